Source: an optimization exercise on an open RTL-to-GDS flow (aim: small area). Production flows keep margins and buffers that such runs may drop.
The RTL was checked by simulation tests, not by an equivalence proof against the original design.
Order is by start time. A run may have started before the one above it ended, and the first run may already hold edits.
Some runs may be left out. An edit can pass the tests and still lose a function that they never use.
No activity file was given, so power comes from the tool's default toggle rates.

===== config.mk =====
export PLATFORM = sky130hd
export DESIGN_NAME = decode
export DESIGN_NICKNAME = decode
export VERILOG_FILES = /design/flow/design.v
export SDC_FILE = /design/flow/constraint.sdc
export NUM_CORES = 4
export LEC_CHECK = 0
export CAP_MARGIN = 20
export CORE_MARGIN = 2
export CORE_UTILIZATION = 45
export PLACE_DENSITY = 0.6
export SLEW_MARGIN = 20

===== design.v =====
module decode #(
  parameter int WIDTH  = 32,
  parameter int REG_AW = 5
) (
  input  logic              clk,
  input  logic              rst,
  input  logic [31:0]       if_id_instr,
  input  logic [WIDTH-1:0]  if_id_npc,
  input  logic              id_flush,
  input  logic              mem_wb_reg_write,
  input  logic [REG_AW-1:0] mem_wb_write_reg,
  input  logic [WIDTH-1:0]  wb_write_data,
  output logic [1:0]        id_ex_wb,
  output logic [2:0]        id_ex_m,
  output logic [3:0]        id_ex_ex,
  output logic [WIDTH-1:0]  id_ex_npc,
  output logic [WIDTH-1:0]  id_ex_readdat1,
  output logic [WIDTH-1:0]  id_ex_readdat2,
  output logic [WIDTH-1:0]  id_ex_sign_ext,
  output logic [4:0]        id_ex_instr_2016,
  output logic [4:0]        id_ex_instr_1511
);
  localparam int NREGS = 1 << REG_AW;
  logic [WIDTH-1:0]  regs_r [NREGS];
  logic [5:0]        opcode_s;
  logic [REG_AW-1:0] rs_s;
  logic [REG_AW-1:0] rt_s;
  logic [4:0]        rd_s;
  logic              wb_we_s;
  logic [WIDTH-1:0]  readdat1_s;
  logic [WIDTH-1:0]  readdat2_s;
  logic [WIDTH-1:0]  sign_ext_s;
  logic [1:0]        wb_ctl_s;
  logic [2:0]        m_ctl_s;
  logic [3:0]        ex_ctl_s;
  assign opcode_s   = if_id_instr[31:26];
  assign rs_s       = if_id_instr[25:21];
  assign rt_s       = if_id_instr[20:16];
  assign rd_s       = if_id_instr[15:11];
  assign sign_ext_s = {{16{if_id_instr[15]}}, if_id_instr[15:0]};
  assign wb_we_s    = mem_wb_reg_write && (mem_wb_write_reg != {REG_AW{1'b0}});
  always_comb begin
    readdat1_s = {WIDTH{1'b0}};
    readdat2_s = {WIDTH{1'b0}};
    if (rs_s == {REG_AW{1'b0}}) begin
      readdat1_s = {WIDTH{1'b0}};
    end else if (wb_we_s && (mem_wb_write_reg == rs_s)) begin
      readdat1_s = wb_write_data;
    end else begin
      readdat1_s = regs_r[rs_s];
    end
    if (rt_s == {REG_AW{1'b0}}) begin
      readdat2_s = {WIDTH{1'b0}};
    end else if (wb_we_s && (mem_wb_write_reg == rt_s)) begin
      readdat2_s = wb_write_data;
    end else begin
      readdat2_s = regs_r[rt_s];
    end
  end
  always_comb begin
    wb_ctl_s = 2'b00;
    m_ctl_s  = 3'b000;
    ex_ctl_s = 4'b0000;
    case (opcode_s)
      6'h00: begin wb_ctl_s = 2'b10; m_ctl_s = 3'b000; ex_ctl_s = 4'b1100; end
      6'h23: begin wb_ctl_s = 2'b11; m_ctl_s = 3'b010; ex_ctl_s = 4'b0001; end
      6'h2B: begin wb_ctl_s = 2'b00; m_ctl_s = 3'b001; ex_ctl_s = 4'b0001; end
      6'h04: begin wb_ctl_s = 2'b00; m_ctl_s = 3'b100; ex_ctl_s = 4'b0010; end
      default: begin wb_ctl_s = 2'b00; m_ctl_s = 3'b000; ex_ctl_s = 4'b0000; end
    endcase
  end
  always_ff @(posedge clk) begin
    if (!rst) begin
      for (int i = 0; i < NREGS; i++) begin
        regs_r[i] <= {WIDTH{1'b0}};
      end
    end else if (wb_we_s) begin
      regs_r[mem_wb_write_reg] <= wb_write_data;
    end
  end
  always_ff @(posedge clk) begin
    if (!rst) begin
      id_ex_wb         <= 2'b00;
      id_ex_m          <= 3'b000;
      id_ex_ex         <= 4'b0000;
      id_ex_npc        <= {WIDTH{1'b0}};
      id_ex_readdat1   <= {WIDTH{1'b0}};
      id_ex_readdat2   <= {WIDTH{1'b0}};
      id_ex_sign_ext   <= {WIDTH{1'b0}};
      id_ex_instr_2016 <= 5'd0;
      id_ex_instr_1511 <= 5'd0;
    end else begin
      if (id_flush) begin
        id_ex_wb <= 2'b00;
        id_ex_m  <= 3'b000;
        id_ex_ex <= 4'b0000;
      end else begin
        id_ex_wb <= wb_ctl_s;
        id_ex_m  <= m_ctl_s;
        id_ex_ex <= ex_ctl_s;
      end
      id_ex_npc        <= if_id_npc;
      id_ex_readdat1   <= readdat1_s;
      id_ex_readdat2   <= readdat2_s;
      id_ex_sign_ext   <= sign_ext_s;
      id_ex_instr_2016 <= if_id_instr[20:16];
      id_ex_instr_1511 <= rd_s;
    end
  end
endmodule

===== run.sh =====
#!/bin/bash
# synth_recipe.tcl (not shown) runs the flow's synth.tcl, then flattens the netlist and writes it again
# the make line also repeats each setting of config.mk as NAME=value (left out here)
make -C /OpenROAD-flow-scripts/flow DESIGN_CONFIG=/design/flow/config.mk WORK_HOME=/design/flow/orfs CLKGATE_MAP_FILE= SYNTH_SCRIPT=/design/flow/synth_recipe.tcl finish

===== constraint.sdc =====
create_clock -name core_clock -period 6.0 [get_ports {clk}]
set_input_delay 1.2000 -clock core_clock [delete_from_list [all_inputs] [get_ports {clk}]]
set_output_delay 1.2000 -clock core_clock [all_outputs]
set_load 0.01 [all_outputs]

==> results of run 1 <==
worst paths after layout:
path                             from            endpoint  slack, ns  cells after the start
hold reg to reg        regs_r[28][27]  id_ex_readdat2[27]       0.86                      4
hold / removal         regs_r[28][27]  id_ex_readdat2[27]       0.86                      4
setup reg to reg        regs_r[3][28]  id_ex_readdat1[28]       3.57                      5
setup / recovery  mem_wb_write_reg[3]       regs_r[24][5]       2.01                      7
tightest hold or removal path: cells and delay by family, from the launching register on:
kind	cells	cell delay [ns]
AOI/OAI and AO/OA	2	0.21
muxes	1	0.23
DFF	1	0.34
and+or+nand+nor	1	0.07
power breakdown:
group	internal, uW	switching (uW)	total, uW	leakage, uW
clock network	4840	3410	8250	0.00215
logic	987	1370	2360	0.0110
registers	9160	273	9430	0.0108
total	15000	5050	20000	0.0239
kinds of logic (layout without fill, tap and decap cells):
family,after synthesis,in the layout,synth area share
AOI/OAI and AO/OA,517,517,0.0676
muxes,671,671,0.198
DFF,1148,1148,0.570
buffers and inverters,452,664,0.0364
and+or+nand+nor,1211,1211,0.127
xor gates and xnor gates,10,10,0.00150
other,1,43,0.0000643
registers in the layout, indices dropped and copies added, names as in the netlist:
signal / count
id_ex_ex: 3
id_ex_readdat1: 32
id_ex_wb: 2
id_ex_m: 2
id_ex_sign_ext: 15
id_ex_instr_2016: 5
id_ex_instr_1511: 1
id_ex_readdat2: 32
id_ex_npc: 32
regs_r: 1024
through the flow:
step,setup WS (ns),area [um2]
finish,2.01,67900
floorplan,1.26,58400
CTS,2.07,67800
global placement,1.26,63200
detailed placement,1.25,63400
global route,1.94,67900
cell type report:
cell class / instances / area, um2 / share of cell area
tap: 1742 / 2180 / 0.0321
sequential: 1148 / 33200 / 0.490
multi-input combinational: 2441 / 23700 / 0.349
antenna: 11 / 27.5 / 0.000406
inverter: 3 / 11.3 / 0.000166
clock inverter: 55 / 571 / 0.00841
clock buffer: 185 / 3820 / 0.0563
timing repair buffer: 421 / 4320 / 0.0636
routing by layer:
metal / up-vias / global-route usage
met5: - / 0.0160
met4: 12 / 0.109
met3: 395 / 0.0807
met2: 2448 / 0.472
met1: 19900 / 0.433
li1: 15600 / -
layout by cell type, fill, tap and decap left out, types with 37 or more instances in the layout:
cell             count
a211oi_1            95
a21oi_1             63
a221oi_1            54
a22oi_1            102
and2_1            1046
buf_12              37
buf_4              133
clkbuf_16          138
clkdlybuf4s50_1    238
dfxtp_1            124
edfxtp_1          1024
mux2i_1            285
mux4_2             386
nand2_1             57
==> flow_summary_export.csv, run 1 <==
group,metric,value,unit
final_layout,final_util,0.526,
drt,finalWirelength,206000,um
drt,wl_per_cell,34.3,um
yosys,avgSynthCellArea,14.5,um2
drt,drtPass1Iterations,6,
placed_design,io_buffers,251,
yosys,synthArstFlopShare,0,
final_layout,fill_cells,10500,
floorplan,initial_utilization,0.452,
yosys,post_synth_num_cell_types,50,
placed_design,dp_hpwl,126000,um
placed_design,globalplace.congestion,0.850,
floorplan,die_x,364,um
yosys,yosys-top-cells-count,"and2_1 (1047), edfxtp_1 (1024), mux4_2 (386)",
drt,drc_errors,0,
timing,slew_headroom,0.195,
yosys,synth_flop_cell,"edfxtp_1",
clocking,post-cts-setup-buffers,0,
worst_setup_path,crit_family,"buffers and inverters",
power,power.total,20000,uW
timing,finalHoldViolCount,0,
final_layout,fin_nets,4252,
yosys,mappedNetlistArea,0.0583,mm2
clocking,cts_num_sinks,1148,
worst_setup_path,worst-setup-path-type,"input pin to flop",
worst_setup_path,crit_path_start_kind,"input pin",
clocking,cts_tree,"built",
worst_setup_path,end_kind,"flop",
clocking,hold_buffers,0,
yosys,synth_most_common_cell,"and2_1",
yosys,ys_seq_area_frac,0.570,
timing,fin_crit_sh,0.665,
yosys,synth_top_area_frac,0.527,
worst_setup_path,path_buf_inv,4,
clocking,clk_latency,0.79,ns
timing,rsz0062_at_grt,"false",
drt,first_iter_violations,5344,
global_routing,grt_max_degree,84,
clocking,clk_path_buf_depth,3,
worst_setup_path,cp_cell_sequence,"clkdlybuf4s50_1 -> buf_4 -> or3_1 -> nand3b_1 -> buf_4 -> o21ai_4 -> buf_12",
final_layout,area_growth,16.4,%
power,vdd_drop_max,0.271,mV
yosys,synth_top_cell_by_area,"edfxtp_1",
worst_setup_path,slowest_stage,"or3_1",
floorplan,core_area,0.129,mm2
timing,whs,0.863,ns
clocking,cts_buffers,132,
yosys,synth_edf_count,1024,
power,leakagePower,0.0239,uW
yosys,yosys_warnings,1,
global_routing,antenna_found_initial,17,
floorplan,pin_count,252,
drt,ant_nets,0,
drt,route.met2.wl,93700,um
global_routing,grt_usage,0.311,
worst_setup_path,required,6.47,ns
timing,setup_viol,0,
yosys,ys_seq_elements,1148,
floorplan,dieArea,0.132,mm2
yosys,syn_inst,4010,
global_routing,grt-ovfl-total,0,
timing,tightest_slew,1.20,ns
worst_setup_path,cp_max_fo,19,
final_layout,final_layout_size_suffix_gt1_frac,0.201,
drt,vias_per_cell,6.38,
drt,topRoutingLayerUsed,"met5",
clocking,clk_pin_slew,0.06,ns
timing,period_needed,3.99,ns
run,max_cap_violations,0,
power,powerDensity,295,mW/mm2
hold_path,min_path_type,"flop to flop",
worst_setup_path,arrival,4.46,ns
timing,finClkSkew,0.0274,ns
placed_design,dp.cells,5753,
global_routing,grt_pass1_vias,37300,
floorplan,rows,132,
worst_setup_path,path_common_cell,"buf_4",
run_status,status,"timing/DRC/antenna clean",
timing,max_freq,251,MHz
clocking,h-tree-depth,4,
yosys,synth.top_cells.by_area,"edfxtp_1 (53%), mux4_2 (15%), and2_1 (11%)",
drt,wl_met3,23300,um
timing,tns,0,ns
clocking,cts_root_buf,"clkbuf_16",
worst_setup_path,critPathMaxStageDelay,0.65,ns
final_layout,layoutNonFillerInstCount,6006,
clocking,postCtsResizedCells,0,
timing,drv_slew,0,
global_routing,grt_pass1_wl,289000,um
floorplan,die_y,364,um
drt,met1Wirelength,82100,um
drt,vias,38300,
==> run 2, diff against run 1 <==
==> design.v (replaced) <==
module decode #(
  parameter int WIDTH  = 32,
  parameter int REG_AW = 5
) (
  input  logic              clk,
  input  logic              rst,
  input  logic [31:0]       if_id_instr,
  input  logic [WIDTH-1:0]  if_id_npc,
  input  logic              id_flush,
  input  logic              mem_wb_reg_write,
  input  logic [REG_AW-1:0] mem_wb_write_reg,
  input  logic [WIDTH-1:0]  wb_write_data,
  output logic [1:0]        id_ex_wb,
  output logic [2:0]        id_ex_m,
  output logic [3:0]        id_ex_ex,
  output logic [WIDTH-1:0]  id_ex_npc,
  output logic [WIDTH-1:0]  id_ex_readdat1,
  output logic [WIDTH-1:0]  id_ex_readdat2,
  output logic [WIDTH-1:0]  id_ex_sign_ext,
  output logic [4:0]        id_ex_instr_2016,
  output logic [4:0]        id_ex_instr_1511
);
  localparam int NREGS = 1 << REG_AW;
  logic [WIDTH-1:0]  regs_r [1:NREGS-1];
  logic [WIDTH-1:0]  regs_d [1:NREGS-1];
  logic [REG_AW-1:0] rs_r;
  logic [REG_AW-1:0] rt_r;
  logic [15:0]       imm_r;
  logic [WIDTH-1:0]  npc_r;
  logic              rtype_r, lw_r, sw_r, beq_r;
  logic [5:0]        opcode_s;
  logic [WIDTH-1:0]  wdata_s;
  logic [NREGS-1:1]  wsel_s, wsel_n_s;
  logic [NREGS-1:1]  sel1_s, sel2_s;
  assign opcode_s = if_id_instr[31:26];
  assign wdata_s  = wb_write_data & {WIDTH{rst}};
  decode_wsel #(.AW(REG_AW)) u_wsel (
    .rst(rst), .we(mem_wb_reg_write), .addr(mem_wb_write_reg),
    .sel(wsel_s), .sel_n(wsel_n_s));
  for (genvar i = 1; i < NREGS; i++) begin : g_reg
    for (genvar b = 0; b < WIDTH; b++) begin : g_bit
      decode_wmux u_wmux (.s(wsel_s[i]), .s_n(wsel_n_s[i]), .d(wdata_s[b]),
                          .q(regs_r[i][b]), .y(regs_d[i][b]));
    end
  end
  always_ff @(posedge clk) begin
    for (int i = 1; i < NREGS; i++) begin
      regs_r[i] <= regs_d[i];
    end
  end
  always_ff @(posedge clk) begin
    rs_r <= if_id_instr[25:21];
    if (!rst) begin
      rt_r    <= '0;
      imm_r   <= '0;
      npc_r   <= '0;
      rtype_r <= 1'b0;
      lw_r    <= 1'b0;
      sw_r    <= 1'b0;
      beq_r   <= 1'b0;
    end else begin
      rt_r    <= if_id_instr[20:16];
      imm_r   <= if_id_instr[15:0];
      npc_r   <= if_id_npc;
      rtype_r <= !id_flush && (opcode_s == 6'h00);
      lw_r    <= !id_flush && (opcode_s == 6'h23);
      sw_r    <= !id_flush && (opcode_s == 6'h2B);
      beq_r   <= !id_flush && (opcode_s == 6'h04);
    end
  end
  decode_onehot #(.AW(REG_AW)) u_dec1 (.addr(rs_r), .sel(sel1_s));
  decode_onehot #(.AW(REG_AW)) u_dec2 (.addr(rt_r), .sel(sel2_s));
  for (genvar b = 0; b < WIDTH; b++) begin : g_rd
    logic [NREGS-1:1] col_s;
    for (genvar i = 1; i < NREGS; i++) begin : g_col
      assign col_s[i] = regs_r[i][b];
    end
    decode_rdbit u_rd1 (.sel(sel1_s), .d(col_s), .y(id_ex_readdat1[b]));
    decode_rdbit u_rd2 (.sel(sel2_s), .d(col_s), .y(id_ex_readdat2[b]));
  end
  assign id_ex_wb         = {rtype_r | lw_r, lw_r};
  assign id_ex_m          = {beq_r, lw_r, sw_r};
  assign id_ex_ex         = {rtype_r, rtype_r, beq_r, lw_r | sw_r};
  assign id_ex_npc        = npc_r;
  assign id_ex_sign_ext   = {{16{imm_r[15]}}, imm_r};
  assign id_ex_instr_2016 = rt_r;
  assign id_ex_instr_1511 = imm_r[15:11];
endmodule
module decode_wsel #(
  parameter int AW = 5
) (
  input  logic               rst,
  input  logic               we,
  input  logic [AW-1:0]      addr,
  output logic [(1<<AW)-1:1] sel,
  output logic [(1<<AW)-1:1] sel_n
);
  always_comb begin
    for (int i = 1; i < (1 << AW); i++) begin
      sel[i]   = !rst || (we && addr == i);
      sel_n[i] = !sel[i];
    end
  end
endmodule
module decode_wmux (
  input  logic s,
  input  logic s_n,
  input  logic d,
  input  logic q,
  output logic y
);
  assign y = (s & d) | (s_n & q);
endmodule
module decode_onehot #(
  parameter int AW = 5
) (
  input  logic [AW-1:0]       addr,
  output logic [(1<<AW)-1:1]  sel
);
  always_comb begin
    for (int i = 1; i < (1 << AW); i++) begin
      sel[i] = (addr == i);
    end
  end
endmodule
module decode_rdbit (
  input  logic [31:1] sel,
  input  logic [31:1] d,
  output logic        y
);
  logic [10:0] g_n;
  logic [2:0]  h;
  for (genvar k = 0; k < 10; k++) begin : g_aoi
    decode_aoi222 u_aoi (
      .a0(sel[3*k+1]), .b0(d[3*k+1]), .a1(sel[3*k+2]), .b1(d[3*k+2]),
      .a2(sel[3*k+3]), .b2(d[3*k+3]), .y(g_n[k]));
  end
  decode_nand2 u_n31 (.a(sel[31]), .b(d[31]), .y(g_n[10]));
  decode_nand4 u_h0 (.a(g_n[0]), .b(g_n[1]), .c(g_n[2]), .d(g_n[3]), .y(h[0]));
  decode_nand4 u_h1 (.a(g_n[4]), .b(g_n[5]), .c(g_n[6]), .d(g_n[7]), .y(h[1]));
  decode_nand3 u_h2 (.a(g_n[8]), .b(g_n[9]), .c(g_n[10]), .y(h[2]));
  decode_or3   u_o  (.a(h[0]), .b(h[1]), .c(h[2]), .y(y));
endmodule
module decode_aoi222 (
  input  logic a0, b0, a1, b1, a2, b2,
  output logic y
);
  assign y = !((a0 & b0) | (a1 & b1) | (a2 & b2));
endmodule
module decode_nand2 (input logic a, b, output logic y);
  assign y = !(a & b);
endmodule
module decode_nand3 (input logic a, b, c, output logic y);
  assign y = !(a & b & c);
endmodule
module decode_nand4 (input logic a, b, c, d, output logic y);
  assign y = !(a & b & c & d);
endmodule
module decode_or3 (input logic a, b, c, output logic y);
  assign y = a | b | c;
endmodule
--- a/config.mk
+++ b/config.mk
@@ -10,3 +10,5 @@
 export CORE_UTILIZATION = 45
 export PLACE_DENSITY = 0.6
 export SLEW_MARGIN = 20
+export SYNTH_HIERARCHICAL = 1
+export SYNTH_MINIMUM_KEEP_SIZE = 0
==> run 2 against run 1 <==
Net effect: still clean; first-iteration DRC count is 95% higher; die area is 31% lower; non-clock buffer count fell by 3; fmax down 29%; critical path depth unchanged; design area decreased by 27%; via count rose by 7.8%; critical endpoint is now id_ex_readdat2[12]; largest cell class unchanged.
==> flow_summary_export.csv, run 2 <==
group,metric,value,unit
drt,first_iter_violations,10400,
hold_path,min_path_type,"flop to flop",
drt,drtPass1Iterations,15,
worst_setup_path,crit_family,"simple AND/OR/NAND/NOR gates",
placed_design,place_area,0.0457,mm2
timing,setup_viol,0,
timing,tightest_slew,1.32,ns
yosys,synth.top_cells.by_area,"dfxtp_1 (53%), a22o_1 (22%), a222oi_1 (16%)",
worst_setup_path,critPathMaxStageDelay,0.74,ns
yosys,syn_inst,3319,
global_routing,grt-ovfl-total,0,
clocking,cts_tree,"built",
yosys,synth_flop_cell,"dfxtp_1",
timing,drv_slew,0,
yosys,post_synth_num_cell_types,27,
timing,slew_headroom,0.115,
global_routing,grt_pass1_wl,286000,um
yosys,synth_top_cell_by_area,"dfxtp_1",
placed_design,io_buffers,251,
drt,finalWirelength,203000,um
clocking,clk_path_buf_depth,3,
worst_setup_path,arrival,4.45,ns
final_layout,area_growth,24.2,%
worst_setup_path,worstSetupStartpoint,"rt_r[4]",
final_layout,final_layout_size_suffix_gt1_frac,0.115,
clocking,cts_root_buf,"clkbuf_16",
yosys,yosys-top-cells-count,"dfxtp_1 (1054), a22o_1 (992), a222oi_1 (640)",
yosys,yosys_warnings,12,
worst_setup_path,required,4.80,ns
final_layout,fin_area,0.0494,mm2
final_layout,regMostFlops,"regs_r",
floorplan,dieArea,0.0908,mm2
floorplan,rows,109,
yosys,ys_seq_elements,1054,
power,powerDensity,344,mW/mm2
run,max_cap_violations,0,
placed_design,globalplace.congestion,0.970,
clocking,cts_buffers,109,
floorplan,initial_utilization,0.452,
worst_setup_path,setup.worst_path.end,"id_ex_readdat2[12]",
clocking,h-tree-depth,3,
drt,wl_per_cell,40.2,um
clocking,clk_pin_slew,0.06,ns
timing,rsz0062_at_grt,"false",
global_routing,antenna_found_initial,18,
clocking,cts_num_sinks,1054,
yosys,synth_top_area_frac,0.530,
timing,fin_crit_sh,0.941,
timing,max_freq,177,MHz
worst_setup_path,crit_cells,7,
power,leakagePower,0.0187,uW
floorplan,die_y,301,um
placed_design,dp_hpwl,123000,um
final_layout,final_common_cell,"dfxtp_1",
run_status,status,"timing/DRC/antenna clean",
power,vdd_drop_max,0.255,mV
final_layout,fin_nets,3899,
yosys,synth_edf_count,0,
floorplan,pin_count,252,
timing,period_needed,5.65,ns
worst_setup_path,reg2regPathDepth,1,
timing,finClkSkew,0,ns
worst_setup_path,worst-setup-path-type,"flop to output port",
global_routing,grt_usage,0.428,
clocking,post-cts-setup-buffers,0,
worst_setup_path,end_kind,"output port",
worst_setup_path,slowest_stage,"nand2b_1",
floorplan,core_area,0.0880,mm2
worst_setup_path,crit_path_start_kind,"flop",
global_routing,grt_pass1_vias,39000,
yosys,ys_seq_area_frac,0.530,
clocking,postCtsResizedCells,0,
worst_setup_path,cp_cell_sequence,"nand2b_1 -> nor2_4 -> buf_4 -> a222oi_1 -> nand4_1 -> or3_1 -> clkdlybuf4s50_1",
clocking,hold_buffers,0,
final_layout,final_cell_mix,"dfxtp_1 (1054), a22o_1 (992), a222oi_1 (640)",
global_routing,grt_max_degree,65,
drt,vias,41300,
final_layout,fill_cells,7260,
final_layout,largest_reg_flops,992,
clocking,clk_latency,0.71,ns
drt,drc_errors,0,
worst_setup_path,r2r_start,"regs_r[3][19]",
drt,vias_per_cell,8.17,
final_layout,reg_top3,"regs_r (992), npc_r (32), imm_r (16)",
yosys,avgSynthCellArea,12.0,um2
worst_setup_path,ff2ff_setup_slack,5.25,ns
yosys,mappedNetlistArea,0.0398,mm2
worst_setup_path,path_buf_inv,2,
worst_setup_path,crit-reg2reg-capture,"regs_r[3][19]",
timing,finalHoldViolCount,0,
yosys,synthArstFlopShare,0,
floorplan,die_x,301,um
drt,ant_nets,0,
worst_setup_path,cp_max_fo,18,
timing,tns,0,ns
yosys,synth_most_common_cell,"dfxtp_1",
==> run 2: cell families after synthesis <==
kind of cell	after synthesis	synth area share
AOI/OAI and AO/OA	1694	0.389
DFF	1054	0.530
and+or+nand+nor	516	0.0730
buffers and inverters	55	0.00786
==> run 2: stage by stage <==
| stage | hold slack [ns] | utilization | total power [uW] | std cells | setup WS (ns) |
|---|---|---|---|---|---|
| final | 0.498 | 0.562 | 17000 | 5054 | 0.353 |
| after floorplan | 0.460 | - | 9020 | 3319 | 2.23 |
| after global routing | 0.508 | 0.562 | 17300 | 5048 | 0.336 |
| after CTS | 0.497 | 0.560 | 16800 | 5043 | 0.562 |
| after detailed placement | 0.478 | 0.519 | 10100 | 4843 | 1.31 |
| after global placement | 0.472 | 0.517 | 9990 | 4834 | 1.32 |
==> run 2: per-layer routing <==
| metal | wire length, um | track usage | vias to the layer above |
|---|---|---|---|
| met5 | 92 | 0 | - |
| met4 | 14700 | 0.248 | 14 |
| met3 | 33900 | 0.158 | 823 |
| met2 | 81400 | 0.600 | 4182 |
| met1 | 72800 | 0.561 | 20200 |
| li1 | - | - | 16100 |
==> run 2: worst min path at each step <==
stage	start	to	slack (ns)	depth (start not counted)
2_1_floorplan	regs_r[10][0]	regs_r[10][0]	0.46	1
5_1_grt	regs_r[31][23]	regs_r[31][23]	0.51	1
3_3_place_gp	regs_r[19][17]	regs_r[19][17]	0.47	1
6_report	regs_r[5][26]	regs_r[5][26]	0.50	1
3_5_place_dp	regs_r[19][0]	regs_r[19][0]	0.48	1
4_1_cts	regs_r[24][27]	regs_r[24][27]	0.50	1
==> run 2: Yosys stat by module, one instance, submodules excluded, excerpt <==
module | cells | flip-flops and latches
decode_aoi222 | 1 | 0
decode_nand4 | 1 | 0
decode_wmux | 1 | 0
decode_nand3 | 1 | 0
decode_nand2 | 1 | 0
decode_or3 | 1 | 0
decode | 1186 | 1054
==> run 2: where the power goes <==
group | internal, uW | switching [uW]
Sequential | 7590 | 489
Combinational | 809 | 1190
Clock | 3900 | 3000
Total | 12300 | 4680
==> run 2: final cells by class <==
cell class	instances	area (um2)	area share
Timing Repair Buffer	418	4090	0.0827
Inverter	1	3.75	0.0000760
Tap cell	1165	1460	0.0295
Antenna cell	6	15.0	0.000304
Clock inverter	40	423	0.00856
Sequential cell	1054	21100	0.427
Clock buffer	160	3150	0.0638
Multi-Input combinational cell	2210	19200	0.388
==> run 3, diff against run 2 <==
==> flow/run.sh (new file) <==
#!/bin/bash
# The standard layout, with two changes that only pick smaller cells:
#  - the port buffers that buffer_ports inserts on every input and output
#    are sky130_fd_sc_hd__buf_1 instead of the default choice;
#  - clock tree synthesis runs without dummy loads.
# Every tool's output stays in orfs/logs/; make's own output goes to
# standard.log in this folder.
set -euo pipefail
bash standard.sh \
  "BUFFER_PORTS_ARGS=-buffer_cell sky130_fd_sc_hd__buf_1" \
  "CTS_ARGS=-sink_clustering_enable -repair_clock_nets -dont_use_dummy_load -buf_list sky130_fd_sc_hd__clkbuf_4" \
  finish > standard.log 2>&1
==> standard.sh (new file) <==
#!/bin/bash
# synth_recipe.tcl (not shown) runs the flow's synth.tcl, then flattens the netlist and writes it again
# the make line also repeats each setting of config.mk as NAME=value (left out here)
make -C /OpenROAD-flow-scripts/flow DESIGN_CONFIG=/design/flow/config.mk WORK_HOME=/design/flow/orfs CLKGATE_MAP_FILE= SYNTH_SCRIPT=/design/flow/synth_recipe.tcl "${@:-finish}"
--- a/config.mk
+++ b/config.mk
@@ -8,6 +8,7 @@
 export CAP_MARGIN = 20
 export CORE_MARGIN = 2
 export CORE_UTILIZATION = 45
+export CTS_BUF_LIST = sky130_fd_sc_hd__clkbuf_4
 export PLACE_DENSITY = 0.6
 export SLEW_MARGIN = 20
 export SYNTH_HIERARCHICAL = 1
removed: run.sh
==> run 3 against run 2 <==
Net effect: still clean on timing, DRC and antenna; power fell by 12%; setup slack got worse by 0.098 ns; sequential cell count unchanged; count of clock-buffer cells in the layout up 133; utilization is 3.5 points lower; cell count up 1.6%; sequential power barely moved; synthesized area unchanged; clock skew did not move; critical path type unchanged; critical endpoint is now id_ex_readdat2[19]; largest cell class unchanged; largest power group unchanged.
==> flow_summary_export.csv, run 3 <==
group,metric,value,unit
run_status,status,"timing/DRC/antenna clean",
global_routing,grt_pass1_wl,282000,um
yosys,synth_mux_area_frac,0,
timing,tightest_slew,1.29,ns
timing,period_needed,5.75,ns
worst_setup_path,arrival,4.55,ns
global_routing,grt_usage,0.422,
global_routing,antenna_found_initial,11,
yosys,ys_seq_area_frac,0.530,
clocking,h-tree-depth,5,
yosys,avgSynthCellArea,12.0,um2
yosys,ys_seq_elements,1054,
timing,rsz0062_at_grt,"false",
drt,vias,42000,
hold_path,min_path_type,"input pin to flop",
yosys,synth_top_area_frac,0.530,
clocking,clk_latency,1.11,ns
yosys,synth_compound_area_frac,0.389,
power,vdd_drop_max,0.178,mV
yosys,synth_most_common_cell,"dfxtp_1",
final_layout,final_util,0.526,
global_routing,grt_max_degree,61,
worst_setup_path,ff2ff_setup_slack,5.32,ns
yosys,yosys_warnings,12,
final_layout,final_common_cell,"dfxtp_1",
yosys,yosys.area_share.xor_xnor,0,
worst_setup_path,end_kind,"output port",
final_layout,fin_nets,4076,
worst_setup_path,cp_cell_sequence,"nand2b_1 -> nor2_4 -> buf_4 -> a222oi_1 -> nand4_1 -> or3_1 -> buf_1",
timing,finClkSkew,0,ns
clocking,cts_root_buf,"clkbuf_4",
drt,ant_nets,0,
worst_setup_path,cp_max_fo,18,
clocking,clk_path_buf_depth,4,
timing,tns,0,ns
clocking,clk_pin_slew,0.06,ns
clocking,hold_buffers,0,
worst_setup_path,crit_path_start_kind,"flop",
placed_design,io_buffers,251,
clocking,cts_buffers,293,
yosys,synth.top_cells.by_area,"dfxtp_1 (53%), a22o_1 (22%), a222oi_1 (16%)",
power,leakagePower,0.0176,uW
drt,finalWirelength,201000,um
worst_setup_path,worst-setup-path-type,"flop to output port",
global_routing,grt-ovfl-total,0,
floorplan,rows,109,
drt,drc_errors,0,
final_layout,final_cell_mix,"dfxtp_1 (1054), a22o_1 (992), a222oi_1 (640)",
worst_setup_path,r2r_start,"regs_r[11][19]",
drt,drtPass1Iterations,14,
placed_design,globalplace.congestion,0.953,
yosys,synthAdderAreaFrac,0,
clocking,post-cts-setup-buffers,0,
final_layout,area_growth,16.4,%
worst_setup_path,critPathMaxStageDelay,0.73,ns
timing,max_freq,174,MHz
yosys,post_synth_num_cell_types,27,
floorplan,dieArea,0.0908,mm2
yosys,synth_edf_count,0,
final_layout,regMostFlops,"regs_r",
power,power.total,14900,uW
yosys,yosys-top-cells-count,"dfxtp_1 (1054), a22o_1 (992), a222oi_1 (640)",
worst_setup_path,required,4.80,ns
power,powerDensity,321,mW/mm2
drt,vias_per_cell,8.18,
clocking,postCtsResizedCells,0,
yosys,syn_inst,3319,
floorplan,pin_count,252,
final_layout,reg_top3,"regs_r (992), npc_r (32), imm_r (16)",
final_layout,final_layout_size_suffix_gt1_frac,0.141,
timing,whs,0.164,ns
placed_design,place_area,0.0439,mm2
floorplan,die_y,301,um
worst_setup_path,worstSetupStartpoint,"rt_r[4]",
global_routing,grt_pass1_vias,40700,
drt,first_iter_violations,9635,
timing,finalHoldViolCount,0,
placed_design,dp_hpwl,123000,um
timing,slew_headroom,0.136,
floorplan,core_area,0.0880,mm2
clocking,cts_tree,"built",
floorplan,initial_utilization,0.452,
yosys,synth_flop_cell,"dfxtp_1",
yosys,synth_comb_area_leader,"compound AO/OA/AOI/OAI gates",
yosys,synthArstFlopShare,0,
floorplan,die_x,301,um
run,max_cap_violations,0,
timing,fin_crit_sh,0.958,
drt,wl_per_cell,39.1,um
timing,setup_viol,0,
hold_path,min_from,"if_id_instr[23]",
final_layout,largest_reg_flops,992,
yosys,synth_top_cell_by_area,"dfxtp_1",
clocking,cts_num_sinks,1054,
worst_setup_path,slowest_stage,"nand2b_1",
yosys,mappedNetlistArea,0.0398,mm2
timing,drv_slew,0,
final_layout,fin_area,0.0463,mm2
yosys,synth-simple-area-share,0.0730,
==> run 3: cell counts after synthesis <==
Identical to the previous run, type by type.
==> run 3: cell families (layout without fill, tap and decap cells) <==
group,count (synthesis),after routing
AOI/OAI and AO/OA,1694,1694
buffers and inverters,55,705
DFF,1054,1054
other,0,3
and+or+nand+nor,516,516
==> run 3: final timing paths <==
| path | end | cells after the start |
|---|---|---|
| worst min register to register | regs_r[31][29] | 1 |
| worst min-delay path | rs_r[2] | 1 |
| worst max-delay path | id_ex_readdat2[19] | 7 |
| worst max register to register | regs_r[11][19] | 1 |
==> run 3: stage by stage <==
step | cells | setup slack [ns]
CTS | 5127 | 0.334
global placement | 4830 | 1.66
finish | 5137 | 0.254
global route | 5135 | 0.220
detailed placement | 4834 | 1.60
floorplan | 3319 | 2.23
==> run 3: critical path: cells and delay by family (launching register included) <==
| kind | cells | cell delay, ns |
|---|---|---|
| AO/OA/AOI/OAI | 1 | 0.51 |
| buffers and inverters | 2 | 0.47 |
| flip-flops | 1 | 0.42 |
| AND/OR/NAND/NOR | 4 | 1.98 |
==> run 3: modules after synthesis, one instance, submodules excluded, excerpt <==
module	area [um2]	cells	flops+latches
decode	22000	1186	1054
decode_aoi222	10.0	1	0
decode_nand2	3.75	1	0
decode_nand3	5.00	1	0
decode_nand4	6.26	1	0
decode_or3	6.26	1	0
decode_wmux	8.76	1	0
==> run 3: per-layer routing <==
layer,track usage,wire [um],share of wire
met5,0.00265,30,0.00015
met4,0.289,15000,0.075
met3,0.180,34000,0.17
met2,0.575,80000,0.40
met1,0.536,71700,0.36
==> run 3: report_power, final <==
part | switching (uW) | internal, uW | total, uW | leakage, uW
combinational | 1190 | 654 | 1850 | 0.00748
clock | 2730 | 2220 | 4960 | 0.00135
sequential | 479 | 7590 | 8070 | 0.00876
total | 4400 | 10500 | 14900 | 0.0176
==> run 3: layout make-up <==
cell class	instances	area (um2)
inverters	1	3.75
multi-input cells	2210	19200
well taps	1165	1460
flip-flops and latches	1054	21100
fillers	7713	41700
diodes	3	7.51
repair buffers	411	2360
clock buffers	293	2200
==> run 4, diff against run 3 <==
==> flow/run.sh (replaced) <==
#!/bin/bash
# The standard layout (standard.sh, all ORFS steps), with two changes that
# only pick smaller cells:
#  - the buffers that buffer_ports puts on every input and output port are
#    sky130_fd_sc_hd__buf_1 instead of the default choice;
#  - clock tree synthesis uses clkbuf_8 leaf/tree buffers in clusters of up
#    to 14 sinks, without dummy loads.
# Each tool's log stays in orfs/logs/; make's own output goes to
# standard.log in this folder.
set -euo pipefail
bash standard.sh \
  "BUFFER_PORTS_ARGS=-buffer_cell sky130_fd_sc_hd__buf_1" \
  "CTS_ARGS=-sink_clustering_enable -repair_clock_nets -dont_use_dummy_load -buf_list sky130_fd_sc_hd__clkbuf_8 -sink_clustering_size 14 -sink_clustering_max_diameter 80" \
  finish > standard.log 2>&1
--- a/config.mk
+++ b/config.mk
@@ -8,7 +8,6 @@
 export CAP_MARGIN = 20
 export CORE_MARGIN = 2
 export CORE_UTILIZATION = 45
-export CTS_BUF_LIST = sky130_fd_sc_hd__clkbuf_4
 export PLACE_DENSITY = 0.6
 export SLEW_MARGIN = 20
 export SYNTH_HIERARCHICAL = 1
==> run 4 against run 3 <==
Net effect: sequential power is essentially flat; critical path type unchanged; design area shrank 2.2%; global-route usage down 0.61 points; hold slack better by 0.34 ns; synthesized cell count is the same; count of clock-buffer cells in the layout decreased by 208; sequential cell count stayed put.
==> flow_summary_export.csv, run 4 <==
group,metric,value,unit
clocking,cts_buffers,85,
final_layout,area_growth,13.8,%
power,switching_power,4040,uW
yosys,post_synth_num_cell_types,27,
timing,fin_crit_sh,0.887,
worst_setup_path,crit_path_start_kind,"flop",
drt,vias,40600,
global_routing,grt_pass1_wl,278000,um
drt,ant_nets,0,
yosys,synth_most_common_cell,"dfxtp_1",
worst_setup_path,worst-setup-path-type,"flop to output port",
floorplan,die_x,301,um
run_status,status,"timing/DRC/antenna clean",
power,powerDensity,299,mW/mm2
power,power_frac_seq,0.595,
power,clkPwrFrac,0.269,
clocking,post-cts-setup-buffers,0,
drt,wl_per_cell,40.1,um
timing,tns,0,ns
final_layout,reg_top3,"regs_r (992), npc_r (32), imm_r (16)",
final_layout,largest_reg_flops,992,
run,max_cap_violations,0,
final_layout,fin_area,0.0453,mm2
power,switching_share,0.298,
worst_setup_path,slowest_stage,"a222oi_1",
worst_setup_path,cp_cell_sequence,"nand3b_1 -> nor2_4 -> buf_4 -> a222oi_1 -> nand4_1 -> or3_1 -> buf_1",
timing,finalHoldViolCount,0,
floorplan,rows,109,
clocking,cts_root_buf,"clkbuf_8",
timing,timing.final.ws_setup,0.679,ns
drt,first_iter_violations,9299,
worst_setup_path,end_kind,"output port",
final_layout,final_cell_mix,"dfxtp_1 (1054), a22o_1 (992), a222oi_1 (640)",
floorplan,die_y,301,um
floorplan,initial_utilization,0.452,
placed_design,io_buffers,251,
timing,max_freq,188,MHz
final_layout,fin_nets,3868,
placed_design,place_ws,1.60,ns
timing,slew_headroom,0.156,
clocking,cts_tree,"built",
yosys,yosys.area_share.xor_xnor,0,
final_layout,fill_cells,7721,
yosys,mappedNetlistArea,0.0398,mm2
hold_path,min_path_type,"flop to flop",
global_routing,grt-ovfl-total,0,
power,power.total,13500,uW
yosys,synthArstFlopShare,0,
final_layout,final_util,0.515,
yosys,syn_inst,3319,
power,pwr-share-comb,0.136,
floorplan,core_area,0.0880,mm2
worst_setup_path,critPathMaxStageDelay,0.62,ns
power,leakagePower,0.0168,uW
yosys,synth_top_area_frac,0.530,
final_layout,regMostFlops,"regs_r",
yosys,avgSynthCellArea,12.0,um2
global_routing,antenna_found_initial,13,
clocking,postCtsResizedCells,0,
timing,finClkSkew,0,ns
final_layout,final_layout_size_suffix_gt1_frac,0.0939,
floorplan,pin_count,252,
yosys,ys_seq_area_frac,0.530,
yosys,synth_comb_area_leader,"compound AO/OA/AOI/OAI gates",
worst_setup_path,arrival,4.12,ns
worst_setup_path,crit_family,"simple AND/OR/NAND/NOR gates",
yosys,synth_compound_area_frac,0.389,
clocking,hold_buffers,0,
clocking,cts_num_sinks,1054,
clocking,h-tree-depth,3,
timing,setup_viol,0,
drt,vias_per_cell,8.24,
yosys,synth_mux_area_frac,0,
yosys,synth_flop_cell,"dfxtp_1",
drt,drtPass1Iterations,13,
floorplan,dieArea,0.0908,mm2
worst_setup_path,path_buf_inv,2,
power,intPower,9500,uW
power,vdd_drop_max,0.176,mV
final_layout,final_common_cell,"dfxtp_1",
global_routing,grt_usage,0.416,
yosys,synth-simple-area-share,0.0730,
placed_design,dp_hpwl,123000,um
timing,rsz0062_at_grt,"false",
yosys,ys_seq_elements,1054,
timing,period_needed,5.32,ns
yosys,yosys-top-cells-count,"dfxtp_1 (1054), a22o_1 (992), a222oi_1 (640)",
drt,drc_errors,0,
placed_design,globalplace.congestion,0.953,
clocking,clk_pin_slew,0.11,ns
clocking,clk_latency,0.74,ns
yosys,synthAdderAreaFrac,0,
placed_design,place_area,0.0439,mm2
yosys,synth_edf_count,0,
worst_setup_path,cp_max_fo,22,
drt,finalWirelength,198000,um
global_routing,grt_max_degree,61,
timing,drv_slew,0,
yosys,synth.top_cells.by_area,"dfxtp_1 (53%), a22o_1 (22%), a222oi_1 (16%)",
clocking,clk_path_buf_depth,3,
yosys,yosys_warnings,12,
worst_setup_path,required,4.80,ns
yosys,synth_top_cell_by_area,"dfxtp_1",
timing,tightest_slew,1.26,ns
global_routing,grt_pass1_vias,38800,
## run 4: through the flow
stage          std cells  hold slack [ns]
2_1_floorplan       3319            0.460
3_3_place_gp        4830            0.473
3_5_place_dp        4834            0.477
4_1_cts             4919            0.498
5_1_grt             4928            0.514
6_report            4930            0.503
## run 4: path summary, 6_finish.rpt
kind                                startpoint                 to  slack (ns)  cells past startpoint
worst max-delay path                   rs_r[2]  id_ex_readdat1[7]        0.68                      7
worst min-delay path            regs_r[31][29]     regs_r[31][29]        0.50                      1
worst max register to register  regs_r[11][19]     regs_r[11][19]        5.32                      1
worst min register to register  regs_r[31][29]     regs_r[31][29]        0.50                      1
## run 4: kinds of logic (layout without fill, tap and decap cells)
| group | count (synthesis) | after routing |
|---|---|---|
| AO/OA/AOI/OAI | 1694 | 1694 |
| flip-flops | 1054 | 1054 |
| AND/OR/NAND/NOR | 516 | 516 |
| buffers and inverters | 55 | 497 |
| other | 0 | 4 |
## run 4: modules after synthesis (local to each module, per instance), excerpt
module	copies in the design	area (um2)	flops+latches
decode_aoi222	640	10.0	0
decode_nand3	64	5.00	0
decode	1	22000	1054
decode_or3	64	6.26	0
decode_nand2	64	3.75	0
decode_wmux	992	8.76	0
decode_nand4	128	6.26	0
## run 4: power by group through the flow
| stage | clock [uW] | combinational (uW) | sequential, uW |
|---|---|---|---|
| finish | 3640 | 1840 | 8060 |
| global route | 3870 | 1860 | 8120 |
| CTS | 3630 | 1740 | 8030 |
| detailed placement | 0 | 1730 | 8180 |
| global placement | 0 | 1680 | 8140 |
| floorplan | 0 | 962 | 8060 |
## run 4: cell type report
type / count / area (um2) / area share
inverter: 1 / 3.75 / 0.0000829
clock buffer: 85 / 1170 / 0.0258
multi-input combinational: 2210 / 19200 / 0.424
sequential: 1054 / 21100 / 0.466
timing repair buffer: 411 / 2350 / 0.0520
antenna: 4 / 10.0 / 0.000221
tap: 1165 / 1460 / 0.0322
## run 4: layer usage
| metal | track usage | vias up | routed length, um |
|---|---|---|---|
| li1 | - | 15900 | - |
| met1 | 0.544 | 19800 | 71700 |
| met2 | 0.570 | 4043 | 78400 |
| met3 | 0.153 | 851 | 32500 |
| met4 | 0.274 | 8 | 15100 |
| met5 | 0.00423 | - | 57 |
==> run 5, diff against run 4 <==
--- a/design.v
+++ b/design.v
@@ -33,10 +33,18 @@
   logic [NREGS-1:1]  wsel_s, wsel_n_s;
   logic [NREGS-1:1]  sel1_s, sel2_s;
   assign opcode_s = if_id_instr[31:26];
-  assign wdata_s  = wb_write_data & {WIDTH{rst}};
+  logic [WIDTH-1:0]  wdata_n_s;
+  logic [NREGS-1:1]  wen_s;
+  for (genvar b = 0; b < WIDTH; b++) begin : g_wd
+    decode_nand2 u_nand (.a(wb_write_data[b]), .b(rst), .y(wdata_n_s[b]));
+    decode_inv   u_inv  (.a(wdata_n_s[b]), .y(wdata_s[b]));
+  end
   decode_wsel #(.AW(REG_AW)) u_wsel (
-    .rst(rst), .we(mem_wb_reg_write), .addr(mem_wb_write_reg),
-    .sel(wsel_s), .sel_n(wsel_n_s));
+    .rst(rst), .we(mem_wb_reg_write), .addr(mem_wb_write_reg), .sel(wen_s));
+  for (genvar i = 1; i < NREGS; i++) begin : g_ws
+    decode_inv u_inv_n (.a(wen_s[i]), .y(wsel_n_s[i]));
+    decode_inv u_inv   (.a(wsel_n_s[i]), .y(wsel_s[i]));
+  end
   for (genvar i = 1; i < NREGS; i++) begin : g_reg
     for (genvar b = 0; b < WIDTH; b++) begin : g_bit
       decode_wmux u_wmux (.s(wsel_s[i]), .s_n(wsel_n_s[i]), .d(wdata_s[b]),
@@ -92,13 +100,11 @@
   input  logic               rst,
   input  logic               we,
   input  logic [AW-1:0]      addr,
-  output logic [(1<<AW)-1:1] sel,
-  output logic [(1<<AW)-1:1] sel_n
+  output logic [(1<<AW)-1:1] sel
 );
   always_comb begin
     for (int i = 1; i < (1 << AW); i++) begin
-      sel[i]   = !rst || (we && addr == i);
-      sel_n[i] = !sel[i];
+      sel[i] = !rst || (we && addr == i);
     end
   end
 endmodule
@@ -117,11 +123,30 @@
   input  logic [AW-1:0]       addr,
   output logic [(1<<AW)-1:1]  sel
 );
+  logic [3:0]  lo;
+  logic [7:0]  hi;
+  logic [31:1] sel_n;
+  decode_pre #(.N(2)) u_lo (.a(addr[1:0]), .y(lo));
+  decode_pre #(.N(3)) u_hi (.a(addr[4:2]), .y(hi));
+  for (genvar i = 1; i < 32; i++) begin : g_sel
+    decode_nand2 u_nand (.a(hi[i >> 2]), .b(lo[i & 3]), .y(sel_n[i]));
+    decode_inv   u_inv  (.a(sel_n[i]), .y(sel[i]));
+  end
+endmodule
+module decode_pre #(
+  parameter int N = 2
+) (
+  input  logic [N-1:0]      a,
+  output logic [(1<<N)-1:0] y
+);
   always_comb begin
-    for (int i = 1; i < (1 << AW); i++) begin
-      sel[i] = (addr == i);
+    for (int i = 0; i < (1 << N); i++) begin
+      y[i] = (a == i);
     end
   end
+endmodule
+module decode_inv (input logic a, output logic y);
+  assign y = !a;
 endmodule
 module decode_rdbit (
   input  logic [31:1] sel,
==> run 5 against run 4 <==
Net effect: global-route usage decreased by 2.9 points; register-to-register slack better by 0.02 ns; sequential share of layout area grew 0.70 points; utilization fell by 0.91 points; critical path depth rose by 1; synthesized cell count increased by 3.2%; synthesized area is 0.56% higher; die area is 0.55% higher; routed wire length fell by 6.6%; design area is 1.5% lower; combinational power is 7% lower; cell count rose by 2.5%; critical endpoint is now id_ex_readdat1[2].
==> flow_summary_export.csv, run 5 <==
group,metric,value,unit
worst_setup_path,ff2ff_setup_slack,5.34,ns
power,switching_share,0.291,
yosys,synth_most_common_cell,"dfxtp_1",
clocking,h-tree-depth,3,
run,max_cap_violations,0,
global_routing,grt-ovfl-total,0,
yosys,synth.top_cells.by_area,"dfxtp_1 (53%), a22o_1 (22%), a222oi_1 (16%)",
hold_path,holdPathStages,1,
worst_setup_path,required,4.80,ns
clocking,clk_pin_slew,0.10,ns
yosys,synth_flop_cell,"dfxtp_1",
timing,finalHoldViolCount,0,
timing,setup_viol,0,
global_routing,grt_pass1_wl,261000,um
hold_path,min_path_type,"flop to flop",
yosys,ys_seq_area_frac,0.527,
placed_design,io_buffers,251,
power,pwr-share-comb,0.128,
timing,max_freq,190,MHz
final_layout,fill_cells,8024,
power,clkPwrFrac,0.270,
drt,ant_nets,0,
drt,vias_per_cell,7.77,
power,vdd_drop_max,0.211,mV
floorplan,initial_utilization,0.454,
global_routing,grt_usage,0.387,
floorplan,rows,109,
clocking,postCtsResizedCells,0,
clocking,cts_buffers,85,
final_layout,final_util,0.506,
clocking,post-cts-setup-buffers,0,
placed_design,globalplace.congestion,0.944,
worst_setup_path,critPathMaxStageDelay,0.87,ns
yosys,post_synth_num_cell_types,31,
yosys,synth_top_area_frac,0.527,
clocking,cts_tree,"built",
power,intPower,9470,uW
floorplan,pin_count,252,
worst_setup_path,end_kind,"output port",
floorplan,die_y,302,um
final_layout,area_growth,11.5,%
clocking,cts_root_buf,"clkbuf_8",
final_layout,multiInputGateArea,0.0181,mm2
floorplan,die_x,302,um
power,powerDensity,300,mW/mm2
yosys,synth_edf_count,0,
placed_design,dp_hpwl,109000,um
clocking,cts_num_sinks,1054,
timing,tns,0,ns
final_layout,register_area,0.0211,mm2
yosys,mappedNetlistArea,0.0400,mm2
global_routing,grt_pass1_vias,36600,
timing,finClkSkew,0,ns
worst_setup_path,cp_cell_sequence,"nor3b_1 -> nand2_1 -> clkinv_1 -> buf_4 -> a222oi_1 -> nand4_1 -> or3_1 -> buf_1",
power,power_frac_seq,0.602,
worst_setup_path,arrival,4.06,ns
hold_path,min_from,"regs_r[23][0]",
final_layout,fin_nets,3990,
global_routing,antenna_found_initial,5,
run_status,status,"timing/DRC/antenna clean",
timing,slew_headroom,0.180,
yosys,synthArstFlopShare,0,
final_layout,regMostFlops,"regs_r",
final_layout,final_layout_size_suffix_gt1_frac,0.0698,
yosys,syn_inst,3426,
drt,drc_errors,0,
floorplan,core_area,0.0882,mm2
timing,fin_crit_sh,0.876,
yosys,ys_seq_elements,1054,
drt,vias,39300,
timing,period_needed,5.26,ns
timing,whs,0.502,ns
drt,first_iter_violations,9386,
yosys,yosys-top-cells-count,"dfxtp_1 (1054), a22o_1 (992), a222oi_1 (640)",
clocking,hold_buffers,0,
timing,rsz0062_at_grt,"false",
floorplan,dieArea,0.0913,mm2
worst_setup_path,cp_max_fo,18,
timing,drv_slew,0,
yosys,avgSynthCellArea,11.7,um2
hold_path,whs_endpoint,"regs_r[23][0]",
worst_setup_path,crit_path_start_kind,"flop",
worst_setup_path,crit-reg2reg-capture,"regs_r[5][1]",
final_layout,final_common_cell,"dfxtp_1",
final_layout,final_cell_mix,"dfxtp_1 (1054), a22o_1 (992), a222oi_1 (640)",
global_routing,grt_max_degree,70,
yosys,synth_top_cell_by_area,"dfxtp_1",
timing,tightest_slew,1.23,ns
final_layout,reg_top3,"regs_r (992), npc_r (32), imm_r (16)",
clocking,clk_path_buf_depth,3,
clocking,clk_latency,0.73,ns
worst_setup_path,r2r_start,"regs_r[5][1]",
final_layout,largest_reg_flops,992,
power,leakagePower,0.0177,uW
drt,finalWirelength,185000,um
worst_setup_path,slowest_stage,"clkinv_1",
drt,wl_per_cell,36.6,um
worst_setup_path,reg2regPathDepth,1,
yosys,yosys_warnings,13,
worst_setup_path,worst-setup-path-type,"flop to output port",
power,switching_power,3890,uW
drt,drtPass1Iterations,14,
run 5: power groups by stage:
stage	registers, uW	logic, uW	clock network [uW]
after floorplan	8060	949	0
after global placement	8170	1610	0
after detailed placement	8170	1640	0
after CTS	8020	1640	3640
after global routing	8100	1760	3880
final	8040	1710	3610
run 5: cell families after synthesis:
logic type	Yosys count	share of synthesized area
AND/OR/NAND/NOR	516	0.0710
buffers and inverters	193	0.0207
flip-flops	1054	0.527
AO/OA/AOI/OAI	1663	0.381
run 5: stage by stage:
stage               std cells  instance area (um2)  total power [uW]  setup WS [ns]
floorplan                3426                40000              9010           2.86
global placement         4958                43300              9770           1.99
detailed placement       4961                43400              9800           1.97
CTS                      5046                44600             13300           1.18
global route             5049                44600             13700          0.707
finish                   5053                44600             13400          0.745
run 5: worst max-delay path by stage:
stage               startpoint                  to  cells after the start
floorplan              rt_r[4]   id_ex_readdat2[0]                      6
global placement       rs_r[4]  id_ex_readdat1[31]                      8
detailed placement     rt_r[3]  id_ex_readdat2[11]                      8
CTS                    rt_r[3]  id_ex_readdat2[11]                      8
global route           rs_r[4]  id_ex_readdat1[25]                      8
finish                 rs_r[4]   id_ex_readdat1[2]                      8
run 5: per-module statistics from Yosys (local to each module, per instance), a selection:
| module | copies in the design | flops+latches |
|---|---|---|
| decode | 1 | 1054 |
| decode_aoi222 | 640 | 0 |
| decode_inv | 156 | 0 |
| decode_nand2 | 158 | 0 |
| decode_nand3 | 64 | 0 |
| decode_nand4 | 128 | 0 |
| decode_or3 | 64 | 0 |
| decode_wmux | 992 | 0 |
run 5: critical path: cells and delay by family, from the launching register on:
family                 cells  cell delay [ns]
AOI/OAI and AO/OA          1             0.43
and+or+nand+nor            4             0.96
buffers and inverters      3             1.56
DFF                        1             0.37
run 5: final cells by class:
cell class / instances / area share
Inverter: 157 / 0.0132
Tap cell: 1165 / 0.0327
Multi-Input combinational cell: 2179 / 0.406
Timing Repair Buffer: 408 / 0.0490
Antenna cell: 5 / 0.000280
Sequential cell: 1054 / 0.473
Clock buffer: 85 / 0.0262
run 5: layer usage:
layer	global-route usage	share of wire	up-vias	wire [um]
li1	-	-	16100	-
met1	0.508	0.37	18900	69200
met2	0.552	0.41	3513	75200
met3	0.127	0.15	738	26800
met4	0.234	0.073	8	13500
met5	0.00466	0.00051	-	95
==> run 6, diff against run 5 <==
==> flow/run.sh (replaced) <==
#!/bin/bash
# The standard layout (standard.sh, all ORFS steps), with changes that only
# pick cell sizes:
#  - the buffers that buffer_ports puts on every input and output port are
#    sky130_fd_sc_hd__buf_1 instead of the default choice;
#  - before global placement, flow/upsize.tcl sizes the inverters that drive
#    the register file's select and write-data lines to inv_2;
#  - clock tree synthesis uses clkbuf_8 buffers in clusters of up to 14
#    sinks, without dummy loads.
# Each tool's log stays in orfs/logs/; make's own output goes to
# standard.log in this folder.
set -euo pipefail
here=$(pwd)
bash standard.sh \
  "BUFFER_PORTS_ARGS=-buffer_cell sky130_fd_sc_hd__buf_1" \
  "PRE_GLOBAL_PLACE_TCL=$here/flow/upsize.tcl" \
  "CTS_ARGS=-sink_clustering_enable -repair_clock_nets -dont_use_dummy_load -buf_list sky130_fd_sc_hd__clkbuf_8 -sink_clustering_size 14 -sink_clustering_max_diameter 80" \
  finish > standard.log 2>&1
==> flow/upsize.tcl (new file) <==
# Run before global placement (PRE_GLOBAL_PLACE_TCL). The RTL drives each
# register-file row select and write-data column, about 32 loads each, from an
# inverter of its own, which synthesis maps to inv_1 as it cannot see the load.
# Give each such inverter (more than 11 loads) the inv_2 size, which has the
# same area, so that repair_design need not add buffers on those nets.
set big [[ord::get_db] findMaster sky130_fd_sc_hd__inv_2]
set n 0
foreach inst [[ord::get_db_block] getInsts] {
  if {[[$inst getMaster] getName] ne "sky130_fd_sc_hd__inv_1"} continue
  set net [[$inst findITerm Y] getNet]
  if {$net eq "NULL"} continue
  if {[llength [$net getITerms]] > 11} {
    $inst swapMaster $big
    incr n
  }
}
puts "upsize.tcl: $n inverters now sky130_fd_sc_hd__inv_2"
==> run 6 against run 5 <==
Net effect: design area decreased by 2.4%; register-to-register slack about the same; sequential cell count unchanged; global-route usage increased by 0.099 points; routed wire length increased by 0.73%; die area unchanged; synthesized area unchanged; critical path depth decreased by 1; via count decreased by 1.4%; synthesized cell count unchanged; critical endpoint is now id_ex_readdat1[12]; highest routed layer unchanged.
==> flow_summary_export.csv, run 6 <==
group,metric,value,unit
worst_setup_path,arrival,3.72,ns
clocking,hold_buffers,0,
timing,drv_slew,0,
worst_setup_path,worst-setup-path-type,"flop to output port",
power,powerDensity,307,mW/mm2
worst_setup_path,cp_max_fo,32,
yosys,synth_most_common_cell,"dfxtp_1",
timing,rsz0062_at_grt,"false",
yosys,syn_inst,3426,
floorplan,die_x,302,um
drt,vias,38700,
placed_design,place_area,0.0424,mm2
yosys,avgSynthCellArea,11.7,um2
yosys,post_synth_num_cell_types,31,
placed_design,globalplace.congestion,0.885,
hold_path,min_from,"regs_r[2][25]",
global_routing,grt_max_degree,86,
timing,fin_crit_sh,0.820,
final_layout,final_cell_mix,"dfxtp_1 (1054), a22o_1 (992), a222oi_1 (640)",
placed_design,place_ws,2.09,ns
final_layout,regMostFlops,"regs_r",
floorplan,pin_count,252,
timing,finalHoldViolCount,0,
global_routing,grt_usage,0.388,
clocking,cts_num_sinks,1054,
worst_setup_path,r2r_start,"regs_r[5][11]",
clocking,h-tree-depth,3,
timing,slew_headroom,0.149,
timing,whs,0.501,ns
final_layout,final_util,0.494,
worst_setup_path,crit_path_start_kind,"flop",
run,max_cap_violations,0,
yosys,yosys_warnings,13,
yosys,synth_flop_cell,"dfxtp_1",
yosys,yosys-top-cells-count,"dfxtp_1 (1054), a22o_1 (992), a222oi_1 (640)",
placed_design,dp_hpwl,97800,um
drt,ant_nets,0,
clocking,postCtsResizedCells,0,
yosys,ys_seq_area_frac,0.527,
floorplan,rows,109,
drt,drtPass1Iterations,13,
final_layout,final_layout_size_suffix_gt1_frac,0.0757,
timing,tns,0,ns
global_routing,antenna_found_initial,6,
drt,finalWirelength,186000,um
yosys,synth_edf_count,0,
hold_path,min_path_type,"flop to flop",
floorplan,core_area,0.0882,mm2
timing,max_freq,203,MHz
timing,period_needed,4.92,ns
timing,finClkSkew,0,ns
clocking,clk_path_buf_depth,3,
final_layout,multiInputGateArea,0.0181,mm2
yosys,ys_seq_elements,1054,
power,vdd_drop_max,0.190,mV
drt,first_iter_violations,8428,
yosys,synth_top_area_frac,0.527,
drt,vias_per_cell,7.87,
timing,setup_viol,0,
final_layout,reg_top3,"regs_r (992), npc_r (32), imm_r (16)",
timing,timing.final.ws_setup,1.08,ns
clocking,clk_pin_slew,0.09,ns
power,leakagePower,0.0168,uW
final_layout,largest_reg_flops,992,
yosys,mappedNetlistArea,0.0400,mm2
final_layout,final_common_cell,"dfxtp_1",
floorplan,dieArea,0.0913,mm2
worst_setup_path,end_kind,"output port",
yosys,synth_top_cell_by_area,"dfxtp_1",
drt,wl_per_cell,37.8,um
run_status,status,"timing/DRC/antenna clean",
worst_setup_path,worstSetupStartpoint,"rs_r[4]",
clocking,cts_buffers,85,
yosys,synth.top_cells.by_area,"dfxtp_1 (53%), a22o_1 (22%), a222oi_1 (16%)",
worst_setup_path,required,4.80,ns
floorplan,die_y,302,um
yosys,synthArstFlopShare,0,
placed_design,io_buffers,251,
global_routing,grt_pass1_vias,36200,
clocking,clk_latency,0.74,ns
clocking,cts_tree,"built",
final_layout,fill_cells,8012,
final_layout,fin_area,0.0436,mm2
clocking,post-cts-setup-buffers,0,
global_routing,grt-ovfl-total,0,
timing,tightest_slew,1.28,ns
global_routing,grt_pass1_wl,259000,um
drt,drc_errors,0,
final_layout,register_area,0.0211,mm2
clocking,cts_root_buf,"clkbuf_8",
final_layout,fin_nets,3857,
final_layout,area_growth,8.83,%
floorplan,initial_utilization,0.454,
## run 6: area by class of cell
type | instances | area share
diodes | 3 | 0.000172
well taps | 1165 | 0.0335
repair buffers | 275 | 0.0261
inverters | 157 | 0.0135
multi-input cells | 2179 | 0.415
clock buffers | 85 | 0.0269
flip-flops and latches | 1054 | 0.484
## run 6: logic make-up after synthesis
kind of cell / Yosys count / share of synthesized area
buffers and inverters: 193 / 0.0207
flip-flops: 1054 / 0.527
AND/OR/NAND/NOR: 516 / 0.0710
AO/OA/AOI/OAI: 1663 / 0.381
## run 6: worst paths after layout
kind,endpoint,slack (ns),depth (start not counted)
setup / recovery,id_ex_readdat1[12],1.08,7
setup reg to reg,regs_r[5][11],5.33,1
hold reg to reg,regs_r[2][25],0.50,1
hold / removal,regs_r[2][25],0.50,1
## run 6: critical path: stages (launching register included)
cell,delay [ns]
dfxtp_1,0.43
and3b_2,0.26
nand2_1,0.08
inv_2,0.31
a222oi_1,0.55
nand4_1,0.63
or3_1,0.58
buf_1,0.14
## run 6: per-module statistics from Yosys, one instance, submodules excluded, a selection
module	flops+latches	area (um2)
decode_nand2	0	3.75
decode	1054	21800
decode_inv	0	3.75
decode_wmux	0	8.76
decode_nand4	0	6.26
decode_aoi222	0	10.0
decode_nand3	0	5.00
decode_or3	0	6.26
## run 6: metal layers
layer | routed length (um) | global-route usage | share of wire
met1 | 69700 | 0.500 | 0.37
met5 | 183 | 0.00983 | 0.00098
met2 | 75600 | 0.551 | 0.41
met4 | 12900 | 0.243 | 0.069
met3 | 27700 | 0.140 | 0.15
## run 6: power breakdown
group	total [uW]	switching [uW]	internal [uW]
sequential	8040	459	7580
clock	3650	2380	1270
combinational	1700	1110	587
total	13400	3950	9430
## run 6: through the flow
step	instances	total power, uW
3_5_place_dp	4829	9770
2_1_floorplan	3426	9010
6_report	4918	13400
4_1_cts	4914	13300
3_3_place_gp	4829	9740
5_1_grt	4916	13700
==> run 7, diff against run 6 <==
==> flow/run.sh (replaced) <==
#!/bin/bash
# The standard layout (standard.sh, all ORFS steps), with changes that only
# pick cell sizes:
#  - the buffers that buffer_ports puts on every input and output port are
#    sky130_fd_sc_hd__buf_1 instead of the default choice;
#  - before global placement, flow/upsize.tcl sizes the inverters that drive
#    the register file's select and write-data lines to inv_2;
#  - clock tree synthesis uses clkbuf_8 buffers in clusters of up to 16
#    sinks, without dummy loads.
# Each tool's log stays in orfs/logs/; make's own output goes to
# standard.log in this folder.
set -euo pipefail
here=$(pwd)
bash standard.sh \
  "BUFFER_PORTS_ARGS=-buffer_cell sky130_fd_sc_hd__buf_1" \
  "PRE_GLOBAL_PLACE_TCL=$here/flow/upsize.tcl" \
  "CTS_ARGS=-sink_clustering_enable -repair_clock_nets -dont_use_dummy_load -buf_list sky130_fd_sc_hd__clkbuf_8 -sink_clustering_size 16 -sink_clustering_max_diameter 80" \
  finish > standard.log 2>&1
--- a/config.mk
+++ b/config.mk
@@ -7,8 +7,8 @@
 export LEC_CHECK = 0
 export CAP_MARGIN = 20
 export CORE_MARGIN = 2
-export CORE_UTILIZATION = 45
-export PLACE_DENSITY = 0.6
+export CORE_UTILIZATION = 60
+export PLACE_DENSITY = 0.72
 export SLEW_MARGIN = 20
 export SYNTH_HIERARCHICAL = 1
 export SYNTH_MINIMUM_KEEP_SIZE = 0
==> run 7 against run 6 <==
Net effect: still clean on timing, DRC and antenna; clock skew did not move; synthesized area did not move; clock power fell by 7.1%; via count rose by 6.3%; global-route usage rose by 11 points; combinational power barely moved; setup slack got worse by 0.15 ns; utilization rose by 16 points; sequential power barely moved; design area fell by 1.0%; non-clock buffer count rose by 8; hold slack improved by 0.0056 ns; largest cell class unchanged; largest power group unchanged.
==> flow_summary_export.csv, run 7 <==
group,metric,value,unit
global_routing,grt_usage,0.497,
final_layout,fin_area,0.0431,mm2
yosys,yosys.area_share.xor_xnor,0,
final_layout,reg_top3,"regs_r (992), npc_r (32), imm_r (16)",
placed_design,place_area,0.0420,mm2
yosys,synth_most_common_cell,"dfxtp_1",
drt,ant_nets,0,
timing,slew_headroom,0.148,
yosys,synth-simple-area-share,0.0710,
yosys,synth_comb_area_leader,"compound AO/OA/AOI/OAI gates",
timing,tns,0,ns
clocking,clk_path_buf_depth,3,
yosys,post_synth_num_cell_types,31,
yosys,yosys_warnings,13,
yosys,synthArstFlopShare,0,
final_layout,final_util,0.654,
yosys,ys_seq_area_frac,0.527,
yosys,synth_compound_area_frac,0.381,
final_layout,regMostFlops,"regs_r",
global_routing,grt-ovfl-total,0,
yosys,synthAdderAreaFrac,0,
timing,drv_slew,0,
yosys,yosys-top-cells-count,"dfxtp_1 (1054), a22o_1 (992), a222oi_1 (640)",
worst_setup_path,worst-setup-path-type,"flop to output port",
drt,drtPass1Iterations,17,
global_routing,grt_pass1_vias,39200,
worst_setup_path,required,4.80,ns
timing,finClkSkew,0,ns
clocking,cts_buffers,75,
floorplan,die_y,262,um
yosys,synth_top_area_frac,0.527,
placed_design,globalplace.congestion,1.02,
clocking,postCtsResizedCells,0,
timing,period_needed,5.07,ns
timing,fin_crit_sh,0.846,
timing,tightest_slew,1.28,ns
power,powerDensity,305,mW/mm2
yosys,synth_top_cell_by_area,"dfxtp_1",
run_status,status,"timing/DRC/antenna clean",
worst_setup_path,arrival,3.87,ns
yosys,syn_inst,3426,
final_layout,final_layout_size_suffix_gt1_frac,0.0752,
yosys,ys_seq_elements,1054,
clocking,cts_root_buf,"clkbuf_8",
drt,vias_per_cell,8.91,
clocking,h-tree-depth,3,
final_layout,final_cell_mix,"dfxtp_1 (1054), a22o_1 (992), a222oi_1 (640)",
yosys,mappedNetlistArea,0.0400,mm2
floorplan,dieArea,0.0688,mm2
final_layout,largest_reg_flops,992,
run,max_cap_violations,0,
timing,finalHoldViolCount,0,
placed_design,dp.cells,4537,
yosys,synth_flop_cell,"dfxtp_1",
final_layout,fin_nets,3855,
floorplan,rows,94,
clocking,hold_buffers,0,
final_layout,layoutNonFillerInstCount,4621,
power,vdd_drop_max,0.242,mV
floorplan,initial_utilization,0.608,
floorplan,core_area,0.0659,mm2
timing,max_freq,197,MHz
timing,rsz0062_at_grt,"false",
floorplan,die_x,262,um
yosys,avgSynthCellArea,11.7,um2
yosys,synth_edf_count,0,
drt,finalWirelength,183000,um
clocking,post-cts-setup-buffers,0,
worst_setup_path,cp_max_fo,32,
final_layout,area_growth,7.70,%
global_routing,grt_pass1_wl,258000,um
timing,setup_viol,0,
drt,drc_errors,0,
global_routing,antenna_found_initial,12,
drt,first_iter_violations,10300,
placed_design,dp_hpwl,96100,um
power,leakagePower,0.0168,uW
yosys,synth.top_cells.by_area,"dfxtp_1 (53%), a22o_1 (22%), a222oi_1 (16%)",
power,power.total,13200,uW
placed_design,io_buffers,251,
hold_path,min_path_type,"flop to flop",
drt,vias,41200,
clocking,clk_pin_slew,0.10,ns
floorplan,pin_count,252,
final_layout,final_common_cell,"dfxtp_1",
global_routing,grt_max_degree,68,
clocking,cts_num_sinks,1054,
clocking,clk_latency,0.71,ns
yosys,synth_mux_area_frac,0,
worst_setup_path,end_kind,"output port",
worst_setup_path,crit_path_start_kind,"flop",
clocking,cts_tree,"built",
drt,wl_per_cell,39.6,um
## run 7: cell counts after synthesis
Identical to the previous run, type by type.
## run 7: worst max-delay path, stage by stage (launching register included)
cell,delay [ns]
dfxtp_1,0.38
and2b_2,0.29
nand2_1,0.09
inv_2,0.31
a222oi_1,0.49
nand4_1,0.79
or3_1,0.64
buf_1,0.14
## run 7: cells by family after synthesis
logic type | after synthesis
AOI/OAI and AO/OA | 1663
DFF | 1054
and+or+nand+nor | 516
buffers and inverters | 193
## run 7: worst paths after layout
path / from / end / slack [ns] / cells after the start
worst min-delay path: regs_r[11][25] / regs_r[11][25] / 0.51 / 1
worst min register to register: regs_r[11][25] / regs_r[11][25] / 0.51 / 1
worst max-delay path: rs_r[0] / id_ex_readdat1[11] / 0.93 / 7
worst max register to register: regs_r[30][26] / regs_r[30][26] / 5.34 / 1
## run 7: cell type report
cell class	count	area (um2)
diodes	9	22.5
well taps	864	1080
multi-input cells	2179	18100
inverters	157	589
repair buffers	283	1190
flip-flops and latches	1054	21100
fillers	5138	22800
clock buffers	75	1030
## run 7: metrics by stage
| step | hold WS, ns | worst slack, ns |
|---|---|---|
| after CTS | 0.506 | 1.42 |
| final | 0.507 | 0.925 |
| after floorplan | 0.460 | 2.86 |
| after global routing | 0.518 | 0.896 |
| after global placement | 0.472 | 2.24 |
| after detailed placement | 0.477 | 2.17 |
## run 7: Yosys stat by module (local to each module, per instance), excerpt
module	cells	flip-flops and latches	cell area, um2
decode_inv	1	0	3.75
decode_nand4	1	0	6.26
decode_nand3	1	0	5.00
decode_wmux	1	0	8.76
decode_or3	1	0	6.26
decode	1150	1054	21800
decode_nand2	1	0	3.75
decode_aoi222	1	0	10.0
## run 7: routing by layer
layer  up-vias  wire length (um)  GRT usage  part of all wire
li1      15800                 -          -                 -
met1     19600             61100      0.617              0.33
met2      4564             72400      0.689              0.40
met3      1167             32600      0.206              0.18
met4        18             16400      0.363             0.090
met5         -               258     0.0104            0.0014
## run 7: report_power, final
group / leakage [uW] / switching [uW] / internal (uW)
Sequential: 0.00876 / 482 / 7580
Clock: 0.000539 / 2260 / 1130
Combinational: 0.00751 / 1120 / 592
Total: 0.0168 / 3870 / 9300
==> run 8, diff against run 7 <==
--- a/flow/run.sh
+++ b/flow/run.sh
@@ -4,7 +4,7 @@
 #  - the buffers that buffer_ports puts on every input and output port are
 #    sky130_fd_sc_hd__buf_1 instead of the default choice;
 #  - before global placement, flow/upsize.tcl sizes the inverters that drive
-#    the register file's select and write-data lines to inv_2;
+#    the register file's select and write-data lines to inv_2 or inv_4;
 #  - clock tree synthesis uses clkbuf_8 buffers in clusters of up to 16
 #    sinks, without dummy loads.
 # Each tool's log stays in orfs/logs/; make's own output goes to
==> flow/upsize.tcl (replaced) <==
# Run before global placement (PRE_GLOBAL_PLACE_TCL). The RTL drives each
# register-file row select and write-data column, about 32 loads each, from an
# inverter of its own, which synthesis maps to inv_1 as it cannot see the load.
# Give each such inverter (more than 11 loads) the inv_2 size, which has the
# same area, or inv_4 when it has more than 32 loads, so that repair_design
# need not add buffers on those nets.
set inv2 [[ord::get_db] findMaster sky130_fd_sc_hd__inv_2]
set inv4 [[ord::get_db] findMaster sky130_fd_sc_hd__inv_4]
set n2 0
set n4 0
foreach inst [[ord::get_db_block] getInsts] {
  if {[[$inst getMaster] getName] ne "sky130_fd_sc_hd__inv_1"} continue
  set net [[$inst findITerm Y] getNet]
  if {$net eq "NULL"} continue
  set loads [expr {[llength [$net getITerms]] - 1}]
  if {$loads > 32} {
    $inst swapMaster $inv4
    incr n4
  } elseif {$loads > 10} {
    $inst swapMaster $inv2
    incr n2
  }
}
puts "upsize.tcl: $n2 inverters now inv_2, $n4 now inv_4"
==> run 8 against run 7 <==
Net effect: still clean on timing, DRC and antenna; design area down 0.21%; cell count decreased by 0.48%; via count down 1.6%; utilization decreased by 0.14 points; clock skew stayed put; die area unchanged; count of clock-buffer cells in the layout is the same.
==> flow_summary_export.csv, run 8 <==
group,metric,value,unit
yosys,ys_seq_elements,1054,
timing,slew_headroom,0.154,
yosys,post_synth_num_cell_types,31,
yosys,synth_edf_count,0,
clocking,clk_pin_slew,0.10,ns
final_layout,fin_nets,3832,
worst_setup_path,critPathMaxStageDelay,0.69,ns
clocking,cts_buffers,75,
final_layout,reg_top3,"regs_r (992), npc_r (32), imm_r (16)",
clocking,hold_buffers,0,
final_layout,final_cell_mix,"dfxtp_1 (1054), a22o_1 (992), a222oi_1 (640)",
yosys,avgSynthCellArea,11.7,um2
drt,drc_errors,0,
global_routing,grt_pass1_vias,38600,
timing,tns,0,ns
final_layout,largest_reg_flops,992,
final_layout,regMostFlops,"regs_r",
drt,vias_per_cell,8.81,
worst_setup_path,slowest_stage,"nand4_1",
hold_path,min_path_type,"flop to flop",
floorplan,core_area,0.0659,mm2
clocking,clk_path_buf_depth,3,
timing,drv_slew,0,
timing,tightest_slew,1.27,ns
timing,finalHoldViolCount,0,
clocking,cts_root_buf,"clkbuf_8",
worst_setup_path,setup.worst_path.end,"id_ex_readdat1[9]",
worst_setup_path,crit-reg2reg-capture,"regs_r[4][23]",
drt,first_iter_violations,9985,
final_layout,final_common_cell,"dfxtp_1",
power,vdd_drop_max,0.231,mV
worst_setup_path,crit_family,"simple AND/OR/NAND/NOR gates",
placed_design,globalplace.congestion,0.938,
worst_setup_path,worstSetupStartpoint,"rs_r[4]",
yosys,yosys-top-cells-count,"dfxtp_1 (1054), a22o_1 (992), a222oi_1 (640)",
floorplan,die_y,262,um
global_routing,grt_max_degree,81,
placed_design,io_buffers,251,
yosys,synth_top_area_frac,0.527,
floorplan,initial_utilization,0.608,
worst_setup_path,ff2ff_setup_slack,5.33,ns
global_routing,grt_pass1_wl,255000,um
power,powerDensity,306,mW/mm2
global_routing,antenna_found_initial,10,
timing,max_freq,201,MHz
yosys,synth_flop_cell,"dfxtp_1",
yosys,syn_inst,3426,
yosys,synth_most_common_cell,"dfxtp_1",
worst_setup_path,crit_cells,7,
worst_setup_path,worst-setup-path-type,"flop to output port",
yosys,ys_seq_area_frac,0.527,
clocking,clk_latency,0.73,ns
drt,ant_nets,0,
yosys,yosys_warnings,13,
drt,wl_per_cell,39.2,um
placed_design,dp_hpwl,95000,um
worst_setup_path,reg2regPathDepth,1,
yosys,synthArstFlopShare,0,
clocking,post-cts-setup-buffers,0,
worst_setup_path,end_kind,"output port",
worst_setup_path,cp_max_fo,32,
run_status,status,"timing/DRC/antenna clean",
timing,fin_crit_sh,0.828,
clocking,cts_num_sinks,1054,
timing,period_needed,4.97,ns
power,power.total,13100,uW
timing,rsz0062_at_grt,"false",
worst_setup_path,required,4.80,ns
floorplan,rows,94,
worst_setup_path,r2r_start,"regs_r[4][23]",
worst_setup_path,path_buf_inv,2,
final_layout,area_growth,7.47,%
floorplan,pin_count,252,
run,max_cap_violations,0,
global_routing,grt-ovfl-total,0,
timing,finClkSkew,0,ns
timing,setup_viol,0,
yosys,synth.top_cells.by_area,"dfxtp_1 (53%), a22o_1 (22%), a222oi_1 (16%)",
drt,drtPass1Iterations,15,
yosys,mappedNetlistArea,0.0400,mm2
worst_setup_path,cp_cell_sequence,"and3b_2 -> nand2_1 -> inv_2 -> a222oi_1 -> nand4_1 -> or3_1 -> buf_1",
yosys,synth_top_cell_by_area,"dfxtp_1",
floorplan,die_x,262,um
floorplan,dieArea,0.0688,mm2
clocking,h-tree-depth,3,
clocking,postCtsResizedCells,0,
worst_setup_path,crit_path_start_kind,"flop",
clocking,cts_tree,"built",
final_layout,final_layout_size_suffix_gt1_frac,0.0695,
global_routing,grt_usage,0.491,
drt,vias,40500,
power,leakagePower,0.0167,uW
drt,finalWirelength,180000,um
worst_setup_path,arrival,3.77,ns
-- run 8: cell counts after synthesis --
No cell type changed its count.
-- run 8: how the worst min path moves through the flow --
stage | from | endpoint | cells after the start
after global routing | regs_r[20][8] | regs_r[20][8] | 1
final | regs_r[31][7] | regs_r[31][7] | 1
after floorplan | regs_r[10][0] | regs_r[10][0] | 1
after CTS | regs_r[11][0] | regs_r[11][0] | 1
after detailed placement | regs_r[8][9] | regs_r[8][9] | 1
after global placement | regs_r[22][18] | regs_r[22][18] | 1
-- run 8: cells by family after synthesis --
kind of cell / share of synthesized area
AOI/OAI and AO/OA: 0.381
DFF: 0.527
and+or+nand+nor: 0.0710
buffers and inverters: 0.0207
-- run 8: through the flow --
step                worst slack (ns)  utilization  instances  instance area [um2]  hold WS [ns]
floorplan                       2.86            -       3426                40000         0.460
CTS                             1.38        0.653       4589                43000         0.506
global route                    1.05        0.653       4590                43000         0.516
global placement                2.21        0.637       4514                42000         0.472
detailed placement              2.17        0.637       4514                42000         0.478
finish                          1.03        0.653       4599                43000         0.505
-- run 8: final cells by class --
class	count	area, um2
repair buffers	260	1010
well taps	864	1080
multi-input cells	2179	18100
inverters	157	667
fillers	5153	22900
flip-flops and latches	1054	21100
diodes	10	25.0
clock buffers	75	1030
-- run 8: where the power goes --
group          switching [uW]  internal, uW
Combinational            1110           584
Clock                    2270          1130
Sequential                475          7580
Total                    3850          9290
-- run 8: metal layers --
metal  track usage  share of wire  vias to the layer above
met5       0.00416        0.00033                        -
met4         0.371          0.092                        8
met3         0.196           0.17                     1093
met2         0.690           0.40                     4393
met1         0.602           0.33                    19200
li1              -              -                    15800
-- run 8: modules after synthesis, one instance, submodules excluded, excerpt --
| module | cell area (um2) | cells | copies in the design | flops+latches |
|---|---|---|---|---|
| decode | 21800 | 1150 | 1 | 1054 |
| decode_aoi222 | 10.0 | 1 | 640 | 0 |
| decode_inv | 3.75 | 1 | 156 | 0 |
| decode_nand2 | 3.75 | 1 | 158 | 0 |
| decode_nand3 | 5.00 | 1 | 64 | 0 |
| decode_nand4 | 6.26 | 1 | 128 | 0 |
| decode_or3 | 6.26 | 1 | 64 | 0 |
| decode_wmux | 8.76 | 1 | 992 | 0 |
==> run 9, diff against run 8 <==
--- a/config.mk
+++ b/config.mk
@@ -7,8 +7,8 @@
 export LEC_CHECK = 0
 export CAP_MARGIN = 20
 export CORE_MARGIN = 2
-export CORE_UTILIZATION = 60
-export PLACE_DENSITY = 0.72
+export CORE_UTILIZATION = 45
+export PLACE_DENSITY = 0.6
 export SLEW_MARGIN = 20
 export SYNTH_HIERARCHICAL = 1
 export SYNTH_MINIMUM_KEEP_SIZE = 0
==> run 9 against run 8 <==
Net effect: still clean; cell count up 6.5%; global-route usage down 10 points; sequential cell count unchanged; hold slack about the same; first-iteration DRC count down 15%; critical path type unchanged; critical endpoint is now id_ex_readdat2[9].
==> flow_summary_export.csv, run 9 <==
group,metric,value,unit
run_status,status,"timing/DRC/antenna clean",
power,power_frac_seq,0.608,
power,powerDensity,305,mW/mm2
drt,drtPass1Iterations,13,
yosys,ys_seq_area_frac,0.527,
yosys,yosys-top-cells-count,"dfxtp_1 (1054), a22o_1 (992), a222oi_1 (640)",
power,switching_power,3910,uW
global_routing,antenna_found_initial,11,
clocking,cts_root_buf,"clkbuf_8",
clocking,clk_path_buf_depth,3,
worst_setup_path,path_buf_inv,2,
global_routing,grt_max_degree,86,
drt,wl_per_cell,38.1,um
final_layout,final_layout_size_suffix_gt1_frac,0.0700,
timing,finClkSkew,0,ns
yosys,synth_edf_count,0,
yosys,avgSynthCellArea,11.7,um2
clocking,postCtsResizedCells,0,
clocking,cts_buffers,76,
clocking,hold_buffers,0,
drt,vias_per_cell,7.91,
hold_path,min_path_type,"flop to flop",
worst_setup_path,crit_path_start_kind,"flop",
power,vdd_drop_max,0.211,mV
power,power.total,13200,uW
final_layout,final_cell_mix,"dfxtp_1 (1054), a22o_1 (992), a222oi_1 (640)",
yosys,syn_inst,3426,
worst_setup_path,arrival,3.61,ns
yosys,synth.top_cells.by_area,"dfxtp_1 (53%), a22o_1 (22%), a222oi_1 (16%)",
power,clkPwrFrac,0.263,
yosys,synthArstFlopShare,0,
yosys,synth_top_cell_by_area,"dfxtp_1",
yosys,synth_most_common_cell,"dfxtp_1",
clocking,cts_tree,"built",
floorplan,dieArea,0.0913,mm2
placed_design,io_buffers,251,
drt,first_iter_violations,8461,
yosys,synth_top_area_frac,0.527,
worst_setup_path,cp_cell_sequence,"and2b_2 -> nand2_1 -> inv_2 -> a222oi_1 -> nand4_1 -> or3_1 -> buf_1",
global_routing,grt_usage,0.391,
worst_setup_path,critPathMaxStageDelay,0.62,ns
drt,vias,38800,
global_routing,grt_pass1_vias,36300,
timing,rsz0062_at_grt,"false",
final_layout,reg_top3,"regs_r (992), npc_r (32), imm_r (16)",
timing,setup_viol,0,
power,pwr-share-comb,0.128,
run,max_cap_violations,0,
power,leakagePower,0.0167,uW
final_layout,regMostFlops,"regs_r",
yosys,ys_seq_elements,1054,
placed_design,dp_hpwl,99300,um
global_routing,grt-ovfl-total,0,
worst_setup_path,end_kind,"output port",
worst_setup_path,crit_family,"simple AND/OR/NAND/NOR gates",
clocking,clk_pin_slew,0.10,ns
floorplan,initial_utilization,0.454,
floorplan,pin_count,252,
clocking,post-cts-setup-buffers,0,
timing,fin_crit_sh,0.802,
worst_setup_path,slowest_stage,"or3_1",
power,switching_share,0.296,
timing,timing.final.ws_setup,1.19,ns
worst_setup_path,cp_max_fo,32,
power,intPower,9310,uW
floorplan,core_area,0.0882,mm2
clocking,h-tree-depth,3,
timing,max_freq,208,MHz
worst_setup_path,required,4.80,ns
worst_setup_path,worst-setup-path-type,"flop to output port",
timing,drv_slew,0,
floorplan,rows,109,
timing,tns,0,ns
timing,period_needed,4.81,ns
placed_design,globalplace.congestion,0.897,
final_layout,final_util,0.492,
drt,drc_errors,0,
yosys,post_synth_num_cell_types,31,
drt,ant_nets,0,
timing,slew_headroom,0.187,
clocking,cts_num_sinks,1054,
yosys,yosys_warnings,13,
timing,tightest_slew,1.22,ns
final_layout,largest_reg_flops,992,
floorplan,die_x,302,um
clocking,clk_latency,0.72,ns
yosys,mappedNetlistArea,0.0400,mm2
timing,finalHoldViolCount,0,
placed_design,place_ws,2.09,ns
yosys,synth_flop_cell,"dfxtp_1",
global_routing,grt_pass1_wl,261000,um
final_layout,area_growth,8.44,%
final_layout,final_common_cell,"dfxtp_1",
final_layout,fin_nets,3834,
floorplan,die_y,302,um
drt,finalWirelength,187000,um
run 9: stage by stage:
| step | area, um2 | hold slack [ns] | cells |
|---|---|---|---|
| floorplan | 40000 | 0.460 | 3426 |
| global placement | 42300 | 0.473 | 4816 |
| detailed placement | 42300 | 0.477 | 4816 |
| CTS | 43400 | 0.504 | 4892 |
| global route | 43400 | 0.510 | 4893 |
| finish | 43400 | 0.505 | 4899 |
run 9: final cells by class:
class,count,area [um2]
Antenna cell,7,17.5
Sequential cell,1054,21100
Timing Repair Buffer,261,1020
Inverter,157,667
Fill cell,7974,44800
Multi-Input combinational cell,2179,18100
Clock buffer,76,1050
Tap cell,1165,1460
run 9: logic make-up (layout without fill, tap and decap cells):
logic type / after synthesis / after routing / share of synthesized area
AO/OA/AOI/OAI: 1663 / 1663 / 0.381
flip-flops: 1054 / 1054 / 0.527
AND/OR/NAND/NOR: 516 / 516 / 0.0710
buffers and inverters: 193 / 494 / 0.0207
other: 0 / 7 / 0
run 9: final timing paths:
kind / slack, ns / to / depth (start not counted) / start
worst max-delay path: 1.19 / id_ex_readdat2[9] / 7 / rt_r[0]
worst min-delay path: 0.50 / regs_r[23][27] / 1 / regs_r[23][27]
worst max register to register: 5.34 / regs_r[6][11] / 1 / regs_r[6][11]
worst min register to register: 0.50 / regs_r[23][27] / 1 / regs_r[23][27]
run 9: per-module statistics from Yosys, one instance, submodules excluded, excerpt:
module / cells / flops+latches / area (um2) / times used
decode_nand2: 1 / 0 / 3.75 / 158
decode: 1150 / 1054 / 21800 / 1
decode_inv: 1 / 0 / 3.75 / 156
decode_wmux: 1 / 0 / 8.76 / 992
decode_nand3: 1 / 0 / 5.00 / 64
decode_aoi222: 1 / 0 / 10.0 / 640
decode_nand4: 1 / 0 / 6.26 / 128
decode_or3: 1 / 0 / 6.26 / 64
run 9: power groups by stage:
stage | Clock [uW] | Sequential (uW) | Combinational (uW)
2_1_floorplan | 0 | 8060 | 949
3_3_place_gp | 0 | 8160 | 1590
3_5_place_dp | 0 | 8160 | 1620
4_1_cts | 3490 | 8010 | 1620
5_1_grt | 3740 | 8110 | 1730
6_report | 3480 | 8040 | 1700
run 9: layer usage:
layer / vias up / part of all wire / global-route usage / wire (um)
met3: 701 / 0.14 / 0.127 / 26800
met1: 18800 / 0.38 / 0.520 / 71800
li1: 15800 / - / - / -
met2: 3457 / 0.40 / 0.549 / 75500
met4: 6 / 0.068 / 0.240 / 12700
met5: - / 0.00036 / 0 / 68

[static timing again, ports no longer ideal]
How much do the figures lean on ideal ports? The routed layouts below were timed once more, with nothing changed but the port constraints.
Step 1 assumes that a clkbuf_16 drives the clock port and a buf_2 every other input.
Step 2, shift: input delay + t, output delay - t, t = (earliest + latest rising clock arrival at the registers) / 2. This alone moves slack from input paths to output paths.
a / b / c = ideal / step 1 / step 2; a / b = the first two.
run | t (ns) | setup WS [ns] | worst setup path after step 2
run 1 | 0.853 | 2.011 / 2.068 / 1.215 | input to register
run 2 | 0.772 | 0.353 / 0.280 / 1.052 | register to output
run 3 | 1.196 | 0.254 / 0.187 / 1.383 | register to output
run 4 | 0.783 | 0.679 / 0.611 / 1.394 | register to output
run 5 | 0.802 | 0.745 / 0.673 / 1.475 | register to output
run 6 | 0.793 | 1.080 / 1.007 / 1.758 | input to register
run 7 | 0.793 | 0.925 / 0.860 / 1.654 | register to output
run 8 | 0.803 | 1.030 / 0.962 / 1.766 | register to output
run 9 | 0.791 | 1.191 / 1.116 / 1.908 | register to output
After both steps every run listed still meets setup and hold. The setup slack of run 1, which loses most, moves by +0.057 ns with the drivers and by -0.796 ns with both steps.
